From an optimization exercise on the open Yosys and OpenROAD flow, aimed at small area and a short achievable clock period; shortcuts taken in it are not production practice.
RTL that was checked went through simulation tests only; none was proved equivalent to the original.
Runs are listed by start time; runs that overlapped did not see each other's results, and the first one shown may already differ from the original design.
Not every run is shown, and edits may drop behaviour that the tests do not exercise.
Only the layout flow was run in runs 2 to 4; the RTL was not checked for function there.
No activity file was given, so power comes from the tool's default toggle rates.

==> design/flow/design.v <==
`default_nettype none
package mem_stage_pkg;
    typedef logic [32-1:0] word_t;
    typedef logic [4-1:0]  lane_en_t;
    typedef logic [6+1:0] byte_addr_t;
    typedef logic [6-1:0] word_addr_t;
    typedef logic [1:0]             lane_off_t;
    typedef enum logic [3:0] {
        MEM_NONE = 4'h0,
        MEM_SB   = 4'h1,
        MEM_SH   = 4'h2,
        MEM_SW   = 4'h3,
        MEM_LB   = 4'h4,
        MEM_LBU  = 4'h5,
        MEM_LH   = 4'h6,
        MEM_LHU  = 4'h7,
        MEM_LW   = 4'h8
    } mem_op_t;
    function automatic logic is_store(mem_op_t op);
        is_store = (op == MEM_SB) || (op == MEM_SH) || (op == MEM_SW);
    endfunction
    function automatic logic is_load(mem_op_t op);
        is_load = (op == MEM_LB) || (op == MEM_LBU) || (op == MEM_LH) ||
               (op == MEM_LHU) || (op == MEM_LW);
    endfunction
endpackage
`default_nettype wire
`default_nettype none
module store_lane_align (
    input  mem_stage_pkg::mem_op_t   op,
    input  mem_stage_pkg::lane_off_t lane_off,
    input  mem_stage_pkg::word_t     wdata,
    output mem_stage_pkg::word_t          lane_data,
    output mem_stage_pkg::lane_en_t       lane_en,
    output logic           misaligned,
    input  wire            valid
);
    logic half_op;
    logic word_op;
    always_comb begin
        lane_data = '0;
        lane_en   = '0;
        unique case (op)
            mem_stage_pkg::MEM_SB: begin
                case (lane_off)
                    2'b00: begin
                        lane_data[7:0] = wdata[7:0];
                        lane_en        = 4'b0001;
                    end
                    2'b01: begin
                        lane_data[15:8] = wdata[7:0];
                        lane_en         = 4'b0010;
                    end
                    2'b10: begin
                        lane_data[23:16] = wdata[7:0];
                        lane_en          = 4'b0100;
                    end
                    default: begin
                        lane_data[31:24] = wdata[7:0];
                        lane_en          = 4'b1000;
                    end
                endcase
            end
            mem_stage_pkg::MEM_SH: begin
                if (lane_off[1]) begin
                    lane_data[31:16] = wdata[15:0];
                    lane_en          = 4'b1100;
                end else begin
                    lane_data[15:0] = wdata[15:0];
                    lane_en         = 4'b0011;
                end
            end
            mem_stage_pkg::MEM_SW: begin
                lane_data = wdata;
                lane_en   = '1;
            end
            default: begin
                lane_data = '0;
                lane_en   = '0;
            end
        endcase
    end
    assign half_op = (op == mem_stage_pkg::MEM_SH) || (op == mem_stage_pkg::MEM_LH) || (op == mem_stage_pkg::MEM_LHU);
    assign word_op = (op == mem_stage_pkg::MEM_SW) || (op == mem_stage_pkg::MEM_LW);
    assign misaligned = valid && ((half_op && lane_off[0]) ||
                                  (word_op && (lane_off != 2'b00)));
endmodule
`default_nettype wire
`default_nettype none
module data_ram (
    input  wire             clk,
    input  wire             rst_n,
    input  wire             valid,
    input  mem_stage_pkg::word_addr_t word_addr,
    input  mem_stage_pkg::word_t      lane_data,
    input  mem_stage_pkg::lane_en_t   lane_en,
    output mem_stage_pkg::word_t           rd_word
);
    localparam int DEPTH  = 1 << 6;
    localparam int LANE_W = 32 / 4;
    mem_stage_pkg::word_t mem [DEPTH];
    logic  wr_en;
    assign wr_en = valid && (lane_en != '0);
    always_ff @(posedge clk) begin
        if (wr_en) begin
            for (int i = 0; i < 4; i++) begin
                if (lane_en[i]) begin
                    mem[word_addr][LANE_W*i +: LANE_W] <= lane_data[LANE_W*i +: LANE_W];
                end
            end
        end
    end
    always_ff @(posedge clk) begin
        if (valid) begin
            rd_word <= mem[word_addr];
        end
    end
endmodule
`default_nettype wire
`default_nettype none
module load_lane_extract (
    input  wire            clk,
    input  wire            rst_n,
    input  wire            valid,
    input  mem_stage_pkg::mem_op_t   op,
    input  mem_stage_pkg::lane_off_t lane_off,
    input  mem_stage_pkg::word_t     rd_word,
    output mem_stage_pkg::word_t          rdata,
    output logic           rdata_valid
);
    localparam int BYTE_W = 8;
    localparam int HALF_W = 16;
    logic              pending;
    mem_stage_pkg::mem_op_t           op_q;
    mem_stage_pkg::lane_off_t         off_q;
    logic [BYTE_W-1:0] sel_byte;
    logic [HALF_W-1:0] sel_half;
    always_ff @(posedge clk) begin
        if (!rst_n) begin
            pending <= 1'b0;
        end else begin
            pending <= valid && ((op == mem_stage_pkg::MEM_LB) || (op == mem_stage_pkg::MEM_LBU) ||
                                (op == mem_stage_pkg::MEM_LH) || (op == mem_stage_pkg::MEM_LHU) ||
                                (op == mem_stage_pkg::MEM_LW));
        end
    end
    always_ff @(posedge clk) begin
        if (valid) begin
            op_q  <= op;
            off_q <= lane_off;
        end
    end
    assign rdata_valid = pending;
    always_comb begin
        case (off_q)
            2'b00:   sel_byte = rd_word[7:0];
            2'b01:   sel_byte = rd_word[15:8];
            2'b10:   sel_byte = rd_word[23:16];
            default: sel_byte = rd_word[31:24];
        endcase
    end
    assign sel_half = off_q[1] ? rd_word[31:16] : rd_word[15:0];
    always_comb begin
        case (op_q)
            mem_stage_pkg::MEM_LB: begin
                rdata = {{(32-BYTE_W){sel_byte[BYTE_W-1]}}, sel_byte};
            end
            mem_stage_pkg::MEM_LBU: begin
                rdata = {{(32-BYTE_W){1'b0}}, sel_byte};
            end
            mem_stage_pkg::MEM_LH: begin
                rdata = {{(32-HALF_W){sel_half[HALF_W-1]}}, sel_half};
            end
            mem_stage_pkg::MEM_LHU: begin
                rdata = {{(32-HALF_W){1'b0}}, sel_half};
            end
            mem_stage_pkg::MEM_LW: begin
                rdata = rd_word;
            end
            default: begin
                rdata = '0;
            end
        endcase
    end
endmodule
`default_nettype wire
`default_nettype none
module mem_stage (
    input  wire             clk,
    input  wire             rst_n,
    input  wire             valid,
    input  mem_stage_pkg::mem_op_t    op,
    input  mem_stage_pkg::byte_addr_t addr,
    input  mem_stage_pkg::word_t      wdata,
    output mem_stage_pkg::word_t           rdata,
    output logic            rdata_valid,
    output logic            misaligned
);
    mem_stage_pkg::word_addr_t word_addr;
    mem_stage_pkg::lane_off_t  lane_off;
    mem_stage_pkg::word_t      lane_data;
    mem_stage_pkg::lane_en_t   lane_en;
    mem_stage_pkg::word_t      rd_word;
    assign word_addr = addr[6+1:2];
    assign lane_off  = addr[1:0];
    store_lane_align u_store_align (
        .op         (op),
        .lane_off   (lane_off),
        .wdata      (wdata),
        .lane_data  (lane_data),
        .lane_en    (lane_en),
        .misaligned (misaligned),
        .valid      (valid)
    );
    data_ram u_ram (
        .clk       (clk),
        .rst_n     (rst_n),
        .valid     (valid),
        .word_addr (word_addr),
        .lane_data (lane_data),
        .lane_en   (lane_en),
        .rd_word   (rd_word)
    );
    load_lane_extract u_load_extract (
        .clk         (clk),
        .rst_n       (rst_n),
        .valid       (valid),
        .op          (op),
        .lane_off    (lane_off),
        .rd_word     (rd_word),
        .rdata       (rdata),
        .rdata_valid (rdata_valid)
    );
endmodule
`default_nettype wire
==> design/flow/run.sh <==
#!/bin/bash
# synth_recipe.tcl (not shown) runs the flow's synth.tcl, then flattens the netlist and writes it again
# the make line also repeats each setting of config.mk as NAME=value (left out here)
make -C /OpenROAD-flow-scripts/flow DESIGN_CONFIG=/design/flow/config.mk WORK_HOME=/design/flow/orfs CLKGATE_MAP_FILE= SYNTH_SCRIPT=/design/flow/synth_recipe.tcl finish
==> design/flow/config.mk <==
export PLATFORM = sky130hd
export DESIGN_NAME = mem_stage
export DESIGN_NICKNAME = mem_stage
export VERILOG_FILES = /design/flow/design.v
export SDC_FILE = /design/flow/constraint.sdc
export NUM_CORES = 4
export LEC_CHECK = 0
export CAP_MARGIN = 20
export CORE_MARGIN = 2
export CORE_UTILIZATION = 40
export SETUP_SLACK_MARGIN = 2.0
export SLEW_MARGIN = 20
==> design/flow/constraint.sdc <==
create_clock -name core_clock -period 5.5 [get_ports {clk}]
set_input_delay 1.1000 -clock core_clock [delete_from_list [all_inputs] [get_ports {clk}]]
set_output_delay 1.1000 -clock core_clock [all_outputs]
set_load 0.01 [all_outputs]
==> flow_summary.toml, run 1 <==
[yosys]
synth.top_cells.by_area = "edfxtp_1, mux4_2, mux2i_1"
synth.top_cells.by_count = "edfxtp_1, nor2_1, mux2i_1"
post-synth-top-count-cell = "edfxtp_1"
asyncSetResetFlopFracSynth_pct = 0
avgSynthCellArea_um2 = 17.58
ys_seq_area_share_pct = 76.24
netlist-cell-type-count = 67
ys_warns = 3
syn-num-nets = 4722
synth_top_cell_by_area = "edfxtp_1"
synth-edff-count = 2086
netlist_instances = 4675
netlist_area_um2 = 82190
postSynth.topFlopCell = "edfxtp_1"
synth_top_area_share_pct = 76.21
synth.ff_latch_count = 2087

[sta]
fmax_mhz = 258.4
fin_setup_tns_ps = 0
final.min_clock_period_ps = 3870
hold_slack_ps = 654.1
worst_slew_margin_rel_pct = 12.00
max_slew.worst_pin.slew_ps = 1317
hold_viol = 0
final_min_period_over_clock_period_pct = 70.37
finalSetupViolCount = 0
final_max_slew_viol_count = 0
fin_skew_ps = 36.21
grt_setup_unrepaired = "true"

[floorplanning]
initial_utilization_pct = 40.21
row_count = 166
die_y_um = 457.3
i_o_pin_count = 81
core_area_um2 = 204400
die-width_um = 457.3
die_area_um2 = 209100

[layout]
layout.filler_cells = 17301
layout-drive-gt1-share_pct = 24.32
postLayoutCellArea_um2 = 96500
fin_nets = 5260
synthToLayoutAreaGrowth_pct = 17.41
multi_input_area_um2 = 18220
seqCellArea_um2 = 62660

[route]
drc = 0
wirelength_mm = 298.0
maxUsedRoutingLayer = "met5"
drt_first_pass_iters = 6
via_per_inst = 6.342
drtAntennaViolNets = 0
routed-wl-met2_mm = 132.8
wl_met3_mm = 35.88
detailroute.via_count = 51223
initialDrtViolationCount = 7919
route.detailed.wl_per_inst_um = 36.90
routedLengthMet1_mm = 107.2

[cts]
numCtsBuffers = 209
clockRootBuffer = "clkbuf_16"
worst_setup_hold_path_clk_slew_ps = 60
clock_tree_sinks = 2087
clk-insertion-delay-late_ps = 890
tritoncts = "done"
cts_max_path_buffers = 3
cts_hold_buffers = 0
htreeDepth = 4

[status]
status = "no timing/DRC/antenna violations"

[pwr]
ir_drop_mv = 0.2622
p_leak_uw = 0.02743
power_density_nw_per_um2 = 344.7
finalPower_uw = 33270

[critical_path]
cpMaxStageDelayCell = "or3_4"
critPathCaptureType = "output pin"
crit_fanout = 5
arrival_ps = 2770
worstPathCellList = "mux2_4 -> nand2_4 -> o21ai_4 -> mux2i_1 -> or3_4 -> buf_6 -> nand2_8 -> buf_6"
category_of_the_most_critical_setup_path = "register to output pin"
worst_ep_required_time_ps = 4400
critPathMaxStageDelay_ps = 510
cp-start-kind = "register"
cp_top_family = "simple AND/OR/NAND/NOR gates"
critical_path.n_buffers_inverters = 2
critical_path.most_common_cell = "buf_6"

[global_routing]
vias_in_the_first_global_route = 49012
global_route_wire_length_before_repair_mm = 404.0
globalRoute.totalOverflow = 0
grt_start_max_net_pins = 79
antenna_found_initial = 21
gr-usage-all-layers_pct = 27.85

[placement]
placedInstanceArea_um2 = 89250
routability_congestion_estimate = 0.9899
dp_hpwl_mm = 195.2
numPortBuffers = 80

[hold_path]
timing.hold.worst.class = "input pin to register"

[job]
max_cap_violations = 0
==> cell usage in the layout (no fill, tap or decap), types with 14 or more instances in the layout <==
cell             count
o21ai_0            116
a22oi_1            145
clkbuf_16          215
buf_2               14
buf_4              520
clkinv_1            47
edfxtp_1          2086
a221oi_1           188
mux4_2             134
nor2_2              21
buf_12              43
clkinv_2            21
a22o_2              16
nor2_1             350
diode_2             14
a222oi_1            22
nand3_1             24
a31oi_1             16
clkbuf_1            58
clkdlybuf4s50_1     37
nand2_1            171
mux2_2             155
mux2i_1            286
o22ai_1             91
buf_6               33
a22o_1              21
o2bb2ai_1           15
a21oi_1            168
o221ai_1            16
a221o_1             62
==> stage by stage <==
step | util, % | setup slack [ps] | std cells
after global routing | 47.20 | 1598 | 8064
after global placement | 43.67 | 474.1 | 7645
after detailed placement | 43.67 | 800.5 | 7645
after floorplan | - | 2141 | 4675
after CTS | 47.10 | 1648 | 8058
final | 47.22 | 1630 | 8077
==> layout make-up <==
type                    count  area share [%]
flip-flops and latches   2087           64.94
well taps                2688           3.485
multi-input cells        2245           18.88
diodes                     14         0.03631
inverters                  14         0.06483
clock buffers             273           5.801
clock inverters           100          0.9141
repair buffers            656           5.879
==> final timing paths <==
check,startpoint,endpoint,slack (ps),depth (start not counted)
setup / recovery,u_load_extract.off_q[1]$_DFFE_PP_,rdata[19],1630,8
hold / removal,op[0],u_load_extract.op_q[0]$_DFFE_PP_,650,1
setup reg to reg,u_ram.mem[38][13]$_DFFE_PP_,u_ram.rd_word[13]$_DFFE_PP_,2940,5
hold reg to reg,u_ram.mem[24][27]$_DFFE_PP_,u_ram.rd_word[27]$_DFFE_PP_,720,3
==> power by group <==
group	switching, uW	internal (uW)
sequential	59.2	17400
clock	5990	7740
combinational	1410	643
==> state kept, by name, summed over array words and instances, names as in the netlist <==
register / count
u_ram.mem: 2048
u_load_extract.op_q: 4
u_load_extract.off_q: 2
u_load_extract.pending: 1
u_ram.rd_word: 32
==> cell families after synthesis <==
| group | Yosys count | share of synthesized area (%) |
|---|---|---|
| and+or+nand+nor | 704 | 3.681 |
| muxes | 589 | 9.472 |
| buffers and inverters | 344 | 2.223 |
| adders and majority gates | 1 | 0.01218 |
| DFF | 2087 | 76.24 |
| AOI/OAI and AO/OA | 950 | 8.373 |
==> metal layers <==
metal	vias up	GRT usage, %
met5	-	0
met4	24	18.54
met3	775	7.695
met2	3792	41.50
met1	26509	35.65
li1	20123	-
==> what timing repair did <==
action                                  in CTS  in global routing
pin swaps                                   10                  5
resized for setup                          218                 47
setup buffers                               39                  4
cloned                                       1                  1
endpoints found under the setup margin     343                257
==> run 2: changes to the inputs <==
==> design/flow/design.v (replaced) <==
`default_nettype none
package mem_stage_pkg;
    typedef logic [32-1:0] word_t;
    typedef logic [4-1:0]  lane_en_t;
    typedef logic [6+1:0] byte_addr_t;
    typedef logic [6-1:0] word_addr_t;
    typedef logic [1:0]             lane_off_t;
    typedef enum logic [3:0] {
        MEM_NONE = 4'h0,
        MEM_SB   = 4'h1,
        MEM_SH   = 4'h2,
        MEM_SW   = 4'h3,
        MEM_LB   = 4'h4,
        MEM_LBU  = 4'h5,
        MEM_LH   = 4'h6,
        MEM_LHU  = 4'h7,
        MEM_LW   = 4'h8
    } mem_op_t;
    function automatic logic is_store(mem_op_t op);
        is_store = (op == MEM_SB) || (op == MEM_SH) || (op == MEM_SW);
    endfunction
    function automatic logic is_load(mem_op_t op);
        is_load = (op == MEM_LB) || (op == MEM_LBU) || (op == MEM_LH) ||
               (op == MEM_LHU) || (op == MEM_LW);
    endfunction
endpackage
`default_nettype wire
`default_nettype none
module store_lane_align (
    input  mem_stage_pkg::mem_op_t   op,
    input  mem_stage_pkg::lane_off_t lane_off,
    input  mem_stage_pkg::word_t     wdata,
    output mem_stage_pkg::word_t     lane_data,
    output mem_stage_pkg::lane_en_t  lane_en,
    output logic                     misaligned,
    input  wire                      valid
);
    logic is_sb, is_sh, is_sw;
    logic half_op, word_op;
    assign is_sb = (op == mem_stage_pkg::MEM_SB);
    assign is_sh = (op == mem_stage_pkg::MEM_SH);
    assign is_sw = (op == mem_stage_pkg::MEM_SW);
    assign lane_data[7:0]   = wdata[7:0];
    assign lane_data[15:8]  = is_sb ? wdata[7:0] : wdata[15:8];
    assign lane_data[23:16] = is_sw ? wdata[23:16] : wdata[7:0];
    assign lane_data[31:24] = is_sw ? wdata[31:24] : (is_sh ? wdata[15:8] : wdata[7:0]);
    assign lane_en[0] = valid && (is_sw || (is_sh && !lane_off[1]) || (is_sb && lane_off == 2'd0));
    assign lane_en[1] = valid && (is_sw || (is_sh && !lane_off[1]) || (is_sb && lane_off == 2'd1));
    assign lane_en[2] = valid && (is_sw || (is_sh &&  lane_off[1]) || (is_sb && lane_off == 2'd2));
    assign lane_en[3] = valid && (is_sw || (is_sh &&  lane_off[1]) || (is_sb && lane_off == 2'd3));
    assign half_op = (op == mem_stage_pkg::MEM_SH) || (op == mem_stage_pkg::MEM_LH) || (op == mem_stage_pkg::MEM_LHU);
    assign word_op = (op == mem_stage_pkg::MEM_SW) || (op == mem_stage_pkg::MEM_LW);
    assign misaligned = valid && ((half_op && lane_off[0]) ||
                                  (word_op && (lane_off != 2'b00)));
endmodule
`default_nettype wire
`default_nettype none
module data_ram (
    input  wire                       clk,
    input  mem_stage_pkg::word_addr_t word_addr,
    input  mem_stage_pkg::word_t      lane_data,
    input  mem_stage_pkg::lane_en_t   lane_en,
    output mem_stage_pkg::word_t      rd_word
);
    localparam int DEPTH  = 1 << 6;
    localparam int LANE_W = 32 / 4;
    mem_stage_pkg::word_t mem [DEPTH];
    logic [DEPTH-1:0]     wsel;
    mem_stage_pkg::word_t rd_comb;
    always_comb begin
        for (int w = 0; w < DEPTH; w++) begin
            wsel[w] = (word_addr == w[6-1:0]);
        end
    end
    for (genvar w = 0; w < DEPTH; w++) begin : g_word
        for (genvar l = 0; l < 4; l++) begin : g_lane
            always_ff @(posedge clk) begin
                if (wsel[w] && lane_en[l]) begin
                    mem[w][LANE_W*l +: LANE_W] <= lane_data[LANE_W*l +: LANE_W];
                end
            end
        end
    end
    always_comb begin
        rd_comb = '0;
        for (int w = 0; w < DEPTH; w++) begin
            rd_comb = rd_comb | (mem[w] & {32{wsel[w]}});
        end
    end
    always_ff @(posedge clk) begin
        rd_word <= rd_comb;
    end
endmodule
`default_nettype wire
`default_nettype none
module load_lane_extract (
    input  wire                      clk,
    input  wire                      rst_n,
    input  wire                      valid,
    input  mem_stage_pkg::mem_op_t   op,
    input  mem_stage_pkg::lane_off_t lane_off,
    input  mem_stage_pkg::word_t     rd_word,
    output mem_stage_pkg::word_t     rdata,
    output logic                     rdata_valid
);
    logic       pending;
    logic       word_q, half_q, uns_q;
    logic [1:0] off_q;
    logic [7:0] sel_byte;
    logic [15:0] sel_half;
    logic       sign;
    always_ff @(posedge clk) begin
        if (!rst_n) begin
            pending <= 1'b0;
        end else begin
            pending <= valid && ((op == mem_stage_pkg::MEM_LB) || (op == mem_stage_pkg::MEM_LBU) ||
                                 (op == mem_stage_pkg::MEM_LH) || (op == mem_stage_pkg::MEM_LHU) ||
                                 (op == mem_stage_pkg::MEM_LW));
        end
    end
    always_ff @(posedge clk) begin
        word_q <= op[3];
        half_q <= op[1];
        uns_q  <= op[0];
        off_q  <= lane_off;
    end
    assign rdata_valid = pending;
    always_comb begin
        case (off_q)
            2'b00:   sel_byte = rd_word[7:0];
            2'b01:   sel_byte = rd_word[15:8];
            2'b10:   sel_byte = rd_word[23:16];
            default: sel_byte = rd_word[31:24];
        endcase
    end
    assign sel_half = off_q[1] ? rd_word[31:16] : rd_word[15:0];
    assign sign = !uns_q && (half_q ? sel_half[15] : sel_byte[7]);
    always_comb begin
        if (word_q) begin
            rdata = rd_word;
        end else if (half_q) begin
            rdata = {{16{sign}}, sel_half};
        end else begin
            rdata = {{24{sign}}, sel_byte};
        end
    end
endmodule
`default_nettype wire
`default_nettype none
module mem_stage (
    input  wire                       clk,
    input  wire                       rst_n,
    input  wire                       valid,
    input  mem_stage_pkg::mem_op_t    op,
    input  mem_stage_pkg::byte_addr_t addr,
    input  mem_stage_pkg::word_t      wdata,
    output mem_stage_pkg::word_t      rdata,
    output logic                      rdata_valid,
    output logic                      misaligned
);
    mem_stage_pkg::word_addr_t word_addr;
    mem_stage_pkg::lane_off_t  lane_off;
    mem_stage_pkg::word_t      lane_data;
    mem_stage_pkg::lane_en_t   lane_en;
    mem_stage_pkg::word_t      rd_word;
    assign word_addr = addr[6+1:2];
    assign lane_off  = addr[1:0];
    store_lane_align u_store_align (
        .op         (op),
        .lane_off   (lane_off),
        .wdata      (wdata),
        .lane_data  (lane_data),
        .lane_en    (lane_en),
        .misaligned (misaligned),
        .valid      (valid)
    );
    data_ram u_ram (
        .clk       (clk),
        .word_addr (word_addr),
        .lane_data (lane_data),
        .lane_en   (lane_en),
        .rd_word   (rd_word)
    );
    load_lane_extract u_load_extract (
        .clk         (clk),
        .rst_n       (rst_n),
        .valid       (valid),
        .op          (op),
        .lane_off    (lane_off),
        .rd_word     (rd_word),
        .rdata       (rdata),
        .rdata_valid (rdata_valid)
    );
endmodule
`default_nettype wire
==> flow_summary.toml, run 2 <==
[yosys]
ys_warns = 3
asyncSetResetFlopFracSynth_pct = 0
synth.top_cells.by_count = "edfxtp_1, a22oi_1, nor2_1"
post-synth-top-count-cell = "edfxtp_1"
synth_top_cell_by_area = "edfxtp_1"
synth_comb_area_leader = "compound AO/OA/AOI/OAI gates"
netlist_area_um2 = 77860
synth-compound-area-share_pct = 10.38
synth_top_area_share_pct = 78.98
simple_gate_area_share_of_the_yosys_netlist_pct = 5.979
ys_seq_area_share_pct = 79.96
syn-num-nets = 4570
synth.ff_latch_count = 2086
postSynth.topFlopCell = "edfxtp_1"
synth_xor_xnor_area_share_pct = 0
netlist-cell-type-count = 70
synth.top_cells.by_area = "edfxtp_1, a22oi_1, nor2_1"
synth.area.mux_share_pct = 1.996
synth_fa_ha_area_share_pct = 0
avgSynthCellArea_um2 = 17.21
netlist_instances = 4523
synth-edff-count = 2048

[pwr]
switching_share_pct = 22.77
cellInternalPower_uw = 25710
finalPower_uw = 33290
pwr-share-comb_pct = 4.5
ir_drop_mv = 0.3212
power_density_nw_per_um2 = 358.8
power.switching_uw = 7580
p_leak_uw = 0.02995
power.share.clock_pct = 42.1
seqPwrFrac_pct = 53.3

[placement]
dp_hpwl_mm = 238.2
numPortBuffers = 80
placed_cells_incl_taps = 7383
routability_congestion_estimate = 1.080

[sta]
max_slew.worst_pin.slew_ps = 1218
worst_slew_margin_rel_pct = 18.51
final_max_slew_viol_count = 0
finalSetupViolCount = 0
fin_skew_ps = 52.96
final.min_clock_period_ps = 3671
hold_slack_ps = 571.6
final_min_period_over_clock_period_pct = 66.75
hold_viol = 0
grt_setup_unrepaired = "true"
fin_setup_tns_ps = 0
fmax_mhz = 272.4

[layout]
registers.top_by_ff_count = "u_ram.mem"
layout.filler_cells = 16138
layout.cells.most_common = "edfxtp_1"
seqCellArea_um2 = 62280
fin_nets = 5133
multi_input_area_um2 = 15190
mostFrequentLayoutCells = "edfxtp_1, a22oi_1, buf_4"
post_route_insts_no_fill = 7802
layout-drive-gt1-share_pct = 20.85
largest_register_ff_count = 2048
reg.largest.list = "u_ram.mem x2048, u_ram.rd_word x32, u_load_extract.off_q x2"
synthToLayoutAreaGrowth_pct = 19.15

[floorplanning]
row_count = 161
core_area_um2 = 193000
die-width_um = 445.2
die_y_um = 445.2
initial_utilization_pct = 40.35
i_o_pin_count = 81
die_area_um2 = 198200

[critical_path]
cp_top_family = "simple AND/OR/NAND/NOR gates"
cp-start-kind = "input pin"
rr_endpoint = "u_ram.rd_word[11]$_DFF_P_"
critical_path.most_common_cell = "buf_4"
critical_path.n_buffers_inverters = 3
critPathMaxStageDelay_ps = 940
worst_r2r_setup_slack_ps = 2920
critPathCaptureType = "register"
cpMaxStageDelayCell = "nor2_4"
regToRegStartpoint = "u_ram.mem[17][11]$_DFFE_PP_"
arrival_ps = 4490
timing.reg2reg.worst_path_depth = 6
category_of_the_most_critical_setup_path = "input pin to register"
crit_fanout = 26
worstPathCellList = "buf_4 -> buf_4 -> or4b_2 -> nor2_4 -> a22oi_1 -> nand2_1 -> nor4_1 -> buf_4 -> nand4_1"
worst_ep_required_time_ps = 6320

[hold_path]
hold-path-cell-count = 4
holdPathEnd = "u_ram.rd_word[28]$_DFF_P_"
worst_hold_startpoint = "u_ram.mem[6][28]$_DFFE_PP_"
timing.hold.worst.class = "register to register"

[route]
wl_met3_mm = 61.33
route.detailed.wl_per_inst_um = 46.45
routedLengthMet1_mm = 122.6
drc = 0
initialDrtViolationCount = 11970
routed-wl-met2_mm = 148.8
wirelength_mm = 362.4
drt_first_pass_iters = 8
drtAntennaViolNets = 0
maxUsedRoutingLayer = "met5"
detailroute.via_count = 54058
via_per_inst = 6.929

[cts]
clock_tree_sinks = 2086
tritoncts = "done"
clk-insertion-delay-late_ps = 910
clockRootBuffer = "clkbuf_16"
cts_max_path_buffers = 3
numCtsBuffers = 204
cts_hold_buffers = 0
worst_setup_hold_path_clk_slew_ps = 60
htreeDepth = 4

[global_routing]
antenna_found_initial = 36
global_route_wire_length_before_repair_mm = 465.8
grt_start_max_net_pins = 65
vias_in_the_first_global_route = 48827
globalRoute.totalOverflow = 0
gr-usage-all-layers_pct = 35.80

[job]
max_cap_violations = 0

[status]
status = "no timing/DRC/antenna violations"
run 2: changes by cell type after synthesis, sizes merged, moves of 60 or more:
cell / change
mux4: -132
a221oi: -119
a22oi: +535
nor3: +66
a21oi: -113
nand4: +126
o22ai: -90
buf: -69
mux2i: -207
o21ai: -80
mux2: -105
a221o: -60
a22o: +65
run 2: area by class of cell:
type	count	share of cell area, %
clock buffers	269	5.960
well taps	2526	3.407
multi-input cells	2154	16.37
inverters	4	0.01618
flip-flops and latches	2086	67.13
clock inverters	116	1.280
repair buffers	636	5.802
diodes	11	0.02967
run 2: worst max path at each step:
stage	start	endpoint	slack, ps	cells after the start
floorplan	op[1]	u_ram.mem[0][29]$_DFFE_PP_	1240	6
global placement	addr[5]	u_ram.rd_word[7]$_DFF_P_	730	9
detailed placement	addr[2]	u_ram.rd_word[11]$_DFF_P_	610	8
CTS	u_ram.rd_word[15]$_DFF_P_	rdata[25]	1770	8
global route	u_ram.rd_word[15]$_DFF_P_	rdata[26]	1800	8
finish	addr[4]	u_ram.rd_word[18]$_DFF_P_	1830	9
run 2: worst reg2reg max path, delay by kind of cell (launching register included):
kind                   cells  cell delay [ps]
AND/OR/NAND/NOR            4             1220
AO/OA/AOI/OAI              1              590
flip-flops                 1              400
buffers and inverters      1              240
run 2: kinds of logic after synthesis:
| logic type | after synthesis |
|---|---|
| compound gates | 1062 |
| buf+inv | 283 |
| flops | 2086 |
| mux | 145 |
| simple gates | 947 |
run 2: routing by layer:
metal / vias to the layer above / global-route usage, %
li1: 19734 / -
met1: 27306 / 45.77
met2: 5694 / 50.41
met3: 1268 / 14.18
met4: 56 / 22.94
met5: - / 1.490
run 2: power groups by stage:
stage | logic [uW] | registers, uW | clock network (uW)
after floorplan | 582 | 17900 | 0
after global placement | 1400 | 18100 | 0
after detailed placement | 1420 | 18100 | 0
after CTS | 1420 | 17700 | 14000
after global routing | 1510 | 17700 | 14600
final | 1510 | 17800 | 14000
run 2: what timing repair did:
action | in CTS | in global routing
pin swaps | 7 | 7
gates resized for setup | 143 | 45
cloned | 0 | 1
setup buffers | 12 | 6
setup endpoints to repair | 72 | 104
run 2: metrics by stage:
stage / util [%] / instance area [um^2] / setup slack [ps]
floorplan: - / 77860 / 1239
global placement: 44.28 / 85460 / 734.0
detailed placement: 44.37 / 85620 / 610.9
CTS: 47.98 / 92600 / 1770
global route: 48.06 / 92750 / 1802
finish: 48.08 / 92780 / 1829
==> run 3: changes to the inputs <==
--- a/design/flow/design.v
+++ b/design/flow/design.v
@@ -66,7 +66,6 @@
     localparam int LANE_W = 32 / 4;
     mem_stage_pkg::word_t mem [DEPTH];
     logic [DEPTH-1:0]     wsel;
-    mem_stage_pkg::word_t rd_comb;
     always_comb begin
         for (int w = 0; w < DEPTH; w++) begin
             wsel[w] = (word_addr == w[6-1:0]);
@@ -82,13 +81,10 @@
         end
     end
     always_comb begin
-        rd_comb = '0;
+        rd_word = '0;
         for (int w = 0; w < DEPTH; w++) begin
-            rd_comb = rd_comb | (mem[w] & {32{wsel[w]}});
+            rd_word = rd_word | (mem[w] & {32{wsel[w]}});
         end
-    end
-    always_ff @(posedge clk) begin
-        rd_word <= rd_comb;
     end
 endmodule
 `default_nettype wire
@@ -103,12 +99,11 @@
     output mem_stage_pkg::word_t     rdata,
     output logic                     rdata_valid
 );
-    logic       pending;
-    logic       word_q, half_q, uns_q;
-    logic [1:0] off_q;
-    logic [7:0] sel_byte;
-    logic [15:0] sel_half;
-    logic       sign;
+    logic                 pending;
+    logic [7:0]           sel_byte;
+    logic [15:0]          sel_half;
+    logic                 sign;
+    mem_stage_pkg::word_t result;
     always_ff @(posedge clk) begin
         if (!rst_n) begin
             pending <= 1'b0;
@@ -118,31 +113,28 @@
                                  (op == mem_stage_pkg::MEM_LW));
         end
     end
-    always_ff @(posedge clk) begin
-        word_q <= op[3];
-        half_q <= op[1];
-        uns_q  <= op[0];
-        off_q  <= lane_off;
-    end
     assign rdata_valid = pending;
     always_comb begin
-        case (off_q)
+        case (lane_off)
             2'b00:   sel_byte = rd_word[7:0];
             2'b01:   sel_byte = rd_word[15:8];
             2'b10:   sel_byte = rd_word[23:16];
             default: sel_byte = rd_word[31:24];
         endcase
     end
-    assign sel_half = off_q[1] ? rd_word[31:16] : rd_word[15:0];
-    assign sign = !uns_q && (half_q ? sel_half[15] : sel_byte[7]);
+    assign sel_half = lane_off[1] ? rd_word[31:16] : rd_word[15:0];
+    assign sign = !op[0] && (op[1] ? sel_half[15] : sel_byte[7]);
     always_comb begin
-        if (word_q) begin
-            rdata = rd_word;
-        end else if (half_q) begin
-            rdata = {{16{sign}}, sel_half};
+        if (op[3]) begin
+            result = rd_word;
+        end else if (op[1]) begin
+            result = {{16{sign}}, sel_half};
         end else begin
-            rdata = {{24{sign}}, sel_byte};
+            result = {{24{sign}}, sel_byte};
         end
+    end
+    always_ff @(posedge clk) begin
+        rdata <= result;
     end
 endmodule
 `default_nettype wire
--- a/design/flow/config.mk
+++ b/design/flow/config.mk
@@ -7,6 +7,7 @@
 export LEC_CHECK = 0
 export CAP_MARGIN = 20
 export CORE_MARGIN = 2
-export CORE_UTILIZATION = 40
-export SETUP_SLACK_MARGIN = 2.0
+export CORE_UTILIZATION = 55
+export CTS_BUF_LIST = sky130_fd_sc_hd__clkbuf_4 sky130_fd_sc_hd__clkbuf_8
+export SETUP_SLACK_MARGIN = 2.7
 export SLEW_MARGIN = 20
==> flow_summary.toml, run 3 <==
[status]
status = "no timing/DRC/antenna violations"

[route]
wirelength_mm = 359.2
via_per_inst = 7.377
drc = 0
detailroute.via_count = 55007
drt_first_pass_iters = 8
initialDrtViolationCount = 11756
route.detailed.wl_per_inst_um = 48.17
drtAntennaViolNets = 0

[critical_path]
worst_ep_required_time_ps = 4400
timing.reg2reg.worst_path_depth = 10
worst_r2r_setup_slack_ps = 2660
cp-start-kind = "input pin"
arrival_ps = 2260
crit_fanout = 3
category_of_the_most_critical_setup_path = "input pin to output pin"
critPathCaptureType = "output pin"

[yosys]
avgSynthCellArea_um2 = 16.76
synth_top_cell_by_area = "edfxtp_1"
postSynth.topFlopCell = "edfxtp_1"
synth.ff_latch_count = 2081
synth.top_cells.by_area = "edfxtp_1, a22oi_1, nand2_1"
ys_warns = 3
netlist_instances = 4629
asyncSetResetFlopFracSynth_pct = 0
ys_seq_area_share_pct = 80.13
synth-edff-count = 2048
synth_top_area_share_pct = 79.28
syn-num-nets = 4676
post-synth-top-count-cell = "edfxtp_1"
synth.top_cells.by_count = "edfxtp_1, a22oi_1, nand2_1"
netlist-cell-type-count = 76
netlist_area_um2 = 77580

[global_routing]
globalRoute.totalOverflow = 0
grt_start_max_net_pins = 67
antenna_found_initial = 16
vias_in_the_first_global_route = 49793
gr-usage-all-layers_pct = 48.83
global_route_wire_length_before_repair_mm = 459.5

[placement]
placed_cells_incl_taps = 6625
routability_congestion_estimate = 1.078
dp_hpwl_mm = 224.9
placedInstanceArea_um2 = 84670
numPortBuffers = 80

[floorplanning]
die-width_um = 379.6
die_area_um2 = 144100
initial_utilization_pct = 55.53
die_y_um = 379.6
core_area_um2 = 139700
row_count = 137
i_o_pin_count = 81

[hold_path]
hold-path-cell-count = 3
timing.hold.worst.class = "input pin to register"

[layout]
fin_nets = 5380
reg.largest.list = "u_ram.mem x2048, u_load_extract.rdata x32, u_load_extract.pending x1"
synthToLayoutAreaGrowth_pct = 22.59
final_core_util_pct = 68.07
postLayoutCellArea_um2 = 95100
layout-drive-gt1-share_pct = 30.20
layout.filler_cells = 9542
multi_input_area_um2 = 17570
layout.cells.most_common = "edfxtp_1"
post_route_insts_no_fill = 7457
seqCellArea_um2 = 62180
mostFrequentLayoutCells = "edfxtp_1, a22oi_1, buf_4"
largest_register_ff_count = 2048
registers.top_by_ff_count = "u_ram.mem"

[sta]
max_slew.worst_pin.slew_ps = 1226
finalSetupViolCount = 0
hold_viol = 0
hold_slack_ps = 388.4
final_max_slew_viol_count = 0
fin_setup_tns_ps = 0
final_min_period_over_clock_period_pct = 61.01
final.min_clock_period_ps = 3356
fin_skew_ps = 71.97
grt_setup_unrepaired = "true"
fmax_mhz = 298.0
worst_slew_margin_rel_pct = 18.28

[cts]
cts_max_path_buffers = 4
htreeDepth = 5
clk-insertion-delay-late_ps = 1100
numCtsBuffers = 347
clockRootBuffer = "clkbuf_8"
worst_setup_hold_path_clk_slew_ps = 60
clock_tree_sinks = 2081
tritoncts = "done"

[pwr]
p_leak_uw = 0.03102
power_density_nw_per_um2 = 340.9
ir_drop_mv = 0.3087

[job]
max_cap_violations = 0
run 3: cells by family (layout without fill, tap and decap cells):
kind of cell	after synthesis	count (layout)	share of synthesized area [%]
flops	2081	2081	80.13
mux	44	44	0.6032
simple gates	1178	1184	7.292
buf+inv	288	1223	1.787
compound gates	1038	1038	10.19
other cells	0	11	0
run 3: critical path, cell delays in order:
cell,delay (ps)
buf_12,110
or4_4,550
a21oi_4,320
buf_6,170
run 3: worst paths after layout:
check	from	end
worst max-delay path	op[2]	misaligned
worst min-delay path	op[2]	u_load_extract.pending$_SDFF_PN0_
worst max register to register	u_ram.mem[52][23]$_DFFE_PP_	u_load_extract.rdata[8]$_DFF_P_
worst min register to register	u_ram.mem[9][23]$_DFFE_PP_	u_load_extract.rdata[23]$_DFF_P_
run 3: cell type report:
| class | instances | area share [%] |
|---|---|---|
| inverters | 6 | 0.03158 |
| clock inverters | 99 | 0.4908 |
| multi-input cells | 2266 | 18.48 |
| clock buffers | 487 | 6.154 |
| diodes | 11 | 0.02895 |
| flip-flops and latches | 2081 | 65.38 |
| well taps | 1876 | 2.468 |
| repair buffers | 631 | 6.968 |
run 3: what timing repair did:
action,CTS,global route
pin swaps,78,65
resized for setup,362,134
cloned,7,13
hold buffers,0,0
setup buffers,140,75
setup endpoints to repair,2865,141
run 3: where the power goes:
part           leakage [uW]  internal (uW)  switching, uW  total, uW
Clock               0.00336           6850           6210      13100
Combinational       0.00902            523           1250       1770
Sequential           0.0186          17500           36.8      17600
run 3: through the flow:
| stage | total power (uW) | worst slack (ps) |
|---|---|---|
| floorplan | 18490 | 2112 |
| CTS | 32050 | 2197 |
| finish | 32420 | 2144 |
| global placement | 19370 | -14.23 |
| global route | 32920 | 2175 |
| detailed placement | 19380 | -1.885 |
run 3: layer usage:
layer / GRT usage [%] / vias up / wire length (um)
li1: - / 20231 / -
met1: 65.15 / 27805 / 121700
met2: 67.24 / 5794 / 149200
met3: 17.64 / 1165 / 59410
met4: 33.10 / 12 / 28790
met5: 0 / - / 80
==> run 4: changes to the inputs <==
==> design/flow/flow/run.sh (new file) <==
#!/bin/bash
# Standard ORFS layout with two changes: input and output ports are
# buffered with buf_2 instead of the default, and the resizer may swap a
# cell for one with a different footprint (so port buffers can be sized).
set -euo pipefail
bash standard.sh synth > synth.log 2>&1
bash standard.sh MATCH_CELL_FOOTPRINT=0 "BUFFER_PORTS_ARGS=-buffer_cell sky130_fd_sc_hd__buf_2" finish > layout.log 2>&1
==> design/flow/standard.sh (new file) <==
#!/bin/bash
# synth_recipe.tcl (not shown) runs the flow's synth.tcl, then flattens the netlist and writes it again
# the make line also repeats each setting of config.mk as NAME=value (left out here)
make -C /OpenROAD-flow-scripts/flow DESIGN_CONFIG=/design/flow/config.mk WORK_HOME=/design/flow/orfs CLKGATE_MAP_FILE= SYNTH_SCRIPT=/design/flow/synth_recipe.tcl "${@:-finish}"
removed: design/flow/run.sh
==> flow_summary.toml, run 4 <==
[critical_path]
worstPathCellList = "buf_12 -> buf_4 -> nand4b_1 -> buf_4 -> nor2_4 -> buf_12 -> a22oi_2 -> nand2_2 -> nor4_4 -> buf_4 -> nand4_1 -> buf_4 -> a22o_1 -> a221o_1"
cpMaxStageDelayCell = "nand4_1"
rr_endpoint = "u_load_extract.rdata[13]$_DFF_P_"
worst_ep_required_time_ps = 6420
worst_r2r_setup_slack_ps = 2620
regToRegStartpoint = "u_ram.mem[36][31]$_DFFE_PP_"
crit_fanout = 20
category_of_the_most_critical_setup_path = "input pin to register"
critical_path.most_common_cell = "buf_4"
arrival_ps = 4180
timing.reg2reg.worst_path_depth = 10
critPathCaptureType = "register"
critPathMaxStageDelay_ps = 490
cp-start-kind = "input pin"

[layout]
mostFrequentLayoutCells = "edfxtp_1, a22oi_1, buf_4"
fin_nets = 5474
largest_register_ff_count = 2048
reg.largest.list = "u_ram.mem x2048, u_load_extract.rdata x32, u_load_extract.pending x1"
registers.top_by_ff_count = "u_ram.mem"
layout-drive-gt1-share_pct = 32.97
synthToLayoutAreaGrowth_pct = 24.13
layout.cells.most_common = "edfxtp_1"
final_core_util_pct = 68.93

[yosys]
synth_xor_xnor_area_share_pct = 0
synth-compound-area-share_pct = 10.19
syn-num-nets = 4676
ys_warns = 3
synth_fa_ha_area_share_pct = 0
synth-edff-count = 2048
postSynth.topFlopCell = "edfxtp_1"
avgSynthCellArea_um2 = 16.76
synth.ff_latch_count = 2081
netlist_instances = 4629
netlist-cell-type-count = 76
asyncSetResetFlopFracSynth_pct = 0
synth.top_cells.by_area = "edfxtp_1, a22oi_1, nand2_1"
synth_top_cell_by_area = "edfxtp_1"
post-synth-top-count-cell = "edfxtp_1"
ys_seq_area_share_pct = 80.13
synth.area.mux_share_pct = 0.6032
synth.top_cells.by_count = "edfxtp_1, a22oi_1, nand2_1"
synth_top_area_share_pct = 79.28
synth_comb_area_leader = "compound AO/OA/AOI/OAI gates"
simple_gate_area_share_of_the_yosys_netlist_pct = 7.292
netlist_area_um2 = 77580

[global_routing]
globalRoute.totalOverflow = 0
global_route_wire_length_before_repair_mm = 461.1
gr-usage-all-layers_pct = 48.75
vias_in_the_first_global_route = 50654
antenna_found_initial = 24
grt_start_max_net_pins = 67

[sta]
grt_setup_unrepaired = "true"
max_slew.worst_pin.slew_ps = 1182
fin_skew_ps = 55.63
finalSetupViolCount = 0
final_min_period_over_clock_period_pct = 59.22
fin_setup_tns_ps = 0
worst_slew_margin_rel_pct = 20.98
hold_viol = 0
final.min_clock_period_ps = 3257
fmax_mhz = 307.0
final_max_slew_viol_count = 0

[cts]
tritoncts = "done"
numCtsBuffers = 342
clk-insertion-delay-late_ps = 1050
htreeDepth = 5
clockRootBuffer = "clkbuf_8"
worst_setup_hold_path_clk_slew_ps = 70
clock_tree_sinks = 2081
cts_max_path_buffers = 4

[route]
drtAntennaViolNets = 0
initialDrtViolationCount = 12728
detailroute.via_count = 56042
wirelength_mm = 357.8
route.detailed.wl_per_inst_um = 47.30
drc = 0
drt_first_pass_iters = 9
via_per_inst = 7.408

[pwr]
ir_drop_mv = 0.3054
p_leak_uw = 0.03176
power_density_nw_per_um2 = 337.5

[status]
status = "no timing/DRC/antenna violations"

[hold_path]
worst_hold_startpoint = "rst_n"
holdPathEnd = "u_load_extract.pending$_SDFF_PN0_"
timing.hold.worst.class = "input pin to register"
hold-path-cell-count = 3

[floorplanning]
row_count = 137
i_o_pin_count = 81
die_area_um2 = 144100
die_y_um = 379.6
initial_utilization_pct = 55.53
die-width_um = 379.6
core_area_um2 = 139700

[placement]
routability_congestion_estimate = 1.087
numPortBuffers = 80
dp_hpwl_mm = 222.6

[job]
max_cap_violations = 0
==> run 4: changes by cell type in the layout (fill, tap and decap cells not counted), moves of 28 or more <==
cell and change:
nand2_2 +44, nand2_1 -46, buf_6 +28, buf_4 +50, buf_2 +62
==> run 4: timing repair <==
action                                  in CTS  in global routing
endpoints found under the setup margin    1611                273
hold buffers                                 0                  0
gates cloned                                18                  3
setup buffers                              287                 61
gates resized for setup                    385                102
pin swaps                                  157                100
==> run 4: area by class of cell <==
cell class                 count  area [um^2]
sequential                  2081        62160
fill                        9297        43410
multi-input combinational   2264        17860
timing repair buffer         732         7447
clock buffer                 479         5804
tap                         1876         2347
clock inverter               106        596.8
antenna                       21        52.55
inverter                       6        25.02
==> run 4: logic make-up after synthesis <==
group	after synthesis
muxes	44
buffers and inverters	288
AOI/OAI and AO/OA	1038
DFF	2081
and+or+nand+nor	1178
==> run 4: layer usage <==
layer | vias up | share of wire (%) | global-route usage (%)
li1 | 20468 | - | -
met1 | 27958 | 34 | 64.45
met2 | 6154 | 41 | 67.25
met3 | 1442 | 17 | 19.19
met4 | 20 | 8.1 | 31.33
met5 | - | 0.11 | 0.6283
==> run 4: through the flow <==
stage	total power, uW	hold slack [ps]	cells	instance area (um^2)	worst slack, ps
floorplan	18490	576.7	4629	80040	2112
global placement	19290	668.4	6590	83830	230.0
detailed placement	19300	688.9	6590	83830	180.2
CTS	32220	255.4	7480	94950	2286
global route	33000	303.2	7547	96250	2262
finish	32500	298.7	7565	96290	2243
==> run 4: critical path: cells and delay by family <==
family          cells  cell delay [ps]
simple gates        5             1100
buf+inv             6             1160
compound gates      3              700
==> run 4: how the worst max path moves through the flow <==
| stage | start | to | depth (start not counted) |
|---|---|---|---|
| after floorplan | addr[5] | u_load_extract.rdata[24]$_DFF_P_ | 11 |
| after global placement | addr[2] | u_load_extract.rdata[9]$_DFF_P_ | 12 |
| after detailed placement | addr[2] | u_load_extract.rdata[9]$_DFF_P_ | 12 |
| after CTS | op[3] | misaligned | 6 |
| after global routing | op[3] | misaligned | 6 |
| final | addr[4] | u_load_extract.rdata[9]$_DFF_P_ | 14 |
==> run 4: power by group <==
group	internal (uW)	switching, uW
registers	17500	47.7
logic	520	1240
clock network	7000	6150
total	25100	7440
==> run 5: changes to the inputs <==
--- a/design/flow/design.v
+++ b/design/flow/design.v
@@ -66,9 +66,14 @@
     localparam int LANE_W = 32 / 4;
     mem_stage_pkg::word_t mem [DEPTH];
     logic [DEPTH-1:0]     wsel;
+    logic [7:0] sel_hi, sel_lo;
     always_comb begin
+        for (int i = 0; i < 8; i++) begin
+            sel_hi[i] = (word_addr[5:3] == i[2:0]);
+            sel_lo[i] = (word_addr[2:0] == i[2:0]);
+        end
         for (int w = 0; w < DEPTH; w++) begin
-            wsel[w] = (word_addr == w[6-1:0]);
+            wsel[w] = sel_hi[w / 8] && sel_lo[w % 8];
         end
     end
     for (genvar w = 0; w < DEPTH; w++) begin : g_word
@@ -100,9 +105,13 @@
     output logic                     rdata_valid
 );
     logic                 pending;
-    logic [7:0]           sel_byte;
-    logic [15:0]          sel_half;
+    logic                 is_word, is_half, is_byte;
+    logic [3:0]           b0_sel;    
+    logic [3:0]           sgn_sel;   
+    logic                 b1_lane1, b1_lane3, b1_sign;
+    logic [3:0]           msb;
     logic                 sign;
+    logic [7:0]           byte0;
     mem_stage_pkg::word_t result;
     always_ff @(posedge clk) begin
         if (!rst_n) begin
@@ -114,25 +123,33 @@
         end
     end
     assign rdata_valid = pending;
+    assign is_word = op[3];
+    assign is_half = !op[3] && op[1];
+    assign is_byte = !op[3] && !op[1];
     always_comb begin
-        case (lane_off)
-            2'b00:   sel_byte = rd_word[7:0];
-            2'b01:   sel_byte = rd_word[15:8];
-            2'b10:   sel_byte = rd_word[23:16];
-            default: sel_byte = rd_word[31:24];
-        endcase
-    end
-    assign sel_half = lane_off[1] ? rd_word[31:16] : rd_word[15:0];
-    assign sign = !op[0] && (op[1] ? sel_half[15] : sel_byte[7]);
-    always_comb begin
-        if (op[3]) begin
-            result = rd_word;
-        end else if (op[1]) begin
-            result = {{16{sign}}, sel_half};
-        end else begin
-            result = {{24{sign}}, sel_byte};
-        end
-    end
+        for (int k = 0; k < 4; k++) begin
+            b0_sel[k]  = (is_word && k == 0) ||
+                         (is_half && k == {lane_off[1], 1'b0}) ||
+                         (is_byte && k == lane_off);
+            sgn_sel[k] = !op[0] &&
+                         ((is_half && k == {lane_off[1], 1'b1}) ||
+                          (is_byte && k == lane_off));
+        end
+    end
+    assign b1_lane1 = is_word || (is_half && !lane_off[1]);
+    assign b1_lane3 = is_half && lane_off[1];
+    assign b1_sign  = is_byte;
+    assign msb  = {rd_word[31], rd_word[23], rd_word[15], rd_word[7]};
+    assign sign = |(sgn_sel & msb);
+    assign byte0 = ({8{b0_sel[0]}} & rd_word[7:0])   |
+                   ({8{b0_sel[1]}} & rd_word[15:8])  |
+                   ({8{b0_sel[2]}} & rd_word[23:16]) |
+                   ({8{b0_sel[3]}} & rd_word[31:24]);
+    assign result[7:0]   = byte0;
+    assign result[15:8]  = ({8{b1_lane1}} & rd_word[15:8]) |
+                           ({8{b1_lane3}} & rd_word[31:24]) |
+                           ({8{b1_sign}}  & {8{sign}});
+    assign result[31:16] = is_word ? rd_word[31:16] : {16{sign}};
     always_ff @(posedge clk) begin
         rdata <= result;
     end
==> design/flow/flow/run.sh (replaced) <==
#!/bin/bash
# Standard ORFS layout (standard synthesis) with these changes:
# - the resizer may swap a cell for one with a different footprint, so the
#   port buffers and other cells can be sized freely;
# - port buffers start as buf_2;
# - clock tree sinks are clustered in larger groups with smaller buffers,
#   and no dummy loads are added.
set -euo pipefail
bash standard.sh synth > synth.log 2>&1
bash standard.sh MATCH_CELL_FOOTPRINT=0 \
  "BUFFER_PORTS_ARGS=-buffer_cell sky130_fd_sc_hd__buf_2" \
  "CTS_ARGS=-sink_clustering_enable -repair_clock_nets -sink_clustering_size 16 -sink_clustering_max_diameter 50 -dont_use_dummy_load -buf_list {sky130_fd_sc_hd__clkbuf_4 sky130_fd_sc_hd__clkbuf_8}" \
  finish > layout.log 2>&1
==> design/flow/config.mk (replaced) <==
export PLATFORM = sky130hd
export DESIGN_NAME = mem_stage
export DESIGN_NICKNAME = mem_stage
export VERILOG_FILES = /design/flow/design.v
export SDC_FILE = /design/flow/constraint.sdc
export NUM_CORES = 4
export LEC_CHECK = 0
export CAP_MARGIN = 20
export CORE_MARGIN = 2
export CORE_UTILIZATION = 62
export SETUP_SLACK_MARGIN = 2.4
export SLEW_MARGIN = 20
==> flow_summary.toml, run 5 <==
[placement]
routability_congestion_estimate = 1.078
numPortBuffers = 80
dp_hpwl_mm = 205.7
placed_cells_incl_taps = 6468

[layout]
mostFrequentLayoutCells = "edfxtp_1, a22oi_1, buf_4"
layout-drive-gt1-share_pct = 21.72
reg.largest.list = "u_ram.mem x2048, u_load_extract.rdata x32, u_load_extract.pending x1"
layout.filler_cells = 8084
registers.top_by_ff_count = "u_ram.mem"
synthToLayoutAreaGrowth_pct = 13.32
post_route_insts_no_fill = 6820
largest_register_ff_count = 2048
fin_nets = 5214
layout.cells.most_common = "edfxtp_1"

[pwr]
p_leak_uw = 0.02823
power.switching_uw = 5947
finalPower_uw = 26570
switching_share_pct = 22.38
seqPwrFrac_pct = 66.0
power.share.clock_pct = 28.5
pwr-share-comb_pct = 5.4
ir_drop_mv = 0.2800
power_density_nw_per_um2 = 304.1
cellInternalPower_uw = 20630

[yosys]
syn-num-nets = 4688
netlist_instances = 4641
synth.top_cells.by_count = "edfxtp_1, a22oi_1, nand2_1"
synth_top_cell_by_area = "edfxtp_1"
postSynth.topFlopCell = "edfxtp_1"
synth.top_cells.by_area = "edfxtp_1, a22oi_1, nand2_1"
avgSynthCellArea_um2 = 16.61
synth_top_area_share_pct = 79.76
netlist_area_um2 = 77100
synth-edff-count = 2048
ys_warns = 3
netlist-cell-type-count = 64
ys_seq_area_share_pct = 80.62
asyncSetResetFlopFracSynth_pct = 0
post-synth-top-count-cell = "edfxtp_1"
synth.ff_latch_count = 2081

[critical_path]
category_of_the_most_critical_setup_path = "input pin to output pin"
cpMaxStageDelayCell = "buf_2"
worstPathCellList = "buf_2 -> nor2b_2 -> buf_2"
critPathMaxStageDelay_ps = 550
arrival_ps = 2090
critical_path.most_common_cell = "buf_2"
cp-start-kind = "input pin"
crit_fanout = 10
worst_ep_required_time_ps = 4400
critPathCaptureType = "output pin"

[floorplanning]
die_area_um2 = 127200
initial_utilization_pct = 62.44
i_o_pin_count = 81
row_count = 129
die-width_um = 356.6
die_y_um = 356.6
core_area_um2 = 123500

[global_routing]
gr-usage-all-layers_pct = 50.75
global_route_wire_length_before_repair_mm = 419.4
vias_in_the_first_global_route = 47927
globalRoute.totalOverflow = 0
grt_start_max_net_pins = 65
antenna_found_initial = 19

[hold_path]
timing.hold.worst.class = "input pin to register"

[route]
initialDrtViolationCount = 12695
detailroute.via_count = 52943
route.detailed.wl_per_inst_um = 47.44
drc = 0
drtAntennaViolNets = 0
drt_first_pass_iters = 8
via_per_inst = 7.763
wirelength_mm = 323.5

[cts]
htreeDepth = 4
clock_tree_sinks = 2081
cts_max_path_buffers = 3
numCtsBuffers = 171
worst_setup_hold_path_clk_slew_ps = 50
tritoncts = "done"
clockRootBuffer = "clkbuf_8"
clk-insertion-delay-late_ps = 990

[sta]
hold_slack_ps = 378.1
fin_skew_ps = 81.20
fin_setup_tns_ps = 0
hold_viol = 0
max_slew.worst_pin.slew_ps = 1130
final.min_clock_period_ps = 3186
grt_setup_unrepaired = "true"
worst_slew_margin_rel_pct = 24.36
final_min_period_over_clock_period_pct = 57.93
final_max_slew_viol_count = 0
finalSetupViolCount = 0
fmax_mhz = 313.9

[job]
max_cap_violations = 0

[status]
status = "no timing/DRC/antenna violations"
-- run 5: critical path, delay by kind of cell --
kind	cells	cell delay (ps)
and+or+nand+nor	1	290
buffers and inverters	2	690
-- run 5: logic make-up (layout without fill, tap and decap cells) --
group | after synthesis | count (layout) | synth area share [%]
flip-flops | 2081 | 2081 | 80.62
other | 0 | 18 | 0
buffers and inverters | 288 | 804 | 1.636
AND/OR/NAND/NOR | 1222 | 1226 | 7.401
multiplexers | 30 | 30 | 0.4154
AO/OA/AOI/OAI | 1020 | 1024 | 9.928
-- run 5: area by class of cell --
cell class	count	area (um^2)	share of cell area, %
Tap cell	1637	2048	2.344
Multi-Input combinational cell	2280	15540	17.78
Clock buffer	171	2354	2.694
Antenna cell	18	45.04	0.05155
Sequential cell	2081	62160	71.14
Inverter	3	11.26	0.01289
Timing Repair Buffer	630	5218	5.971
-- run 5: metal layers --
metal | wire (um) | share of wire (%) | vias to the layer above | GRT usage, %
li1 | - | - | 19566 | -
met1 | 104100 | 32 | 25955 | 66.79
met2 | 130000 | 40 | 6039 | 67.85
met3 | 62080 | 19 | 1363 | 23.36
met4 | 27050 | 8.4 | 20 | 33.65
met5 | 276 | 0.085 | - | 0.3704
-- run 5: path summary, 6_finish.rpt --
check / start / endpoint / slack [ps] / cells past startpoint
max: valid / misaligned / 2310 / 3
min: rst_n / u_load_extract.pending$_SDFF_PN0_ / 380 / 3
min reg2reg: u_ram.mem[16][7]$_DFFE_PP_ / u_load_extract.rdata[7]$_DFF_P_ / 790 / 4
max reg2reg: u_ram.mem[57][31]$_DFFE_PP_ / u_load_extract.rdata[8]$_DFF_P_ / 2650 / 9
-- run 5: power groups by stage --
stage | clock network (uW) | registers, uW | logic (uW)
3_5_place_dp | 0 | 17900 | 1250
2_1_floorplan | 0 | 17900 | 494
6_report | 7580 | 17500 | 1450
5_1_grt | 7990 | 17500 | 1440
4_1_cts | 7440 | 17500 | 1320
3_3_place_gp | 0 | 17900 | 1230
-- run 5: per-stage QoR --
step / utilization, % / cell area [um^2] / worst slack [ps]
floorplan: - / 77610 / 2179
global placement: 66.79 / 82460 / 506.2
detailed placement: 66.86 / 82550 / 523.7
CTS: 70.29 / 86790 / 2338
global route: 70.73 / 87340 / 2331
finish: 70.76 / 87370 / 2314
-- run 5: timing repair --
item	CTS	global route
endpoints found under the setup margin	1289	418
cloned	5	4
hold buffers	0	0
setup buffers	135	18
pin swaps	61	12
gates resized for setup	135	69
==> run 6: changes to the inputs <==
==> design/flow/flow/run.sh (replaced) <==
#!/bin/bash
# Standard ORFS layout (standard synthesis) with these changes:
# - the resizer may swap a cell for one with a different footprint, so the
#   port buffers and other cells can be sized freely;
# - port buffers start as buf_2;
# - the pins of the misaligned check sit together (flow/io.tcl);
# - clock tree sinks are clustered in larger groups with smaller buffers,
#   and no dummy loads are added.
set -euo pipefail
bash standard.sh synth > synth.log 2>&1
bash standard.sh MATCH_CELL_FOOTPRINT=0 \
  "BUFFER_PORTS_ARGS=-buffer_cell sky130_fd_sc_hd__buf_2" \
  "PRE_IO_PLACEMENT_TCL=$PWD/flow/io.tcl" \
  "CTS_ARGS=-sink_clustering_enable -repair_clock_nets -sink_clustering_size 16 -sink_clustering_max_diameter 50 -dont_use_dummy_load -buf_list {sky130_fd_sc_hd__clkbuf_4 sky130_fd_sc_hd__clkbuf_8}" \
  finish > layout.log 2>&1
==> design/flow/flow/io.tcl (new file) <==
# Keep the pins of the combinational alignment check together, so that
# the input-to-output path of misaligned stays short.
set_io_pin_constraint -group -order -pin_names {op[3] op[2] op[1] op[0] valid addr[1] addr[0] misaligned}
--- a/design/flow/config.mk
+++ b/design/flow/config.mk
@@ -8,5 +8,5 @@
 export CAP_MARGIN = 20
 export CORE_MARGIN = 2
 export CORE_UTILIZATION = 62
-export SETUP_SLACK_MARGIN = 2.4
+export SETUP_SLACK_MARGIN = 2.6
 export SLEW_MARGIN = 20
==> flow_summary.toml, run 6 <==
[global_routing]
global_route_wire_length_before_repair_mm = 430.6
gr-usage-met1_pct = 66.68
vias_in_the_first_global_route = 48745
globalRoute.totalOverflow = 0
grt_busiest_layer = "met2"
gr-usage-met3_pct = 23.31
met2_usage_pct = 73.07
antenna_found_initial = 23
grt_start_max_net_pins = 68
gr-usage-all-layers_pct = 52.24

[placement]
routability_congestion_estimate = 1.098
numPortBuffers = 80
dp_hpwl_mm = 212.8
preCtsSetupSlack_ps = 554.9

[yosys]
synth.ff_latch_count = 2081
asyncSetResetFlopFracSynth_pct = 0
netlist_instances = 4641
synth_top_cell_by_area = "edfxtp_1"
netlist_area_um2 = 77100
synth.area.mux_share_pct = 0.4154
ys_warns = 3
synth.top_cells.by_count = "edfxtp_1, a22oi_1, nand2_1"
simple_gate_area_share_of_the_yosys_netlist_pct = 7.401
synth_top_area_share_pct = 79.76
synth.top_cells.by_area = "edfxtp_1, a22oi_1, nand2_1"
postSynth.topFlopCell = "edfxtp_1"
post-synth-top-count-cell = "edfxtp_1"
syn-num-nets = 4688
synth_comb_area_leader = "compound AO/OA/AOI/OAI gates"
ys_seq_area_share_pct = 80.62
synth-edff-count = 2048
synth_xor_xnor_area_share_pct = 0
avgSynthCellArea_um2 = 16.61
synth-compound-area-share_pct = 9.928
synth_fa_ha_area_share_pct = 0
netlist-cell-type-count = 64

[floorplanning]
initial_utilization_pct = 62.44
i_o_pin_count = 81
row_count = 129
die-width_um = 356.6
core_area_um2 = 123500
die_y_um = 356.6
die_area_um2 = 127200

[job]
max_cap_violations = 0

[sta]
hold_slack_ps = 385.1
worst_slew_margin_rel_pct = 21.23
hold_viol = 0
finalSetupViolCount = 0
fmax_mhz = 329.0
fin_skew_ps = 105.5
final.min_clock_period_ps = 3039
fin_setup_tns_ps = 0
grt_setup_unrepaired = "true"
final_critical_path_setup_slack_ps = 2461
max_slew.worst_pin.slew_ps = 1182
final_max_slew_viol_count = 0
final_min_period_over_clock_period_pct = 55.26

[route]
drt_first_pass_iters = 9
drc = 0
drtAntennaViolNets = 0
route.detailed.wl_per_inst_um = 49.53
via_per_inst = 7.914
initialDrtViolationCount = 12884
wirelength_mm = 334.2
detailroute.via_count = 53390

[cts]
clk-insertion-delay-late_ps = 960
clockRootBuffer = "clkbuf_8"
htreeDepth = 4
worst_setup_hold_path_clk_slew_ps = 70
tritoncts = "done"
clock_tree_sinks = 2081
cts_max_path_buffers = 3
numCtsBuffers = 168

[hold_path]
worst_hold_startpoint = "rst_n"
hold-path-cell-count = 3
timing.hold.worst.class = "input pin to register"
holdPathEnd = "u_load_extract.pending$_SDFF_PN0_"

[critical_path]
cp-start-kind = "input pin"
timing.reg2reg.worst_path_depth = 8
category_of_the_most_critical_setup_path = "input pin to output pin"
worst_ep_required_time_ps = 4400
regToRegStartpoint = "u_ram.mem[41][31]$_DFFE_PP_"
worst_r2r_setup_slack_ps = 2780
critPathCaptureType = "output pin"
crit_fanout = 9
rr_endpoint = "u_load_extract.rdata[15]$_DFF_P_"
arrival_ps = 1940

[layout]
final_core_util_pct = 72.34
layout.cells.most_common = "edfxtp_1"
registers.top_by_ff_count = "u_ram.mem"
reg.largest.list = "u_ram.mem x2048, u_load_extract.rdata x32, u_load_extract.pending x1"
synthToLayoutAreaGrowth_pct = 15.85
mostFrequentLayoutCells = "edfxtp_1, a22oi_1, nand2_1"
layout-drive-gt1-share_pct = 25.24
fin_nets = 5144
largest_register_ff_count = 2048

[pwr]
power_density_nw_per_um2 = 298.6
p_leak_uw = 0.02821
ir_drop_mv = 0.2877

[status]
status = "no timing/DRC/antenna violations"
-- run 6: changes by cell type in the layout (fill, tap and decap cells not counted), moves of 33 or more --
cell	previous run	this run
nor2_1	170	12
nand2_2	17	50
nor2_4	127	321
buf_4	495	374
nor2_2	44	6
nand2_1	414	381
-- run 6: timing repair --
item / CTS / global route
gates resized for setup: 133 / 103
hold buffers: 0 / 0
pin swaps: 74 / 40
setup endpoints to repair: 2059 / 128
setup buffers: 163 / 47
cloned: 7 / 15
-- run 6: where the power goes --
group | switching, uW | internal (uW)
clock | 4810 | 2720
sequential | 32.5 | 17500
combinational | 1170 | 422
-- run 6: cell families after synthesis --
group | Yosys count
buf+inv | 288
compound gates | 1020
flops | 2081
mux | 30
simple gates | 1222
-- run 6: worst max path at each step --
stage | startpoint | end | slack [ps] | cells after the start
2_1_floorplan | op[3] | u_ram.mem[17][24]$_DFFE_PP_ | 2390 | 10
3_3_place_gp | addr[2] | u_load_extract.rdata[26]$_DFF_P_ | 500 | 11
3_5_place_dp | addr[2] | u_load_extract.rdata[26]$_DFF_P_ | 550 | 11
4_1_cts | op[3] | misaligned | 2450 | 7
5_1_grt | addr[1] | misaligned | 2420 | 6
6_report | addr[1] | misaligned | 2460 | 6
-- run 6: stage by stage --
stage          cells  instance area (um^2)  power (uW)
2_1_floorplan   4641                 79860       18470
3_3_place_gp    6329                 83320       19190
3_5_place_dp    6332                 83410       19210
4_1_cts         6670                 87990       26310
5_1_grt         6735                 89290       27010
6_report        6746                 89320       26670
-- run 6: layout make-up --
| cell class | count | area, um^2 |
|---|---|---|
| sequential | 2081 | 62160 |
| fill | 7735 | 34150 |
| multi-input combinational | 2280 | 17300 |
| timing repair buffer | 563 | 5458 |
| clock buffer | 168 | 2312 |
| tap | 1637 | 2048 |
| antenna | 14 | 35.03 |
| inverter | 3 | 11.26 |
-- run 6: routing by layer --
layer  vias to the layer above  wire length [um]  part of all wire [%]
met5                         -               148                 0.044
met4                        20             29400                   8.8
met3                      1443             62710                    19
met2                      6315            137700                    41
met1                     26154            104200                    31
li1                      19458                 -                     -
-- run 6: worst max-delay path, stage by stage --
cell	delay, ps
buf_2	250
nand3_2	120
a21oi_2	150
a21oi_1	50
nor2b_1	120
buf_2	140
==> run 7: changes to the inputs <==
==> design/flow/flow/run.sh (replaced) <==
#!/bin/bash
# Standard ORFS layout (standard synthesis) with these changes:
# - the resizer may swap a cell for one with a different footprint, so the
#   port buffers and other cells can be sized freely;
# - port buffers start as buf_2;
# - the pins of the misaligned check sit together (flow/io.tcl);
# - after floorplan, the misaligned check is re-mapped as a shallower gate
#   network (flow/eco.tcl); it is the input-to-output path;
# - clock tree sinks are clustered in larger groups with smaller buffers,
#   and no dummy loads are added.
set -euo pipefail
bash standard.sh synth > synth.log 2>&1
bash standard.sh MATCH_CELL_FOOTPRINT=0 \
  "BUFFER_PORTS_ARGS=-buffer_cell sky130_fd_sc_hd__buf_2" \
  "PRE_IO_PLACEMENT_TCL=$PWD/flow/io.tcl" \
  "POST_FLOORPLAN_TCL=$PWD/flow/eco.tcl" \
  "CTS_ARGS=-sink_clustering_enable -repair_clock_nets -sink_clustering_size 12 -sink_clustering_max_diameter 40 -sink_clustering_buffer sky130_fd_sc_hd__clkbuf_4 -dont_use_dummy_load -buf_list {sky130_fd_sc_hd__clkbuf_4 sky130_fd_sc_hd__clkbuf_8 sky130_fd_sc_hd__clkbuf_16}" \
  finish > layout.log 2>&1
==> design/flow/flow/eco.tcl (new file) <==
# Re-map the alignment check (misaligned, a pure input-to-output path) as a
# three-level gate network taken straight from the input ports, and remove
# the cells of the old network that nothing else uses.
#   misaligned = valid & (a0 & (op in {2,3,6,7}) | a1 & (op == 3) | (a0|a1) & (op == 8))
set eco_block [ord::get_db_block]
set eco_db [ord::get_db]

proc eco_net {name} {
  set n [$::eco_block findNet $name]
  if {$n eq "NULL"} { error "eco: no net $name" }
  return $n
}
proc eco_new_net {name} { return [odb::dbNet_create $::eco_block eco_mis_net_$name] }
proc eco_cell {type name conns} {
  set m [$::eco_db findMaster sky130_fd_sc_hd__$type]
  if {$m eq "NULL"} { error "eco: no master $type" }
  set i [odb::dbInst_create $::eco_block $m eco_mis_$name]
  foreach {pin net} $conns {
    set it [$i findITerm $pin]
    if {$it eq "NULL"} { error "eco: no pin $pin on $type" }
    $it connect $net
  }
  return $i
}

set n_mis [eco_net misaligned]

# The old driver of misaligned, and its fan-in cone.
set old_drv {}
foreach it [$n_mis getITerms] {
  if {[$it isOutputSignal]} { lappend old_drv [$it getInst]; $it disconnect }
}

set v  [eco_net valid]
set o3 [eco_net {op[3]}]
set o2 [eco_net {op[2]}]
set o1 [eco_net {op[1]}]
set o0 [eco_net {op[0]}]
set a1 [eco_net {addr[1]}]
set a0 [eco_net {addr[0]}]

set n_lw [eco_new_net lw]
set n_sw [eco_new_net sw]
set n_hf [eco_new_net hf]
set n_nv [eco_new_net nv]
set n_x1 [eco_new_net x1]
set n_x2 [eco_new_net x2]
set n_x3 [eco_new_net x3]

eco_cell nor4b_1  lw [list A $o2 B $o1 C $o0 D_N $o3 Y $n_lw]
eco_cell and4bb_1 sw [list A_N $o3 B_N $o2 C $o1 D $o0 X $n_sw]
eco_cell nor2b_1  hf [list A $o3 B_N $o1 Y $n_hf]
eco_cell inv_1    nv [list A $v Y $n_nv]
eco_cell nand2_1  x1 [list A $a0 B $n_hf Y $n_x1]
eco_cell nand2_1  x2 [list A $a1 B $n_sw Y $n_x2]
eco_cell o21ai_1  x3 [list A1 $a0 A2 $a1 B1 $n_lw Y $n_x3]
eco_cell a31oi_1  out [list A1 $n_x1 A2 $n_x2 A3 $n_x3 B1 $n_nv Y $n_mis]

# Remove cells left with no load, walking back from the old driver.
proc eco_has_load {net} {
  if {[llength [$net getBTerms]] > 0} { return 1 }
  foreach it [$net getITerms] { if {[$it isInputSignal]} { return 1 } }
  return 0
}
set work $old_drv
set removed 0
while {[llength $work] > 0} {
  set inst [lindex $work 0]
  set work [lrange $work 1 end]
  if {[$inst getName] eq ""} { continue }
  set used 0
  set outs {}
  foreach it [$inst getITerms] {
    if {[$it isOutputSignal]} {
      set n [$it getNet]
      if {$n ne "NULL"} { lappend outs $n; if {[eco_has_load $n]} { set used 1 } }
    }
  }
  if {$used} { continue }
  set ins {}
  foreach it [$inst getITerms] {
    if {[$it isInputSignal] && [$it getNet] ne "NULL"} { lappend ins [$it getNet] }
  }
  odb::dbInst_destroy $inst
  incr removed
  foreach n $outs { if {[llength [$n getITerms]] == 0 && [llength [$n getBTerms]] == 0} { odb::dbNet_destroy $n } }
  foreach n $ins {
    foreach it [$n getITerms] {
      if {[$it isOutputSignal]} { set d [$it getInst]; if {[lsearch -exact $work $d] < 0} { lappend work $d } }
    }
  }
}
puts "eco: misaligned re-mapped, $removed old cells removed"
--- a/design/flow/config.mk
+++ b/design/flow/config.mk
@@ -7,6 +7,6 @@
 export LEC_CHECK = 0
 export CAP_MARGIN = 20
 export CORE_MARGIN = 2
-export CORE_UTILIZATION = 62
-export SETUP_SLACK_MARGIN = 2.6
+export CORE_UTILIZATION = 68
+export SETUP_SLACK_MARGIN = 2.75
 export SLEW_MARGIN = 20
==> flow_summary.toml, run 7 <==
[floorplanning]
die-width_um = 340.7
row_count = 123
die_y_um = 340.7
initial_utilization_pct = 68.54

[yosys]
asyncSetResetFlopFracSynth_pct = 0
avgSynthCellArea_um2 = 16.61
netlist-cell-type-count = 64
post-synth-top-count-cell = "edfxtp_1"
synth.ff_latch_count = 2081
ys_warns = 3
postSynth.topFlopCell = "edfxtp_1"
netlist_area_um2 = 77100
synth.top_cells.by_count = "edfxtp_1, a22oi_1, nand2_1"
syn-num-nets = 4688
synth.top_cells.by_area = "edfxtp_1, a22oi_1, nand2_1"
synth_top_area_share_pct = 79.76
netlist_instances = 4641
ys_seq_area_share_pct = 80.62
synth-edff-count = 2048
synth_top_cell_by_area = "edfxtp_1"

[status]
error_line = "Error: floorplan.tcl, 161 can't read \"::eco_block\": no such variable"
status = "aborted with a tool error"
haltStage = "floorplan (2_1_floorplan)"
-- run 7: logic make-up after synthesis --
logic type / count (synthesis) / synth area share [%]
compound gates: 1020 / 9.928
buf+inv: 288 / 1.636
flops: 2081 / 80.62
mux: 30 / 0.4154
simple gates: 1222 / 7.401
==> run 8: changes to the inputs <==
==> design/flow/flow/run.sh (replaced) <==
#!/bin/bash
# Standard ORFS layout (standard synthesis) with these changes:
# - the resizer may swap a cell for one with a different footprint, so the
#   port buffers and other cells can be sized freely;
# - port buffers start as buf_2;
# - the pins of the misaligned check sit together (flow/io.tcl);
# - clock tree sinks are clustered in larger groups with smaller buffers,
#   and no dummy loads are added.
set -euo pipefail
bash standard.sh synth > synth.log 2>&1
bash standard.sh MATCH_CELL_FOOTPRINT=0 \
  "BUFFER_PORTS_ARGS=-buffer_cell sky130_fd_sc_hd__buf_2" \
  "PRE_IO_PLACEMENT_TCL=$PWD/flow/io.tcl" \
  "CTS_ARGS=-sink_clustering_enable -repair_clock_nets -sink_clustering_size 16 -sink_clustering_max_diameter 50 -dont_use_dummy_load -buf_list {sky130_fd_sc_hd__clkbuf_4 sky130_fd_sc_hd__clkbuf_8}" \
  finish > layout.log 2>&1
--- a/design/flow/config.mk
+++ b/design/flow/config.mk
@@ -7,6 +7,6 @@
 export LEC_CHECK = 0
 export CAP_MARGIN = 20
 export CORE_MARGIN = 2
-export CORE_UTILIZATION = 68
-export SETUP_SLACK_MARGIN = 2.75
+export CORE_UTILIZATION = 58
+export SETUP_SLACK_MARGIN = 2.55
 export SLEW_MARGIN = 20
removed: design/flow/flow/eco.tcl
==> flow_summary.toml, run 8 <==
[critical_path]
crit_fanout = 18
worstPathCellList = "buf_16 -> buf_12 -> buf_4 -> nor4b_4 -> buf_4 -> nand2_1 -> nor2_4"
cpMaxStageDelayCell = "nor4b_4"
critPathMaxStageDelay_ps = 700
category_of_the_most_critical_setup_path = "input pin to register"
cp-start-kind = "input pin"
arrival_ps = 3670
regToRegStartpoint = "u_ram.mem[25][23]$_DFFE_PP_"
worst_ep_required_time_ps = 6050
critPathCaptureType = "register"
setup.worst_path.start = "addr[3]"
critical_path.most_common_cell = "buf_4"

[pwr]
power.share.clock_pct = 28.4
power_density_nw_per_um2 = 298.4
switching_share_pct = 22.63
seqPwrFrac_pct = 65.7
power.switching_uw = 6046
p_leak_uw = 0.02816
pwr-share-comb_pct = 5.9
cellInternalPower_uw = 20670
ir_drop_mv = 0.2881

[layout]
layout-drive-gt1-share_pct = 24.93
seqCellArea_um2 = 62160
mostFrequentLayoutCells = "edfxtp_1, a22oi_1, nand2_1"
layout.cells.most_common = "edfxtp_1"
fin_nets = 5136
multi_input_area_um2 = 17310
layout.filler_cells = 8816
largest_register_ff_count = 2048
registers.top_by_ff_count = "u_ram.mem"
synthToLayoutAreaGrowth_pct = 16.11
reg.largest.list = "u_ram.mem x2048, u_load_extract.rdata x32, u_load_extract.pending x1"

[yosys]
asyncSetResetFlopFracSynth_pct = 0
synth_comb_area_leader = "compound AO/OA/AOI/OAI gates"
netlist_area_um2 = 77100
synth_top_cell_by_area = "edfxtp_1"
synth.ff_latch_count = 2081
synth_top_area_share_pct = 79.76
synth.top_cells.by_area = "edfxtp_1, a22oi_1, nand2_1"
synth.top_cells.by_count = "edfxtp_1, a22oi_1, nand2_1"
synth_fa_ha_area_share_pct = 0
ys_warns = 3
synth-edff-count = 2048
syn-num-nets = 4688
netlist-cell-type-count = 64
simple_gate_area_share_of_the_yosys_netlist_pct = 7.401
ys_seq_area_share_pct = 80.62
synth_xor_xnor_area_share_pct = 0
postSynth.topFlopCell = "edfxtp_1"
synth.area.mux_share_pct = 0.4154
netlist_instances = 4641
synth-compound-area-share_pct = 9.928
avgSynthCellArea_um2 = 16.61
post-synth-top-count-cell = "edfxtp_1"

[placement]
numPortBuffers = 80
dp_hpwl_mm = 216.7
routability_congestion_estimate = 1.027

[job]
max_cap_violations = 0

[cts]
clockRootBuffer = "clkbuf_8"
worst_setup_hold_path_clk_slew_ps = 90
tritoncts = "done"
clock_tree_sinks = 2081
clk-insertion-delay-late_ps = 950
numCtsBuffers = 169
cts_max_path_buffers = 3
htreeDepth = 4

[route]
wirelength_mm = 337.0
initialDrtViolationCount = 11748
via_per_inst = 7.695
route.detailed.wl_per_inst_um = 49.14
drt_first_pass_iters = 7
drtAntennaViolNets = 0
detailroute.via_count = 52767
drc = 0

[sta]
hold_viol = 0
fmax_mhz = 320.0
worst_slew_margin_rel_pct = 28.08
final_min_period_over_clock_period_pct = 56.82
final_max_slew_viol_count = 0
final.min_clock_period_ps = 3125
grt_setup_unrepaired = "true"
max_slew.worst_pin.slew_ps = 1079
fin_skew_ps = 68.56
finalSetupViolCount = 0
hold_slack_ps = 420.0
fin_setup_tns_ps = 0

[hold_path]
worst_hold_startpoint = "rst_n"
timing.hold.worst.class = "input pin to register"

[global_routing]
globalRoute.totalOverflow = 0
gr-usage-all-layers_pct = 49.12
vias_in_the_first_global_route = 47738
grt_start_max_net_pins = 66
global_route_wire_length_before_repair_mm = 435.2
antenna_found_initial = 29

[floorplanning]
row_count = 133
die-width_um = 368.6
initial_utilization_pct = 58.58
core_area_um2 = 131600
i_o_pin_count = 81
die_area_um2 = 135900
die_y_um = 368.6

[status]
status = "no timing/DRC/antenna violations"
-- run 8: kinds of logic after synthesis --
kind of cell	count (synthesis)
AO/OA/AOI/OAI	1020
multiplexers	30
flip-flops	2081
AND/OR/NAND/NOR	1222
buffers and inverters	288
-- run 8: area by class of cell --
class	instances	share of cell area, %
clock buffer	169	2.598
sequential	2081	69.43
timing repair buffer	559	6.123
antenna	15	0.04193
inverter	3	0.01258
tap	1755	2.453
multi-input combinational	2275	19.34
-- run 8: what timing repair did --
action,4_1_cts,5_1_grt
resized for setup,157,103
endpoints found under the setup margin,1912,54
pin swaps,76,47
hold buffers,0,0
setup buffers,159,30
gates cloned,4,7
-- run 8: worst max-delay path: cells and delay by family --
kind	cells	cell delay (ps)
simple gates	3	1860
buf+inv	4	670
-- run 8: worst paths after layout --
path / endpoint / slack [ps] / cells past startpoint
worst max-delay path: u_ram.mem[32][0]$_DFFE_PP_ / 2380 / 7
worst max register to register: u_load_extract.rdata[28]$_DFF_P_ / 2710 / 11
worst min-delay path: u_load_extract.pending$_SDFF_PN0_ / 420 / 3
worst min register to register: u_load_extract.rdata[2]$_DFF_P_ / 800 / 6
-- run 8: metrics by stage --
| stage | worst slack (ps) | instance area (um^2) | instances | util, % | total power [uW] |
|---|---|---|---|---|---|
| floorplan | 2414 | 79570 | 4641 | - | 18460 |
| global placement | 367.1 | 83660 | 6472 | 63.56 | 19210 |
| detailed placement | 423.1 | 83690 | 6473 | 63.58 | 19230 |
| CTS | 2487 | 88470 | 6805 | 67.21 | 26430 |
| global route | 2350 | 89490 | 6846 | 67.99 | 27110 |
| finish | 2375 | 89520 | 6857 | 68.01 | 26720 |
-- run 8: routing by layer --
layer / part of all wire (%) / up-vias / GRT usage (%)
li1: - / 19417 / -
met1: 33 / 26475 / 64.68
met2: 42 / 5755 / 69.03
met3: 18 / 1090 / 21.34
met4: 6.8 / 30 / 26.59
met5: 0.095 / - / 0.6054
-- run 8: power groups by stage --
| stage | Sequential (uW) | Combinational (uW) | Clock, uW |
|---|---|---|---|
| detailed placement | 17900 | 1330 | 0 |
| finish | 17500 | 1580 | 7590 |
| global route | 17500 | 1580 | 7990 |
| CTS | 17500 | 1440 | 7450 |
| floorplan | 17900 | 546 | 0 |
| global placement | 17900 | 1310 | 0 |
==> run 9: changes to the inputs <==
==> design/flow/run.sh (new file) <==
#!/bin/bash
# synth_recipe.tcl (not shown) runs the flow's synth.tcl, then flattens the netlist and writes it again
# the make line also repeats each setting of config.mk as NAME=value (left out here)
make -C /OpenROAD-flow-scripts/flow DESIGN_CONFIG=/design/flow/config.mk WORK_HOME=/design/flow/orfs CLKGATE_MAP_FILE= SYNTH_SCRIPT=/design/flow/synth_recipe.tcl finish
--- a/design/flow/config.mk
+++ b/design/flow/config.mk
@@ -7,6 +7,9 @@
 export LEC_CHECK = 0
 export CAP_MARGIN = 20
 export CORE_MARGIN = 2
-export CORE_UTILIZATION = 58
-export SETUP_SLACK_MARGIN = 2.55
+export CORE_UTILIZATION = 62
+export CTS_BUF_LIST = sky130_fd_sc_hd__clkbuf_4 sky130_fd_sc_hd__clkbuf_8
+export CTS_CLUSTER_DIAMETER = 50
+export CTS_CLUSTER_SIZE = 16
+export SETUP_SLACK_MARGIN = 2.4
 export SLEW_MARGIN = 20
removed: design/flow/flow/run.sh
removed: design/flow/flow/io.tcl
removed: design/flow/standard.sh
==> flow_summary.toml, run 9 <==
[status]
status = "no timing/DRC/antenna violations"

[sta]
hold_viol = 0
final_critical_path_setup_slack_ps = 2192
final_max_slew_viol_count = 0
finalSetupViolCount = 0
fin_setup_tns_ps = 0
fin_skew_ps = 39.62
worst_slew_margin_rel_pct = 20.80
fmax_mhz = 302.3
max_slew.worst_pin.slew_ps = 1184
final_min_period_over_clock_period_pct = 60.14
grt_setup_unrepaired = "true"
final.min_clock_period_ps = 3308

[critical_path]
worst_r2r_setup_slack_ps = 2730
setup.worst_path.start = "addr[5]"
setup.worst_path.end = "u_load_extract.rdata[13]$_DFF_P_"
worstPathCellList = "buf_4 -> buf_4 -> nand2_2 -> buf_8 -> nor2_4 -> buf_4 -> a22oi_1 -> nand4_1 -> nor2_1 -> a31oi_4 -> o32ai_4 -> buf_4 -> buf_12 -> o21ai_0"
arrival_ps = 4160
timing.reg2reg.worst_path_depth = 11
cp_depth = 14
critical_path.most_common_cell = "buf_4"
cpMaxStageDelayCell = "a22oi_1"
regToRegStartpoint = "u_ram.mem[17][31]$_DFFE_PP_"
crit_fanout = 24
critPathMaxStageDelay_ps = 420
critical_path.n_buffers_inverters = 6
cp_top_family = "buffers and inverters"
worst_ep_required_time_ps = 6350
critPathCaptureType = "register"
rr_endpoint = "u_load_extract.rdata[13]$_DFF_P_"
category_of_the_most_critical_setup_path = "input pin to register"
cp-start-kind = "input pin"

[route]
route.detailed.wl_per_inst_um = 46.72
initialDrtViolationCount = 12652
wirelength_mm = 324.3
detailroute.via_count = 52925
drtAntennaViolNets = 0
via_per_inst = 7.624
drt_first_pass_iters = 9
drc = 0

[job]
max_cap_violations = 0

[placement]
numPortBuffers = 80
preCtsSetupSlack_ps = -166.5
dp_hpwl_mm = 208.1
routability_congestion_estimate = 1.110
placed_cells_incl_taps = 6521

[yosys]
netlist_instances = 4641
synth_top_cell_by_area = "edfxtp_1"
ys_warns = 3
asyncSetResetFlopFracSynth_pct = 0
synth-edff-count = 2048
synth.top_cells.by_count = "edfxtp_1, a22oi_1, nand2_1"
synth.top_cells.by_area = "edfxtp_1, a22oi_1, nand2_1"
synth_top_area_share_pct = 79.76
post-synth-top-count-cell = "edfxtp_1"
avgSynthCellArea_um2 = 16.61
postSynth.topFlopCell = "edfxtp_1"
ys_seq_area_share_pct = 80.62
netlist_area_um2 = 77100
synth.ff_latch_count = 2081
syn-num-nets = 4688
netlist-cell-type-count = 64

[floorplanning]
row_count = 129
die_area_um2 = 127200
die-width_um = 356.6
die_y_um = 356.6
initial_utilization_pct = 62.44
i_o_pin_count = 81
core_area_um2 = 123500

[cts]
worst_setup_hold_path_clk_slew_ps = 90
clockRootBuffer = "clkbuf_8"
clk-insertion-delay-late_ps = 980
tritoncts = "done"
htreeDepth = 4
cts_max_path_buffers = 3
clock_tree_sinks = 2081
numCtsBuffers = 169

[global_routing]
vias_in_the_first_global_route = 48089
global_route_wire_length_before_repair_mm = 420.1
gr-usage-all-layers_pct = 50.83
globalRoute.totalOverflow = 0
antenna_found_initial = 11
grt_start_max_net_pins = 65

[layout]
layout.cells.most_common = "edfxtp_1"
layout-drive-gt1-share_pct = 21.16
fin_nets = 5245
mostFrequentLayoutCells = "edfxtp_1, a22oi_1, buf_4"
synthToLayoutAreaGrowth_pct = 15.10
registers.top_by_ff_count = "u_ram.mem"
largest_register_ff_count = 2048
post_route_insts_no_fill = 6942
layout.filler_cells = 7973
reg.largest.list = "u_ram.mem x2048, u_load_extract.rdata x32, u_load_extract.pending x1"
final_core_util_pct = 71.88

[pwr]
finalPower_uw = 28130
power_density_nw_per_um2 = 317.0
p_leak_uw = 0.02893
ir_drop_mv = 0.2605

[hold_path]
timing.hold.worst.class = "input pin to register"
## run 9: per-layer routing
metal  track usage [%]  part of all wire [%]
met2             69.82                    41
met4             33.41                   8.5
met3             19.41                    19
met1             68.15                    32
met5                 0                0.0043
## run 9: power breakdown
group,total [uW],internal [uW],switching (uW),leakage [uW]
clock network,9060,3800,5260,0.00174
registers,17500,17500,38.0,0.0186
logic,1530,421,1110,0.00855
## run 9: how the worst min path moves through the flow
stage	start	to	slack, ps	cells after the start
final	op[1]	u_load_extract.rdata[15]$_DFF_P_	460	3
after global routing	op[1]	u_load_extract.rdata[15]$_DFF_P_	460	3
after CTS	op[1]	u_load_extract.rdata[15]$_DFF_P_	460	3
after detailed placement	u_ram.mem[16][7]$_DFFE_PP_	u_load_extract.rdata[7]$_DFF_P_	770	4
after global placement	u_ram.mem[16][7]$_DFFE_PP_	u_load_extract.rdata[7]$_DFF_P_	750	4
after floorplan	u_ram.mem[16][7]$_DFFE_PP_	u_load_extract.rdata[7]$_DFF_P_	570	4
## run 9: cells by family (layout without fill, tap and decap cells)
kind of cell | Yosys count | in the layout | share of synthesized area [%]
other | 0 | 12 | 0
AO/OA/AOI/OAI | 1020 | 1020 | 9.928
buffers and inverters | 288 | 937 | 1.636
AND/OR/NAND/NOR | 1222 | 1225 | 7.401
multiplexers | 30 | 30 | 0.4154
flip-flops | 2081 | 2081 | 80.62
## run 9: worst min-delay path, delay by kind of cell
family                 cells  cell delay, ps
buffers and inverters      1             130
AO/OA/AOI/OAI              1             100
AND/OR/NAND/NOR            1              70
## run 9: layout make-up
| cell class | count | area (um^2) | share of cell area (%) |
|---|---|---|---|
| clock inverter | 82 | 965.9 | 1.088 |
| antenna | 12 | 30.03 | 0.03384 |
| clock buffer | 184 | 2457 | 2.769 |
| multi-input combinational | 2275 | 15220 | 17.15 |
| tap | 1637 | 2048 | 2.308 |
| sequential | 2081 | 62160 | 70.04 |
| inverter | 3 | 11.26 | 0.01269 |
| timing repair buffer | 668 | 5852 | 6.594 |
## run 9: timing repair
action,in CTS,in global routing
pin swaps,45,18
endpoints found under the setup margin,2759,287
hold buffers,0,0
cloned,1,5
gates resized for setup,115,73
setup buffers,94,41
## run 9: through the flow
stage	instance area (um^2)	hold WS (ps)
finish	88750	462.6
global route	88720	460.7
CTS	87950	457.6
detailed placement	83450	767.1
global placement	83250	746.3
floorplan	77670	572.4
==> run 10: changes to the inputs <==
==> design/flow/flow/run.sh (new file) <==
#!/bin/bash
# Standard ORFS layout (standard synthesis) with these changes:
# - the resizer may swap a cell for one with a different footprint, so the
#   port buffers and other cells can be sized freely;
# - port buffers start as buf_2;
# - the pins of the misaligned check sit together (flow/io.tcl);
# - clock tree sinks are clustered in larger groups with smaller buffers,
#   and no dummy loads are added.
set -euo pipefail
bash standard.sh synth > synth.log 2>&1
bash standard.sh MATCH_CELL_FOOTPRINT=0 \
  "BUFFER_PORTS_ARGS=-buffer_cell sky130_fd_sc_hd__buf_2" \
  "PRE_IO_PLACEMENT_TCL=$PWD/flow/io.tcl" \
  "CTS_ARGS=-sink_clustering_enable -repair_clock_nets -sink_clustering_size 16 -sink_clustering_max_diameter 50 -dont_use_dummy_load -buf_list {sky130_fd_sc_hd__clkbuf_4 sky130_fd_sc_hd__clkbuf_8}" \
  finish > layout.log 2>&1
==> design/flow/flow/io.tcl (new file) <==
# Keep the pins of the combinational alignment check together, so that
# the input-to-output path of misaligned stays short.
set_io_pin_constraint -group -order -pin_names {op[3] op[2] op[1] op[0] valid addr[1] addr[0] misaligned}
==> design/flow/standard.sh (new file) <==
#!/bin/bash
# synth_recipe.tcl (not shown) runs the flow's synth.tcl, then flattens the netlist and writes it again
# the make line also repeats each setting of config.mk as NAME=value (left out here)
make -C /OpenROAD-flow-scripts/flow DESIGN_CONFIG=/design/flow/config.mk WORK_HOME=/design/flow/orfs CLKGATE_MAP_FILE= SYNTH_SCRIPT=/design/flow/synth_recipe.tcl "${@:-finish}"
--- a/design/flow/config.mk
+++ b/design/flow/config.mk
@@ -8,8 +8,5 @@
 export CAP_MARGIN = 20
 export CORE_MARGIN = 2
 export CORE_UTILIZATION = 62
-export CTS_BUF_LIST = sky130_fd_sc_hd__clkbuf_4 sky130_fd_sc_hd__clkbuf_8
-export CTS_CLUSTER_DIAMETER = 50
-export CTS_CLUSTER_SIZE = 16
 export SETUP_SLACK_MARGIN = 2.4
 export SLEW_MARGIN = 20
removed: design/flow/run.sh
==> flow_summary.toml, run 10 <==
[status]
status = "no timing/DRC/antenna violations"

[global_routing]
grt_start_max_net_pins = 65
globalRoute.totalOverflow = 0
vias_in_the_first_global_route = 47549
antenna_found_initial = 16
global_route_wire_length_before_repair_mm = 421.8
gr-usage-all-layers_pct = 51.13

[critical_path]
worst_r2r_setup_slack_ps = 2440
critPathCaptureType = "register"
cp-start-kind = "input pin"
arrival_ps = 4120
category_of_the_most_critical_setup_path = "input pin to register"
worst_ep_required_time_ps = 6320
crit_fanout = 15

[route]
via_per_inst = 7.759
initialDrtViolationCount = 12363
drtAntennaViolNets = 0
wirelength_mm = 326.5
route.detailed.wl_per_inst_um = 47.60
drt_first_pass_iters = 8
detailroute.via_count = 53213
drc = 0

[job]
max_cap_violations = 0

[layout]
synthToLayoutAreaGrowth_pct = 13.99
seqCellArea_um2 = 62160
largest_register_ff_count = 2048
layout-drive-gt1-share_pct = 22.16
multi_input_area_um2 = 15550
layout.filler_cells = 8086
layout.cells.most_common = "edfxtp_1"
final_core_util_pct = 71.18
fin_nets = 5256
registers.top_by_ff_count = "u_ram.mem"
mostFrequentLayoutCells = "edfxtp_1, a22oi_1, buf_4"
reg.largest.list = "u_ram.mem x2048, u_load_extract.rdata x32, u_load_extract.pending x1"

[floorplanning]
die_area_um2 = 127200
row_count = 129
initial_utilization_pct = 62.44
die-width_um = 356.6
core_area_um2 = 123500
die_y_um = 356.6
i_o_pin_count = 81

[yosys]
syn-num-nets = 4688
ys_seq_area_share_pct = 80.62
synth.top_cells.by_count = "edfxtp_1, a22oi_1, nand2_1"
netlist_instances = 4641
synth_top_area_share_pct = 79.76
ys_warns = 3
synth.top_cells.by_area = "edfxtp_1, a22oi_1, nand2_1"
synth-edff-count = 2048
synth.ff_latch_count = 2081
netlist-cell-type-count = 64
netlist_area_um2 = 77100
post-synth-top-count-cell = "edfxtp_1"
postSynth.topFlopCell = "edfxtp_1"
avgSynthCellArea_um2 = 16.61
synth_top_cell_by_area = "edfxtp_1"
asyncSetResetFlopFracSynth_pct = 0

[sta]
final_max_slew_viol_count = 0
final_critical_path_setup_slack_ps = 2202
grt_setup_unrepaired = "true"
fmax_mhz = 303.2
fin_skew_ps = 75.29
max_slew.worst_pin.slew_ps = 1183
hold_slack_ps = 383.1
finalSetupViolCount = 0
hold_viol = 0
final_min_period_over_clock_period_pct = 59.97
fin_setup_tns_ps = 0
final.min_clock_period_ps = 3298
worst_slew_margin_rel_pct = 21.13

[cts]
clock_tree_sinks = 2081
clockRootBuffer = "clkbuf_8"
tritoncts = "done"
cts_hold_buffers = 0
numCtsBuffers = 167
worst_setup_hold_path_clk_slew_ps = 60
htreeDepth = 4
cts_max_path_buffers = 3
clk-insertion-delay-late_ps = 970

[pwr]
seqPwrFrac_pct = 66.2
p_leak_uw = 0.02852
switching_share_pct = 22.37
ir_drop_mv = 0.3376
power_density_nw_per_um2 = 301.7
pwr-share-comb_pct = 5.5
finalPower_uw = 26510
cellInternalPower_uw = 20580
power.share.clock_pct = 28.3
power.switching_uw = 5931

[placement]
numPortBuffers = 80
dp_hpwl_mm = 208.2
routability_congestion_estimate = 1.094
preCtsSetupSlack_ps = 345.8

[hold_path]
timing.hold.worst.class = "input pin to register"
[run 10: stage by stage]
| step | instances | instance area (um^2) |
|---|---|---|
| floorplan | 4641 | 77610 |
| global placement | 6514 | 82940 |
| detailed placement | 6518 | 83070 |
| CTS | 6799 | 86920 |
| global route | 6847 | 87860 |
| finish | 6858 | 87890 |
[run 10: final timing paths]
path | startpoint | to | cells after the start
max reg2reg | u_ram.mem[51][31]$_DFFE_PP_ | u_load_extract.rdata[22]$_DFF_P_ | 10
max | addr[5] | u_load_extract.rdata[8]$_DFF_P_ | 12
min reg2reg | u_ram.mem[16][7]$_DFFE_PP_ | u_load_extract.rdata[7]$_DFF_P_ | 4
min | rst_n | u_load_extract.pending$_SDFF_PN0_ | 3
[run 10: routing by layer]
metal	global-route usage, %	vias to the layer above	routed length [um]
met5	0.7407	-	611
met4	31.16	24	25540
met3	21.41	1267	61910
met2	69.40	6114	132800
met1	69.02	26169	105600
li1	-	19639	-
[run 10: worst max-delay path, cell delays in order]
cell     delay, ps
buf_6          180
or2_4          180
buf_12         190
nor2_4          90
buf_12         190
a22oi_1        210
nand2_1        120
nor4_4         630
nand4_1        560
buf_6          320
a22oi_1        170
o21ai_0        100
[run 10: kinds of logic (layout without fill, tap and decap cells)]
logic type | after synthesis | after routing | synth area share [%]
other cells | 0 | 14 | 0
compound gates | 1020 | 1024 | 9.928
flops | 2081 | 2081 | 80.62
simple gates | 1222 | 1225 | 7.401
buf+inv | 288 | 847 | 1.636
mux | 30 | 30 | 0.4154
[run 10: cell type report]
| type | instances | share of cell area (%) |
|---|---|---|
| sequential | 2081 | 70.73 |
| multi-input combinational | 2279 | 17.69 |
| timing repair buffer | 677 | 6.582 |
| clock buffer | 167 | 2.615 |
| tap | 1637 | 2.331 |
| antenna | 14 | 0.03986 |
| inverter | 3 | 0.01281 |
[run 10: power by group through the flow]
stage / clock [uW] / combinational (uW) / sequential, uW
detailed placement: 0 / 1260 / 17900
floorplan: 0 / 494 / 17900
finish: 7500 / 1470 / 17500
global route: 7900 / 1460 / 17500
CTS: 7380 / 1320 / 17500
global placement: 0 / 1240 / 17900
[run 10: timing repair]
action                     in CTS  in global routing
gates cloned                    5                  6
setup buffers                 109                 38
pin swaps                      39                 33
setup endpoints to repair    1170                258
resized for setup             123                 95
==> run 11: changes to the inputs <==
--- a/design/flow/config.mk
+++ b/design/flow/config.mk
@@ -7,6 +7,6 @@
 export LEC_CHECK = 0
 export CAP_MARGIN = 20
 export CORE_MARGIN = 2
-export CORE_UTILIZATION = 62
-export SETUP_SLACK_MARGIN = 2.4
+export CORE_UTILIZATION = 64
+export SETUP_SLACK_MARGIN = 2.5
 export SLEW_MARGIN = 20
==> flow_summary.toml, run 11 <==
[status]
status = "no timing/DRC/antenna violations"

[cts]
clockRootBuffer = "clkbuf_8"
clock_tree_sinks = 2081
numCtsBuffers = 169
tritoncts = "done"
worst_setup_hold_path_clk_slew_ps = 80
cts_max_path_buffers = 3
clk-insertion-delay-late_ps = 1000
htreeDepth = 4

[hold_path]
timing.hold.worst.class = "input pin to register"
holdPathEnd = "u_load_extract.pending$_SDFF_PN0_"
hold-path-cell-count = 3
worst_hold_startpoint = "rst_n"

[critical_path]
worstPathCellList = "buf_16 -> buf_12 -> nand4b_1 -> buf_4 -> nor2_4 -> buf_12 -> a22oi_2 -> nand2_2 -> nor4_4 -> nand4_1 -> a22oi_2 -> nand2_1"
critPathCaptureType = "register"
worst_r2r_setup_slack_ps = 2710
timing.reg2reg.worst_path_depth = 6
crit_fanout = 16
worst_ep_required_time_ps = 6310
critPathMaxStageDelay_ps = 680
rr_endpoint = "u_load_extract.rdata[8]$_DFF_P_"
regToRegStartpoint = "u_ram.mem[50][8]$_DFFE_PP_"
cpMaxStageDelayCell = "nand4_1"
cp-start-kind = "input pin"
category_of_the_most_critical_setup_path = "input pin to register"
arrival_ps = 4010

[route]
detailroute.via_count = 53180
drc = 0
drt_first_pass_iters = 8
route.detailed.wl_per_inst_um = 48.55
via_per_inst = 7.929
wirelength_mm = 325.6
drtAntennaViolNets = 0
initialDrtViolationCount = 12948

[placement]
dp_hpwl_mm = 207.7
numPortBuffers = 80
preCtsSetupSlack_ps = 408.9
routability_congestion_estimate = 1.099

[global_routing]
grt_start_max_net_pins = 68
global_route_wire_length_before_repair_mm = 416.4
globalRoute.totalOverflow = 0
antenna_found_initial = 19
gr-usage-all-layers_pct = 52.34
vias_in_the_first_global_route = 47079

[sta]
final_critical_path_setup_slack_ps = 2296
final_min_period_over_clock_period_pct = 58.26
hold_slack_ps = 385.3
fin_setup_tns_ps = 0
max_slew.worst_pin.slew_ps = 1205
hold_viol = 0
grt_setup_unrepaired = "true"
final.min_clock_period_ps = 3204
finalSetupViolCount = 0
fin_skew_ps = 83.87
final_max_slew_viol_count = 0
fmax_mhz = 312.1
worst_slew_margin_rel_pct = 19.38

[yosys]
simple_gate_area_share_of_the_yosys_netlist_pct = 7.401
avgSynthCellArea_um2 = 16.61
asyncSetResetFlopFracSynth_pct = 0
ys_warns = 3
syn-num-nets = 4688
synth_xor_xnor_area_share_pct = 0
netlist_instances = 4641
synth.top_cells.by_area = "edfxtp_1, a22oi_1, nand2_1"
synth_comb_area_leader = "compound AO/OA/AOI/OAI gates"
post-synth-top-count-cell = "edfxtp_1"
synth-compound-area-share_pct = 9.928
synth_top_area_share_pct = 79.76
netlist-cell-type-count = 64
synth-edff-count = 2048
synth.ff_latch_count = 2081
synth.top_cells.by_count = "edfxtp_1, a22oi_1, nand2_1"
postSynth.topFlopCell = "edfxtp_1"
netlist_area_um2 = 77100
ys_seq_area_share_pct = 80.62
synth_fa_ha_area_share_pct = 0
synth_top_cell_by_area = "edfxtp_1"
synth.area.mux_share_pct = 0.4154

[floorplanning]
die-width_um = 351.1
row_count = 127
i_o_pin_count = 81
die_area_um2 = 123300
core_area_um2 = 119700
initial_utilization_pct = 64.44
die_y_um = 351.1

[pwr]
power_density_nw_per_um2 = 301.0
p_leak_uw = 0.02795
ir_drop_mv = 0.3700

[layout]
mostFrequentLayoutCells = "edfxtp_1, a22oi_1, nand2_1"
fin_nets = 5119
largest_register_ff_count = 2048
synthToLayoutAreaGrowth_pct = 14.75
reg.largest.list = "u_ram.mem x2048, u_load_extract.rdata x32, u_load_extract.pending x1"
layout.cells.most_common = "edfxtp_1"
layout-drive-gt1-share_pct = 23.98
layout.filler_cells = 7228
registers.top_by_ff_count = "u_ram.mem"

[job]
max_cap_violations = 0
[run 11: routing by layer]
layer | part of all wire (%) | up-vias | global-route usage, %
met4 | 8.1 | 18 | 32.93
met1 | 32 | 26006 | 67.93
met3 | 20 | 1422 | 27.11
li1 | - | 19388 | -
met5 | 0.14 | - | 1.923
met2 | 40 | 6346 | 69.36
[run 11: worst max path at each step]
stage                                                 end     from  cells after the start  slack [ps]
after global routing                           misaligned    op[3]                      7        2390
after CTS                 u_load_extract.rdata[2]$_DFF_P_  addr[6]                     11        2220
after global placement    u_load_extract.rdata[2]$_DFF_P_  addr[5]                     11         390
after floorplan               u_ram.mem[37][24]$_DFFE_PP_    op[3]                      9        2230
after detailed placement  u_load_extract.rdata[2]$_DFF_P_  addr[5]                     11         410
final                     u_load_extract.rdata[2]$_DFF_P_  addr[2]                     12        2300
[run 11: where the power goes]
part / internal (uW) / switching [uW] / total (uW)
logic: 377 / 1140 / 1520
clock network: 2740 / 4830 / 7570
registers: 17500 / 28.2 / 17500
[run 11: repair_timing]
action                      CTS  global route
setup endpoints to repair  1775            99
setup buffers               115            53
gates cloned                  4            10
hold buffers                  0             0
pin swaps                    77            69
gates resized for setup     171           112
[run 11: area by class of cell]
type,instances,area [um^2],area share [%]
Tap cell,1612,2017,2.280
Antenna cell,25,62.56,0.07071
Multi-Input combinational cell,2277,16940,19.14
Sequential cell,2081,62160,70.26
Clock buffer,169,2326,2.629
Inverter,3,11.26,0.01273
Timing Repair Buffer,540,4961,5.607
[run 11: kinds of logic (layout without fill, tap and decap cells)]
family          count (synthesis)  count (layout)
flops                        2081            2081
simple gates                 1222            1227
mux                            30              30
compound gates               1020            1020
buf+inv                       288             712
other cells                     0              25
[run 11: through the flow]
| step | total power (uW) | area (um^2) | std cells | util (%) |
|---|---|---|---|---|
| 6_report | 26630 | 88470 | 6707 | 73.94 |
| 5_1_grt | 26930 | 88420 | 6685 | 73.89 |
| 4_1_cts | 26280 | 87120 | 6618 | 72.81 |
| 3_5_place_dp | 19160 | 82880 | 6330 | 69.27 |
| 3_3_place_gp | 19140 | 82820 | 6328 | 69.22 |
| 2_1_floorplan | 18440 | 79080 | 4641 | - |
[run 11: worst max-delay path, delay by kind of cell]
family                 cells  cell delay, ps
AND/OR/NAND/NOR            6            1560
AO/OA/AOI/OAI              2             680
buffers and inverters      4             630

-- port drivers added, routing unchanged --
Ports are ideal in the flow. The routed layouts listed here were re-timed in OpenROAD.
Step 1 sets driving cells, clkbuf_16 on the clock port and buf_2 on the other inputs (assumed; they add their load-dependent delay and slew).
Step 2 also shifts input and output timing later by t, the mid clock arrival at the registers, as if the neighbouring blocks saw the same clock.
a / b / c = ideal ports / drivers / drivers and shift; a / b = the first two.
run | shift t [ns] | slack for setup (ns) | worst setup path at the end
run 1 | 0.956 | 1.630 / 1.536 / 0.932 | input to register
run 2 | 0.979 | 1.829 / 1.748 / 0.917 | input to register
run 3 | 1.136 | 2.144 / 2.072 / 0.954 | input to register
run 4 | 1.116 | 2.243 / 2.107 / 0.991 | input to register
run 5 | 1.053 | 2.314 / 2.245 / 1.192 | input to register
run 6 | 1.020 | 2.461 / 2.292 / 1.272 | input to register
run 8 | 1.002 | 2.375 / 2.225 / 1.223 | input to register
run 9 | 1.047 | 2.192 / 2.151 / 1.104 | input to register
run 10 | 1.026 | 2.202 / 2.090 / 1.065 | input to register
run 11 | 1.029 | 2.296 / 2.075 / 1.046 | input to register
After both steps every run listed still meets setup and hold. For run 4, which loses most, drivers alone change the setup slack by -0.136 ns; drivers and shift together by -1.252 ns.
